From an optimization exercise on the open Yosys and OpenROAD flow, aimed at a short achievable clock period and few clock cycles; shortcuts taken in it are not production practice. The RTL was checked by simulation tests, not by an equivalence proof against the original design. Order is by start time. A run may have started before the one above it ended, and the first run may already hold edits. The series may have gaps, and a smaller design here may also do less where the tests do not look. Power figures rest on the tool's default switching activity, not on a simulated workload.

==> design.v <==
`timescale 1ns/10ps
module wr_port_buf #(
    parameter int FIFO_DEPTH = 16    
) (
    input  logic        i_clk,
    input  logic        i_reset,
    input  logic        i_start,
    input  logic [7:0]  i_addr,
    input  logic [4:0]  i_len,
    input  logic        i_valid,
    input  logic [15:0] i_data,
    output logic        o_busy,
    output logic        o_req,      
    output logic [7:0]  o_addr,
    output logic [4:0]  o_len,
    output logic [15:0] o_wdata,
    input  logic        i_grant,
    input  logic        i_strobe,   
    input  logic        i_done
);
    localparam int PTR_W = $clog2(FIFO_DEPTH);
    localparam logic [1:0] P_IDLE  = 2'd0;
    localparam logic [1:0] P_FILL  = 2'd1;
    localparam logic [1:0] P_WAIT  = 2'd2;
    localparam logic [1:0] P_DRAIN = 2'd3;
    logic [15:0]      fifo [FIFO_DEPTH];
    logic [PTR_W-1:0] wr_ptr;
    logic [PTR_W-1:0] rd_ptr;
    logic [1:0]       state;
    logic [7:0]       addr_q;
    logic [4:0]       len_q;
    logic [4:0]       in_cnt;
    logic             take;
    logic             push;
    assign take   = (state == P_IDLE) && i_start && (i_len != '0);
    assign push   = (state == P_FILL) && i_valid;   
    assign o_busy = (state != P_IDLE);
    assign o_req   = (state == P_WAIT) || (state == P_DRAIN);
    assign o_addr  = addr_q;
    assign o_len   = len_q;
    assign o_wdata = fifo[rd_ptr];   
    always_ff @(posedge i_clk) begin
        if (push) fifo[wr_ptr] <= i_data;
        if (take) begin
            addr_q <= i_addr;
            len_q  <= i_len;
        end
    end
    always_ff @(posedge i_clk) begin
        if (i_reset) begin
            state  <= P_IDLE;
            wr_ptr <= '0;
            rd_ptr <= '0;
            in_cnt <= '0;
        end else begin
            if (push) wr_ptr <= wr_ptr + 1'b1;
            if (i_strobe) rd_ptr <= rd_ptr + 1'b1;   
            case (state)
                P_IDLE: if (take) begin
                    in_cnt <= '0;
                    state  <= P_FILL;
                end
                P_FILL: if (push) begin
                    in_cnt <= in_cnt + 1'b1;
                    if (in_cnt + 1'b1 == len_q) state <= P_WAIT;   
                end
                P_WAIT: if (i_grant) state <= P_DRAIN;
                P_DRAIN: if (i_done) state <= P_IDLE;
                default: state <= P_IDLE;
            endcase
        end
    end
endmodule
`timescale 1ns/10ps
module rd_port_buf #(
    parameter int FIFO_DEPTH = 16
) (
    input  logic        i_clk,
    input  logic        i_reset,
    input  logic        i_start,
    input  logic [7:0]  i_addr,
    input  logic [4:0]  i_len,
    input  logic        i_credit,
    output logic        o_valid,
    output logic [15:0] o_data,
    output logic        o_busy,
    output logic        o_req,      
    output logic [7:0]  o_addr,
    output logic [4:0]  o_len,
    input  logic        i_grant,
    input  logic        i_strobe,   
    input  logic [15:0] i_rdata,
    input  logic        i_done
);
    localparam int PTR_W = $clog2(FIFO_DEPTH);
    localparam logic [1:0] P_IDLE  = 2'd0;
    localparam logic [1:0] P_FILL  = 2'd1;
    localparam logic [1:0] P_WAIT  = 2'd2;
    localparam logic [1:0] P_DRAIN = 2'd3;
    logic [15:0]      fifo [FIFO_DEPTH];
    logic [PTR_W-1:0] wr_ptr;
    logic [PTR_W-1:0] rd_ptr;
    logic [PTR_W:0]   level;
    logic [4:0]       credits;
    logic [1:0]       state;
    logic [7:0]       addr_q;
    logic [4:0]       len_q;
    logic [4:0]       out_cnt;
    logic             take;
    logic             pop;
    assign take    = (state == P_IDLE) && i_start && (i_len != '0);
    assign pop     = (credits != '0) && (level != '0);
    assign o_valid = pop;
    assign o_data  = fifo[rd_ptr];
    assign o_busy  = (state != P_IDLE);
    assign o_req  = (state == P_WAIT) || (state == P_FILL);
    assign o_addr = addr_q;
    assign o_len  = len_q;
    always_ff @(posedge i_clk) begin
        if (i_strobe) fifo[wr_ptr] <= i_rdata;
        if (take) begin
            addr_q <= i_addr;
            len_q  <= i_len;
        end
    end
    always_ff @(posedge i_clk) begin
        if (i_reset) begin
            state   <= P_IDLE;
            wr_ptr  <= '0;
            rd_ptr  <= '0;
            level   <= '0;
            credits <= '0;
            out_cnt <= '0;
        end else begin
            if (i_strobe) wr_ptr <= wr_ptr + 1'b1;
            if (pop) rd_ptr <= rd_ptr + 1'b1;
            case ({i_strobe, pop})
                2'b10:   level <= level + 1'b1;
                2'b01:   level <= level - 1'b1;
                default: level <= level;
            endcase
            case ({i_credit, pop})
                2'b10:   if (credits != '1) credits <= credits + 1'b1;   
                2'b01:   credits <= credits - 1'b1;
                default: credits <= credits;
            endcase
            if (pop) out_cnt <= out_cnt + 1'b1;
            case (state)
                P_IDLE: if (take) begin
                    out_cnt <= '0;
                    state   <= P_WAIT;
                end
                P_WAIT:  if (i_grant) state <= P_FILL;
                P_FILL:  if (i_done) state <= P_DRAIN;
                P_DRAIN: if (pop && (out_cnt + 1'b1 == len_q)) state <= P_IDLE;
                default: state <= P_IDLE;
            endcase
        end
    end
endmodule
`timescale 1ns/10ps
module rr_arbiter (
    input  logic        i_clk,
    input  logic        i_reset,
    input  logic        i_rd0_req,
    input  logic [7:0]  i_rd0_addr,
    input  logic [4:0]  i_rd0_len,
    output logic        o_rd0_grant,
    output logic        o_rd0_strobe,
    output logic        o_rd0_done,
    input  logic        i_rd1_req,
    input  logic [7:0]  i_rd1_addr,
    input  logic [4:0]  i_rd1_len,
    output logic        o_rd1_grant,
    output logic        o_rd1_strobe,
    output logic        o_rd1_done,
    input  logic        i_wr0_req,
    input  logic [7:0]  i_wr0_addr,
    input  logic [4:0]  i_wr0_len,
    input  logic [15:0] i_wr0_wdata,
    output logic        o_wr0_grant,
    output logic        o_wr0_strobe,
    output logic        o_wr0_done,
    input  logic        i_wr1_req,
    input  logic [7:0]  i_wr1_addr,
    input  logic [4:0]  i_wr1_len,
    input  logic [15:0] i_wr1_wdata,
    output logic        o_wr1_grant,
    output logic        o_wr1_strobe,
    output logic        o_wr1_done,
    output logic        o_mem_valid,
    output logic        o_mem_write,
    output logic [7:0]  o_mem_addr,
    output logic [4:0]  o_mem_len,
    output logic [15:0] o_mem_wdata,
    input  logic        i_mem_strobe,
    input  logic        i_mem_done
);
    localparam int SEL_RD0 = 0;
    localparam int SEL_RD1 = 1;
    localparam int SEL_WR0 = 2;
    localparam int SEL_WR1 = 3;
    logic [3:0] token;   
    logic [3:0] next_token;
    logic [3:0] req_vec;
    logic [3:0] hold;
    logic       locked;
    assign req_vec    = {i_wr1_req, i_wr0_req, i_rd1_req, i_rd0_req};
    assign next_token = {token[2:0], token[3]};
    assign hold       = locked ? token : '0;   
    always_ff @(posedge i_clk) begin
        if (i_reset) begin
            token  <= 4'b0001;   
            locked <= 1'b0;
        end else if (locked) begin
            if (i_mem_done) begin
                locked <= 1'b0;
                token  <= next_token;
            end
        end else if ((req_vec & token) != '0) begin
            locked <= 1'b1;
        end else begin
            token <= next_token;   
        end
    end
    assign o_mem_valid = locked;
    assign o_mem_write = token[SEL_WR0] || token[SEL_WR1];
    always_comb begin
        o_mem_addr  = i_rd0_addr;
        o_mem_len   = i_rd0_len;
        o_mem_wdata = i_wr0_wdata;
        if (token[SEL_RD1]) begin
            o_mem_addr = i_rd1_addr;
            o_mem_len  = i_rd1_len;
        end else if (token[SEL_WR0]) begin
            o_mem_addr = i_wr0_addr;
            o_mem_len  = i_wr0_len;
        end else if (token[SEL_WR1]) begin
            o_mem_addr  = i_wr1_addr;
            o_mem_len   = i_wr1_len;
            o_mem_wdata = i_wr1_wdata;
        end
    end
    assign o_rd0_grant  = hold[SEL_RD0];
    assign o_rd0_strobe = hold[SEL_RD0] && i_mem_strobe;
    assign o_rd0_done   = hold[SEL_RD0] && i_mem_done;
    assign o_rd1_grant  = hold[SEL_RD1];
    assign o_rd1_strobe = hold[SEL_RD1] && i_mem_strobe;
    assign o_rd1_done   = hold[SEL_RD1] && i_mem_done;
    assign o_wr0_grant  = hold[SEL_WR0];
    assign o_wr0_strobe = hold[SEL_WR0] && i_mem_strobe;
    assign o_wr0_done   = hold[SEL_WR0] && i_mem_done;
    assign o_wr1_grant  = hold[SEL_WR1];
    assign o_wr1_strobe = hold[SEL_WR1] && i_mem_strobe;
    assign o_wr1_done   = hold[SEL_WR1] && i_mem_done;
endmodule
`timescale 1ns/10ps
module burst_engine (
    input  logic        i_clk,
    input  logic        i_reset,
    input  logic        i_valid,    
    input  logic        i_write,
    input  logic [7:0]  i_addr,
    input  logic [4:0]  i_len,
    input  logic [15:0] i_wdata,
    output logic        o_strobe,
    output logic [15:0] o_rdata,
    output logic        o_done
);
    localparam logic [1:0] E_IDLE  = 2'd0;
    localparam logic [1:0] E_WRITE = 2'd1;
    localparam logic [1:0] E_READ  = 2'd2;
    logic [15:0] ram [256];
    logic [1:0]  state;
    logic [7:0]  ptr;       
    logic [4:0]  cnt;       
    logic        wr_en;
    logic        rd_en;
    logic        rd_vld;
    logic        rd_last;
    logic [15:0] rd_q;
    assign wr_en = (state == E_WRITE);
    assign rd_en = (state == E_READ) && (cnt != '0);
    assign o_strobe = wr_en || rd_vld;
    assign o_done   = (wr_en && (cnt == 5'd1)) || (rd_vld && rd_last);
    assign o_rdata  = rd_q;
    always_ff @(posedge i_clk) begin
        if (wr_en) ram[ptr] <= i_wdata;
        if (rd_en) rd_q <= ram[ptr];   
    end
    always_ff @(posedge i_clk) begin
        if (i_reset) begin
            state   <= E_IDLE;
            ptr     <= '0;
            cnt     <= '0;
            rd_vld  <= 1'b0;
            rd_last <= 1'b0;
        end else begin
            rd_vld  <= rd_en;
            rd_last <= rd_en && (cnt == 5'd1);
            case (state)
                E_IDLE: if (i_valid) begin
                    ptr   <= i_addr;
                    cnt   <= i_len;
                    state <= i_write ? E_WRITE : E_READ;
                end
                E_WRITE, E_READ: begin
                    if (wr_en || rd_en) begin
                        ptr <= ptr + 1'b1;
                        cnt <= cnt - 1'b1;
                    end
                    if (o_done) state <= E_IDLE;   
                end
                default: state <= E_IDLE;
            endcase
        end
    end
endmodule
`timescale 1ns/10ps
module sdram_port_arb #(
    parameter int FIFO_DEPTH = 16
) (
    input  logic        i_clk,
    input  logic        i_reset,
    input  logic        i_wr0_start,
    input  logic [7:0]  i_wr0_addr,
    input  logic [4:0]  i_wr0_len,
    input  logic        i_wr0_valid,
    input  logic [15:0] i_wr0_data,
    output logic        o_wr0_busy,
    input  logic        i_wr1_start,
    input  logic [7:0]  i_wr1_addr,
    input  logic [4:0]  i_wr1_len,
    input  logic        i_wr1_valid,
    input  logic [15:0] i_wr1_data,
    output logic        o_wr1_busy,
    input  logic        i_rd0_start,
    input  logic [7:0]  i_rd0_addr,
    input  logic [4:0]  i_rd0_len,
    input  logic        i_rd0_credit,
    output logic        o_rd0_valid,
    output logic [15:0] o_rd0_data,
    output logic        o_rd0_busy,
    input  logic        i_rd1_start,
    input  logic [7:0]  i_rd1_addr,
    input  logic [4:0]  i_rd1_len,
    input  logic        i_rd1_credit,
    output logic        o_rd1_valid,
    output logic [15:0] o_rd1_data,
    output logic        o_rd1_busy
);
    logic        rd0_req,   rd1_req,   wr0_req,   wr1_req;
    logic [7:0]  rd0_addr,  rd1_addr,  wr0_addr,  wr1_addr;
    logic [4:0]  rd0_len,   rd1_len,   wr0_len,   wr1_len;
    logic [15:0] wr0_wdata, wr1_wdata;
    logic        rd0_grant, rd1_grant, wr0_grant, wr1_grant;
    logic        rd0_strobe, rd1_strobe, wr0_strobe, wr1_strobe;
    logic        rd0_done,  rd1_done,  wr0_done,  wr1_done;
    logic [15:0] rd_rdata;
    logic        mem_valid;
    logic        mem_write;
    logic [7:0]  mem_addr;
    logic [4:0]  mem_len;
    logic [15:0] mem_wdata;
    logic        mem_strobe;
    logic [15:0] mem_rdata;
    logic        mem_done;
    wr_port_buf #(.FIFO_DEPTH(FIFO_DEPTH)) u_wr0 (
        .i_clk, .i_reset, .i_start(i_wr0_start), .i_addr(i_wr0_addr), .i_len(i_wr0_len),
        .i_valid(i_wr0_valid), .i_data(i_wr0_data), .o_busy(o_wr0_busy),
        .o_req(wr0_req), .o_addr(wr0_addr), .o_len(wr0_len), .o_wdata(wr0_wdata),
        .i_grant(wr0_grant), .i_strobe(wr0_strobe), .i_done(wr0_done)
    );
    wr_port_buf #(.FIFO_DEPTH(FIFO_DEPTH)) u_wr1 (
        .i_clk, .i_reset, .i_start(i_wr1_start), .i_addr(i_wr1_addr), .i_len(i_wr1_len),
        .i_valid(i_wr1_valid), .i_data(i_wr1_data), .o_busy(o_wr1_busy),
        .o_req(wr1_req), .o_addr(wr1_addr), .o_len(wr1_len), .o_wdata(wr1_wdata),
        .i_grant(wr1_grant), .i_strobe(wr1_strobe), .i_done(wr1_done)
    );
    rd_port_buf #(.FIFO_DEPTH(FIFO_DEPTH)) u_rd0 (
        .i_clk, .i_reset, .i_start(i_rd0_start), .i_addr(i_rd0_addr), .i_len(i_rd0_len),
        .i_credit(i_rd0_credit), .o_valid(o_rd0_valid), .o_data(o_rd0_data),
        .o_busy(o_rd0_busy),
        .o_req(rd0_req), .o_addr(rd0_addr), .o_len(rd0_len),
        .i_grant(rd0_grant), .i_strobe(rd0_strobe), .i_rdata(mem_rdata), .i_done(rd0_done)
    );
    rd_port_buf #(.FIFO_DEPTH(FIFO_DEPTH)) u_rd1 (
        .i_clk, .i_reset, .i_start(i_rd1_start), .i_addr(i_rd1_addr), .i_len(i_rd1_len),
        .i_credit(i_rd1_credit), .o_valid(o_rd1_valid), .o_data(o_rd1_data),
        .o_busy(o_rd1_busy),
        .o_req(rd1_req), .o_addr(rd1_addr), .o_len(rd1_len),
        .i_grant(rd1_grant), .i_strobe(rd1_strobe), .i_rdata(mem_rdata), .i_done(rd1_done)
    );
    rr_arbiter u_arb (
        .i_clk, .i_reset,
        .i_rd0_req(rd0_req), .i_rd0_addr(rd0_addr), .i_rd0_len(rd0_len),
        .o_rd0_grant(rd0_grant), .o_rd0_strobe(rd0_strobe), .o_rd0_done(rd0_done),
        .i_rd1_req(rd1_req), .i_rd1_addr(rd1_addr), .i_rd1_len(rd1_len),
        .o_rd1_grant(rd1_grant), .o_rd1_strobe(rd1_strobe), .o_rd1_done(rd1_done),
        .i_wr0_req(wr0_req), .i_wr0_addr(wr0_addr), .i_wr0_len(wr0_len), .i_wr0_wdata(wr0_wdata),
        .o_wr0_grant(wr0_grant), .o_wr0_strobe(wr0_strobe), .o_wr0_done(wr0_done),
        .i_wr1_req(wr1_req), .i_wr1_addr(wr1_addr), .i_wr1_len(wr1_len), .i_wr1_wdata(wr1_wdata),
        .o_wr1_grant(wr1_grant), .o_wr1_strobe(wr1_strobe), .o_wr1_done(wr1_done),
        .o_mem_valid(mem_valid), .o_mem_write(mem_write), .o_mem_addr(mem_addr),
        .o_mem_len(mem_len), .o_mem_wdata(mem_wdata),
        .i_mem_strobe(mem_strobe), .i_mem_done(mem_done)
    );
    burst_engine u_eng (
        .i_clk, .i_reset,
        .i_valid(mem_valid), .i_write(mem_write), .i_addr(mem_addr), .i_len(mem_len),
        .i_wdata(mem_wdata), .o_strobe(mem_strobe), .o_rdata(mem_rdata), .o_done(mem_done)
    );
endmodule
==> run.sh <==
#!/bin/bash
# synth_recipe.tcl (not shown) runs the flow's synth.tcl, then flattens the netlist and writes it again
# the make line also repeats each setting of config.mk as NAME=value (left out here)
make -C /OpenROAD-flow-scripts/flow DESIGN_CONFIG=/design/flow/config.mk WORK_HOME=/design/flow/orfs CLKGATE_MAP_FILE= SYNTH_SCRIPT=/design/flow/synth_recipe.tcl finish
==> config.mk <==
export PLATFORM = sky130hd
export DESIGN_NAME = sdram_port_arb
export DESIGN_NICKNAME = sdram_port_arb
export VERILOG_FILES = /design/flow/design.v
export SDC_FILE = /design/flow/constraint.sdc
export NUM_CORES = 4
export LEC_CHECK = 0
export CAP_MARGIN = 20
export CORE_MARGIN = 2
export CORE_UTILIZATION = 40
export SLEW_MARGIN = 20
export SYNTH_MEMORY_MAX_BITS = 8192
==> constraint.sdc <==
create_clock -name core_clock -period 5.0 [get_ports {i_clk}]
set_input_delay 1.0000 -clock core_clock [delete_from_list [all_inputs] [get_ports {i_clk}]]
set_output_delay 1.0000 -clock core_clock [all_outputs]
set_load 0.01 [all_outputs]
==> impl_metrics.json, run 1 <==
{
  "hold_slack_ns": 0.380,
  "post-place-ws_ns": 0.248,
  "synthMuxAreaShare_pct": 15.2,
  "start_util_pct": 40.1,
  "fin_ws_ns": 0.253,
  "io_buffers": 131,
  "status": "finished clean",
  "p_per_area_nw_per_um2": 496,
  "ys.flop_type": "edfxtp_1",
  "leakagePower_nw": 71.2,
  "synthAdderAreaFrac_pct": 0.435,
  "critPathArrivalTime_ns": 3.75,
  "numCtsBuffers": 543,
  "h-tree-depth": 6,
  "synth_area_leaders": "edfxtp_1 (77%), mux4_2 (15%), a22oi_1 (1.9%), dfxtp_1 (1.2%), a21oi_1 (0.78%)",
  "async_flop_share_pct": 0,
  "grt_antenna_before_repair": 34,
  "first_pass_iters": 6,
  "num_vias": 99200,
  "tns_ns": 0,
  "layout.cells.non_filler": 17000,
  "clock_path_buffers": 4,
  "required_ns": 4.00,
  "synthCells": 9076,
  "hold_viol_final": 0,
  "setup-violations-final": 0,
  "end_kind": "output pin",
  "irDropWorstVdd_v": 0.000424,
  "crit_type": "reg -> out",
  "io_pins": 132,
  "final_nets": 10000,
  "gp_congestion": 0.812,
  "power_mw": 116,
  "placedCellCount": 16000,
  "grt-ovfl-total": 0,
  "min_period_ns": 4.75,
  "synth-xor-area-share_pct": 0.294,
  "cts-resized-gates": 0,
  "critPathMaxFanout": 29,
  "clock_latency_ns": 1.08,
  "drt-initial-drc-count": 12300,
  "drv_slew": 0,
  "drt_wl_total_mm": 524,
  "ys_ff_latch": 5306,
  "slew-limit-headroom_pct": 19.4,
  "die_w_um": 716,
  "ys_warn_count": 4,
  "synth_comb_area_leader": "multiplexers",
  "synth_edf_count": 5188,
  "cp-start-kind": "register",
  "layout-drive-gt1-share_pct": 27.7,
  "grt_max_degree": 153,
  "synth_top_cell_by_area": "edfxtp_1",
  "synth_compound_area_share_pct": 3.34,
  "yosys.area_share.simple_pct": 1.49,
  "period_share_pct": 94.9,
  "rsz0062_at_grt": "no",
  "synth.distinct_cells": 57,
  "finClkSkew_ns": 0.0751,
  "clkSinkCount": 5306,
  "first_global_vias": 99500,
  "num_rows": 261,
  "tightest_slew_ns": 1.21,
  "syn_avg_cell_area_sq_um": 22.3,
  "worstHoldPathType": "in -> reg",
  "regToRegSetupSlack_ns": 0.31,
  "ant_nets": 0,
  "cts_root_buffer": "clkbuf_16",
  "place_hpwl_mm": 309,
  "cts_tree": "done",
  "yosysSeqAreaShare_pct": 78.0,
  "wl_per_cell_um": 30.8,
  "grt_use_total_pct": 20.0,
  "areaGrowthSynthToFinish_pct": 15.3,
  "syn-cell-area_sq_um": 203000,
  "clk_pin_slew_ns": 0.06,
  "routed_via_density": 5.83,
  "drc_errors": 0,
  "max_freq_ghz": 0.211,
  "die_h_um": 716,
  "core_sq_um": 505000,
  "grt_pass1_wl_mm": 743,
  "die_area_sq_um": 512000,
  "drv_cap": 0,
  "synth_nets": 9238,
  "yosysTopAreaCellShare_pct": 76.9
}
==> through the flow <==
step | utilization, % | area (sq um)
finish | 46.3 | 234000
floorplan | - | 203000
detailed placement | 42.9 | 216000
global route | 46.3 | 234000
CTS | 46.3 | 234000
global placement | 42.9 | 216000
==> worst max-delay path: stages (launching register included) <==
cell	delay, ns
dfxtp_4	0.75
buf_4	0.34
mux4_2	0.61
mux4_2	0.49
clkdlybuf4s50_1	0.49
==> final timing paths <==
| path | startpoint | cells past startpoint | end |
|---|---|---|---|
| setup / recovery | register | 4 | o_rd1_data[14] |
| hold / removal | i_reset | 2 | u_rd1.level[4] |
| setup reg to reg | u_eng.ptr[0] | 9 | u_eng.rd_q[6] |
| hold reg to reg | u_eng.cnt[1] | 2 | u_eng.cnt[1] |
==> cell usage after synthesis (5+ instances only) <==
cell,instances
inv_1,43
xnor2_1,26
buf_6,17
clkbuf_1,318
or4_1,8
buf_2,93
mux2_2,17
o211ai_1,5
a21oi_1,316
nor2_1,357
nand2b_1,6
dfxtp_1,118
and3_1,29
and2_1,53
mux4_2,1344
ha_1,64
nor2b_1,18
xor2_1,37
nand2_1,84
nor3_1,18
nor3b_1,6
buf_1,66
o41ai_1,68
or3_1,11
o21ai_0,57
mux2i_1,31
buf_4,27
edfxtp_1,5188
a21o_1,6
nand3_1,41
a22oi_1,519
nand4_1,25
a211oi_1,10
==> area by class of cell <==
class	instances	area (sq um)
Fill cell	41300	271000
Sequential cell	5306	158000
Multi-Input combinational cell	3203	42700
Clock buffer	656	14300
Tap cell	6706	8390
Timing Repair Buffer	772	7140
Clock inverter	306	2780
Inverter	46	173
Antenna cell	17	42.5
==> cell families after synthesis <==
| logic type | count (synthesis) |
|---|---|
| buffers and inverters | 567 |
| and+or+nand+nor | 668 |
| AOI/OAI and AO/OA | 1010 |
| muxes | 1392 |
| xor gates and xnor gates | 65 |
| adders and majority gates | 68 |
| DFF | 5306 |
==> state kept, by name, indices dropped and copies added (netlist names), 8 cells and up, named ones only <==
signal	cells
u_wr1.addr_q	8
u_rd1.addr_q	8
u_wr0.addr_q	8
u_rd1.fifo	256
u_eng.rd_q	16
u_eng.ptr	8
u_rd0.addr_q	8
u_wr0.fifo	256
u_eng.ram	4096
u_wr1.fifo	256
u_rd0.fifo	256
==> layout by cell type, fill, tap and decap left out, drive strengths merged, types with 4 or more instances in the layout <==
master / netlist / routed
a211oi: 10 / 10
a21o: 6 / 6
a21oi: 316 / 316
a22oi: 519 / 519
and2: 54 / 54
and3: 29 / 29
buf: 203 / 642
bufinv: 0 / 33
clkbuf: 318 / 656
clkdlybuf4s50: 0 / 130
clkinv: 0 / 233
clkinvlp: 0 / 13
dfxtp: 118 / 118
diode: 0 / 17
edfxtp: 5188 / 5188
fa: 4 / 4
ha: 64 / 64
inv: 46 / 73
mux2: 17 / 17
mux2i: 31 / 31
mux4: 1344 / 1344
nand2: 84 / 84
nand2b: 6 / 6
nand3: 41 / 41
nand4: 25 / 25
nor2: 357 / 357
nor2b: 18 / 18
nor3: 18 / 18
nor3b: 6 / 6
nor4: 4 / 4
o211ai: 5 / 5
o21ai: 57 / 57
o22ai: 5 / 5
o41ai: 68 / 68
or3: 11 / 11
or4: 8 / 8
xnor2: 26 / 26
xor2: 37 / 37
==> power by group <==
part / internal, mW / switching (mW) / total, mW
logic: 9.67 / 15.5 / 25.2
registers: 51.0 / 0.493 / 51.5
clock network: 22.2 / 16.9 / 39.1
total: 82.9 / 32.9 / 116
==> per-layer routing <==
| metal | wire [um] | global-route usage [%] |
|---|---|---|
| met5 | 103 | 0 |
| met4 | 14300 | 5.26 |
| met3 | 43400 | 3.63 |
| met2 | 254000 | 32.5 |
| met1 | 212000 | 28.2 |
==> timing repair <==
item,in CTS,in global routing
endpoints found under the setup margin,0,2
setup buffers,0,1
hold buffers,0,0
Testbench counts, summed over its fixed seeds: cycles 39,587.
==> inputs of run 2 (changes only) <==
==> design.v (replaced) <==
`timescale 1ns/10ps
module wr_port_buf (
    input  logic         i_clk,
    input  logic         i_reset,
    input  logic         i_start,
    input  logic [7:0]   i_addr,
    input  logic [4:0]   i_len,
    input  logic         i_valid,
    input  logic [15:0]  i_data,
    output logic         o_busy,
    output logic [255:0] o_we,
    output logic [15:0]  o_wdata
);
    logic       busy;
    logic [7:0] ptr;      
    logic [4:0] left;     
    logic       take;
    logic       push;
    assign take   = !busy && i_start && (i_len != '0);
    assign push   = busy && i_valid;
    assign o_busy = busy;
    always_ff @(posedge i_clk) begin
        if (i_reset) begin
            busy <= 1'b0;
            o_we <= '0;
        end else begin
            busy <= take || (busy && !(push && left == 5'd1));
            for (int r = 0; r < 256; r++) o_we[r] <= push && (ptr == 8'(r));
        end
    end
    always_ff @(posedge i_clk) begin
        if (take) begin
            ptr  <= i_addr;
            left <= i_len;
        end else if (push) begin
            ptr  <= ptr + 1'b1;
            left <= left - 1'b1;
        end
        o_wdata <= i_data;   
    end
endmodule
`timescale 1ns/10ps
module rd_port_buf (
    input  logic                i_clk,
    input  logic                i_reset,
    input  logic                i_start,
    input  logic [7:0]          i_addr,
    input  logic [4:0]          i_len,
    input  logic                i_credit,
    input  logic [255:0][15:0]  i_mem,
    output logic                o_valid,
    output logic [15:0]         o_data,
    output logic                o_busy
);
    logic         busy;
    logic         full;       
    logic [4:0]   left;       
    logic [4:0]   bal;        
    logic [255:0] sel;        
    logic [15:0]  rword;
    logic         take;
    logic         load;
    logic         last;
    logic         bal_ok;     
    assign take    = !busy && i_start && (i_len != '0);
    assign load    = busy && (!full || o_valid);
    assign last    = o_valid && (left == 5'd1);
    assign o_busy  = busy;
    always_comb begin
        rword = '0;
        for (int r = 0; r < 256; r++) rword |= {16{sel[r]}} & i_mem[r];
    end
    always_comb begin
        case (bal)
            5'd0:    bal_ok = i_credit;
            5'd1:    bal_ok = i_credit || !o_valid;
            default: bal_ok = 1'b1;
        endcase
    end
    always_ff @(posedge i_clk) begin
        if (i_reset) begin
            busy    <= 1'b0;
            full    <= 1'b0;
            o_valid <= 1'b0;
            bal     <= '0;
        end else begin
            case ({i_credit, o_valid})
                2'b10:   if (bal != '1) bal <= bal + 1'b1;
                2'b01:   bal <= bal - 1'b1;
                default: ;
            endcase
            busy <= take || (busy && !last);
            full <= !take && (full || load);
            o_valid <= busy && !last && (full || load) && bal_ok;
        end
    end
    always_ff @(posedge i_clk) begin
        if (take) begin
            left <= i_len;
            for (int r = 0; r < 256; r++) sel[r] <= (i_addr == 8'(r));
        end else begin
            if (o_valid) left <= left - 1'b1;
            if (load) sel <= {sel[254:0], sel[255]};
        end
        o_data <= ({16{load}} & rword) | ({16{!load}} & o_data);
    end
endmodule
`timescale 1ns/10ps
module rr_arbiter (
    input  logic [255:0]       i_wr0_we,
    input  logic [15:0]        i_wr0_wdata,
    input  logic [255:0]       i_wr1_we,
    input  logic [15:0]        i_wr1_wdata,
    output logic [255:0]       o_row_we,
    output logic [255:0][15:0] o_row_wdata
);
    always_comb begin
        for (int r = 0; r < 256; r++) begin
            o_row_we[r]    = i_wr0_we[r] | i_wr1_we[r];
            o_row_wdata[r] = i_wr1_we[r] ? i_wr1_wdata : i_wr0_wdata;
        end
    end
endmodule
`timescale 1ns/10ps
module burst_engine (
    input  logic                i_clk,
    input  logic [255:0]        i_row_we,
    input  logic [255:0][15:0]  i_row_wdata,
    output logic [255:0][15:0]  o_mem
);
    for (genvar r = 0; r < 256; r++) begin : g_row
        logic [15:0] q;
        always_ff @(posedge i_clk) begin
            if (i_row_we[r]) q <= i_row_wdata[r];
        end
        assign o_mem[r] = q;
    end
endmodule
`timescale 1ns/10ps
module sdram_port_arb #(
    parameter int FIFO_DEPTH = 16
) (
    input  logic        i_clk,
    input  logic        i_reset,
    input  logic        i_wr0_start,
    input  logic [7:0]  i_wr0_addr,
    input  logic [4:0]  i_wr0_len,
    input  logic        i_wr0_valid,
    input  logic [15:0] i_wr0_data,
    output logic        o_wr0_busy,
    input  logic        i_wr1_start,
    input  logic [7:0]  i_wr1_addr,
    input  logic [4:0]  i_wr1_len,
    input  logic        i_wr1_valid,
    input  logic [15:0] i_wr1_data,
    output logic        o_wr1_busy,
    input  logic        i_rd0_start,
    input  logic [7:0]  i_rd0_addr,
    input  logic [4:0]  i_rd0_len,
    input  logic        i_rd0_credit,
    output logic        o_rd0_valid,
    output logic [15:0] o_rd0_data,
    output logic        o_rd0_busy,
    input  logic        i_rd1_start,
    input  logic [7:0]  i_rd1_addr,
    input  logic [4:0]  i_rd1_len,
    input  logic        i_rd1_credit,
    output logic        o_rd1_valid,
    output logic [15:0] o_rd1_data,
    output logic        o_rd1_busy
);
    logic [255:0]        wr0_we, wr1_we;      
    logic [15:0]         wr0_wd, wr1_wd;      
    logic [255:0]        row_we;
    logic [255:0][15:0]  row_wd;
    logic [255:0][15:0]  mem_q;
    wr_port_buf u_wr0 (
        .i_clk, .i_reset, .i_start(i_wr0_start), .i_addr(i_wr0_addr), .i_len(i_wr0_len),
        .i_valid(i_wr0_valid), .i_data(i_wr0_data), .o_busy(o_wr0_busy),
        .o_we(wr0_we), .o_wdata(wr0_wd)
    );
    wr_port_buf u_wr1 (
        .i_clk, .i_reset, .i_start(i_wr1_start), .i_addr(i_wr1_addr), .i_len(i_wr1_len),
        .i_valid(i_wr1_valid), .i_data(i_wr1_data), .o_busy(o_wr1_busy),
        .o_we(wr1_we), .o_wdata(wr1_wd)
    );
    rr_arbiter u_arb (
        .i_wr0_we(wr0_we), .i_wr0_wdata(wr0_wd),
        .i_wr1_we(wr1_we), .i_wr1_wdata(wr1_wd),
        .o_row_we(row_we), .o_row_wdata(row_wd)
    );
    burst_engine u_mem (
        .i_clk, .i_row_we(row_we), .i_row_wdata(row_wd), .o_mem(mem_q)
    );
    rd_port_buf u_rd0 (
        .i_clk, .i_reset, .i_start(i_rd0_start), .i_addr(i_rd0_addr), .i_len(i_rd0_len),
        .i_credit(i_rd0_credit), .i_mem(mem_q),
        .o_valid(o_rd0_valid), .o_data(o_rd0_data), .o_busy(o_rd0_busy)
    );
    rd_port_buf u_rd1 (
        .i_clk, .i_reset, .i_start(i_rd1_start), .i_addr(i_rd1_addr), .i_len(i_rd1_len),
        .i_credit(i_rd1_credit), .i_mem(mem_q),
        .o_valid(o_rd1_valid), .o_data(o_rd1_data), .o_busy(o_rd1_busy)
    );
endmodule
--- a/config.mk
+++ b/config.mk
@@ -7,6 +7,7 @@
 export LEC_CHECK = 0
 export CAP_MARGIN = 20
 export CORE_MARGIN = 2
-export CORE_UTILIZATION = 40
+export CORE_UTILIZATION = 55
+export SETUP_SLACK_MARGIN = 2.5
 export SLEW_MARGIN = 20
 export SYNTH_MEMORY_MAX_BITS = 8192
==> run 2 against run 1 <==
Compared with the run above:
- now fails the layout checks on slew limit
- first-iteration DRC count grew to 3.1 times the previous value
- largest power group unchanged
- die area shrank 6.6%
- critical path depth shrank 3
- fmax grew 34%
- sequential share of layout area shrank 17 points
- sequential cell count shrank 68
- global-route usage grew 31 points
- cell count grew 51%
- power shrank 0.43%
- non-clock buffer count grew 1087
- synthesized area grew 28%
- register-to-register slack gained 1.2 ns
==> impl_metrics.json, run 2 <==
{
  "yosysSeqAreaShare_pct": 58.3,
  "routed_via_density": 8.00,
  "drv_cap": 0,
  "final_nets": 18900,
  "die_w_um": 692,
  "synth_nets": 19100,
  "max_freq_ghz": 0.283,
  "syn_avg_cell_area_sq_um": 13.7,
  "ys_ff_latch": 5238,
  "stdcell_area_sq_um": 302000,
  "num_vias": 205000,
  "leakagePower_nw": 100,
  "final_common_cell": "edfxtp_1",
  "ys_warn_count": 4,
  "clock_latency_ns": 1.18,
  "irDropWorstVdd_v": 0.000427,
  "failed_checks": "slew limit",
  "ant_nets": 0,
  "core_sq_um": 471000,
  "grt_max_degree": 136,
  "clkSinkCount": 5238,
  "end_kind": "output pin",
  "cp-start-kind": "register",
  "p_seq_share_pct": 43.1,
  "grt-ovfl-total": 0,
  "clockPowerShare_pct": 38.4,
  "rsz0062_at_grt": "yes",
  "power_mw": 115,
  "fin_ws_ns": 1.46,
  "post-place-ws_ns": 0.691,
  "worstHoldPathType": "in -> reg",
  "grt_use_total_pct": 51.0,
  "yosysTopAreaCellShare_pct": 54.0,
  "top_register": "u_mem.g_row.q",
  "ys.flop_type": "edfxtp_1",
  "critPathMaxFanout": 1,
  "numCtsBuffers": 585,
  "wl_per_cell_um": 49.4,
  "tns_ns": 0,
  "setup-violations-final": 0,
  "drt-initial-drc-count": 38100,
  "crit_buf_inv": 1,
  "p_per_area_nw_per_um2": 382,
  "first_global_vias": 186000,
  "placedCellCount": 23600,
  "drv_slew": 94,
  "status": "finished with violations",
  "clock_path_buffers": 4,
  "min_period_ns": 3.54,
  "final_util_pct": 64.2,
  "slew-limit-headroom_pct": -6.45,
  "first_pass_iters": 10,
  "path_delay_family": "flip-flops",
  "largest_reg_flops": 4096,
  "start_util_pct": 55.2,
  "grt_pass1_wl_mm": 1670,
  "num_rows": 252,
  "synth_top_cell_by_area": "edfxtp_1",
  "critPathArrivalTime_ns": 2.54,
  "clk_pin_slew_ns": 0.06,
  "syn-cell-area_sq_um": 260000,
  "cts_tree": "done",
  "required_ns": 4.00,
  "areaGrowthSynthToFinish_pct": 16.1,
  "layout.cells.non_filler": 25600,
  "drc_errors": 0,
  "hold_viol_final": 0,
  "die_area_sq_um": 479000,
  "io_pins": 132,
  "gp_congestion": 1.13,
  "synth.distinct_cells": 43,
  "swShare_pct": 29.6,
  "synthCells": 19000,
  "cts_root_buffer": "clkbuf_16",
  "final_cell_mix": "edfxtp_1 (4676), mux2_2 (4101), a22o_1 (2041), a221oi_1 (1441), buf_4 (1316)",
  "io_buffers": 131,
  "h-tree-depth": 6,
  "combPwrFrac_pct": 18.5,
  "die_h_um": 692,
  "cp_slowest_cell": "edfxtp_1",
  "cp_cell_sequence": "buf_2",
  "switching_power_mw": 34.2,
  "hold_slack_ns": 0.275,
  "synth_edf_count": 4676,
  "crit_type": "reg -> out",
  "drt_wl_total_mm": 1270,
  "period_share_pct": 70.7,
  "tightest_slew_ns": 1.60,
  "async_flop_share_pct": 0,
  "synth_area_leaders": "edfxtp_1 (54%), mux2_2 (18%), a22o_1 (6.9%), a221oi_1 (6.9%), dfxtp_1 (4.3%)",
  "synth_most_common_cell": "edfxtp_1",
  "yosys-top-cells-count": "edfxtp_1 (4676), mux2_2 (4101), clkbuf_1 (2329)",
  "layout-drive-gt1-share_pct": 40.9,
  "place_hpwl_mm": 824,
  "slowest_delay_ns": 1.08,
  "finClkSkew_ns": 0.0492,
  "p_int_mw": 81.2,
  "grt_antenna_before_repair": 177,
  "dpl_cell_area_sq_um": 268000
}
-- run 2: changes by cell type after synthesis, sizes merged, moves of 279 or more --
| cell | change |
|---|---|
| a21oi | -279 |
| a221oi | +2046 |
| a22o | +2052 |
| a22oi | -517 |
| clkbuf | +2012 |
| dfxtp | +444 |
| edfxtp | -512 |
| mux2 | +4084 |
| mux4 | -1344 |
| nand2 | +526 |
| nand4 | +528 |
| o31ai | +510 |
-- run 2: logic make-up after synthesis --
kind of cell / after synthesis / share of synthesized area, %
flops: 5238 / 58.3
compound gates: 4679 / 15.4
mux: 4101 / 17.7
buf+inv: 2716 / 4.11
simple gates: 2238 / 4.21
xor+xnor: 29 / 0.0976
fa+ha+maj: 26 / 0.125
-- run 2: worst paths after layout --
| path | startpoint | endpoint | slack, ns | cells past startpoint |
|---|---|---|---|---|
| worst max-delay path | register | o_rd1_data[1] | 1.46 | 1 |
| worst min-delay path | i_wr0_data[0] | u_wr0.o_wdata[0] | 0.28 | 1 |
| worst max register to register | u_rd1.sel[117] | register | 1.49 | 7 |
| worst min register to register | u_rd0.full | u_rd0.full | 0.50 | 1 |
-- run 2: cell type report --
| cell class | count | area, sq um |
|---|---|---|
| Antenna cell | 157 | 393 |
| Clock buffer | 816 | 17000 |
| Clock inverter | 258 | 2160 |
| Fill cell | 35400 | 169000 |
| Inverter | 21 | 80.1 |
| Multi-Input combinational cell | 11100 | 105000 |
| Sequential cell | 5238 | 152000 |
| Tap cell | 6223 | 7790 |
| Timing Repair Buffer | 1859 | 18000 |
-- run 2: routing by layer --
metal	vias to the layer above	global-route usage (%)	routed length [um]
met4	104	39.3	124000
met3	4807	26.1	216000
met2	19400	68.3	498000
met1	104000	61.7	427000
met5	-	1.68	1540
li1	77000	-	-
-- run 2: power by group through the flow --
stage	Sequential, mW	Combinational (mW)	Clock (mW)
floorplan	49.6	8.95	0
global placement	52.2	14.8	0
detailed placement	52.2	14.9	0
CTS	49.6	19.4	44.1
global route	49.6	20.9	45.7
finish	49.7	21.4	44.3
-- run 2: repair_timing --
item,in CTS,in global routing
hold buffers,0,0
gates cloned,10,6
setup buffers,698,73
pin swaps,364,155
setup endpoints to repair,881,598
resized for setup,1054,233
Testbench counts for the RTL of run 2, summed over its fixed seeds: cycles 10,867.
==> inputs of run 3 (changes only) <==
--- a/design.v
+++ b/design.v
@@ -6,10 +6,8 @@
     input  logic [7:0]   i_addr,
     input  logic [4:0]   i_len,
     input  logic         i_valid,
-    input  logic [15:0]  i_data,
     output logic         o_busy,
-    output logic [255:0] o_we,
-    output logic [15:0]  o_wdata
+    output logic [255:0] o_we       
 );
     logic       busy;
     logic [7:0] ptr;      
@@ -17,16 +15,14 @@
     logic       take;
     logic       push;
     assign take   = !busy && i_start && (i_len != '0);
-    assign push   = busy && i_valid;
+    assign push   = busy && i_valid && !i_reset;
     assign o_busy = busy;
+    always_comb begin
+        for (int r = 0; r < 256; r++) o_we[r] = push && (ptr == 8'(r));
+    end
     always_ff @(posedge i_clk) begin
-        if (i_reset) begin
-            busy <= 1'b0;
-            o_we <= '0;
-        end else begin
-            busy <= take || (busy && !(push && left == 5'd1));
-            for (int r = 0; r < 256; r++) o_we[r] <= push && (ptr == 8'(r));
-        end
+        if (i_reset) busy <= 1'b0;
+        else         busy <= take || (busy && !(i_valid && left == 5'd1));
     end
     always_ff @(posedge i_clk) begin
         if (take) begin
@@ -36,7 +32,6 @@
             ptr  <= ptr + 1'b1;
             left <= left - 1'b1;
         end
-        o_wdata <= i_data;   
     end
 endmodule
 `timescale 1ns/10ps
@@ -53,22 +48,25 @@
     output logic                o_busy
 );
     logic         busy;
-    logic         full;       
     logic [4:0]   left;       
     logic [4:0]   bal;        
     logic [255:0] sel;        
+    logic [255:0] dec;        
+    logic [255:0] rsel;       
     logic [15:0]  rword;
     logic         take;
-    logic         load;
     logic         last;
     logic         bal_ok;     
     assign take    = !busy && i_start && (i_len != '0);
-    assign load    = busy && (!full || o_valid);
     assign last    = o_valid && (left == 5'd1);
     assign o_busy  = busy;
     always_comb begin
+        for (int r = 0; r < 256; r++) dec[r] = (i_addr == 8'(r));
+    end
+    assign rsel = !busy ? dec : o_valid ? sel : {sel[0], sel[255:1]};
+    always_comb begin
         rword = '0;
-        for (int r = 0; r < 256; r++) rword |= {16{sel[r]}} & i_mem[r];
+        for (int r = 0; r < 256; r++) rword |= {16{rsel[r]}} & i_mem[r];
     end
     always_comb begin
         case (bal)
@@ -80,7 +78,6 @@
     always_ff @(posedge i_clk) begin
         if (i_reset) begin
             busy    <= 1'b0;
-            full    <= 1'b0;
             o_valid <= 1'b0;
             bal     <= '0;
         end else begin
@@ -89,20 +86,15 @@
                 2'b01:   bal <= bal - 1'b1;
                 default: ;
             endcase
-            busy <= take || (busy && !last);
-            full <= !take && (full || load);
-            o_valid <= busy && !last && (full || load) && bal_ok;
+            busy    <= take || (busy && !last);
+            o_valid <= (take || (busy && !last)) && bal_ok;
         end
     end
     always_ff @(posedge i_clk) begin
-        if (take) begin
-            left <= i_len;
-            for (int r = 0; r < 256; r++) sel[r] <= (i_addr == 8'(r));
-        end else begin
-            if (o_valid) left <= left - 1'b1;
-            if (load) sel <= {sel[254:0], sel[255]};
-        end
-        o_data <= ({16{load}} & rword) | ({16{!load}} & o_data);
+        if (take) left <= i_len;
+        else if (o_valid) left <= left - 1'b1;
+        sel    <= {rsel[254:0], rsel[255]};
+        o_data <= rword;
     end
 endmodule
 `timescale 1ns/10ps
@@ -170,23 +162,20 @@
     output logic        o_rd1_busy
 );
     logic [255:0]        wr0_we, wr1_we;      
-    logic [15:0]         wr0_wd, wr1_wd;      
     logic [255:0]        row_we;
     logic [255:0][15:0]  row_wd;
     logic [255:0][15:0]  mem_q;
     wr_port_buf u_wr0 (
         .i_clk, .i_reset, .i_start(i_wr0_start), .i_addr(i_wr0_addr), .i_len(i_wr0_len),
-        .i_valid(i_wr0_valid), .i_data(i_wr0_data), .o_busy(o_wr0_busy),
-        .o_we(wr0_we), .o_wdata(wr0_wd)
+        .i_valid(i_wr0_valid), .o_busy(o_wr0_busy), .o_we(wr0_we)
     );
     wr_port_buf u_wr1 (
         .i_clk, .i_reset, .i_start(i_wr1_start), .i_addr(i_wr1_addr), .i_len(i_wr1_len),
-        .i_valid(i_wr1_valid), .i_data(i_wr1_data), .o_busy(o_wr1_busy),
-        .o_we(wr1_we), .o_wdata(wr1_wd)
+        .i_valid(i_wr1_valid), .o_busy(o_wr1_busy), .o_we(wr1_we)
     );
     rr_arbiter u_arb (
-        .i_wr0_we(wr0_we), .i_wr0_wdata(wr0_wd),
-        .i_wr1_we(wr1_we), .i_wr1_wdata(wr1_wd),
+        .i_wr0_we(wr0_we), .i_wr0_wdata(i_wr0_data),
+        .i_wr1_we(wr1_we), .i_wr1_wdata(i_wr1_data),
         .o_row_we(row_we), .o_row_wdata(row_wd)
     );
     burst_engine u_mem (
--- a/config.mk
+++ b/config.mk
@@ -7,7 +7,8 @@
 export LEC_CHECK = 0
 export CAP_MARGIN = 20
 export CORE_MARGIN = 2
-export CORE_UTILIZATION = 55
+export CORE_UTILIZATION = 45
+export PLACE_DENSITY = 0.5
 export SETUP_SLACK_MARGIN = 2.5
 export SLEW_MARGIN = 20
 export SYNTH_MEMORY_MAX_BITS = 8192
==> run 3 against run 2 <==
Compared with the run above:
- the flow now stops in global routing (5_1_grt)
- synthesized area rose by 1.4%
- synthesized cell count rose by 13%
==> impl_metrics.json, run 3 <==
{
  "io_buffers": 131,
  "yosysSeqAreaShare_pct": 51.3,
  "grt-ovfl-total": 48900,
  "grt_max_degree": 110,
  "die_w_um": 770,
  "start_util_pct": 45.1,
  "yosysTopAreaCellShare_pct": 47.0,
  "synthCells": 21600,
  "synth_area_leaders": "edfxtp_1 (47%), mux2_2 (18%), a22oi_1 (7.3%), dfxtp_1 (4.2%), a22o_1 (3.7%)",
  "io_pins": 132,
  "tool.error": "[ERROR GRT-0116] Global routing finished with congestion. Check the congestion regions in the DRC Viewer.",
  "syn_avg_cell_area_sq_um": 12.2,
  "status": "stopped before the end",
  "ys.flop_type": "edfxtp_1",
  "synth_most_common_cell": "mux2_2",
  "grt_use_total_pct": 107,
  "gp_congestion": 1.67,
  "num_rows": 281,
  "syn-cell-area_sq_um": 264000,
  "ys_warn_count": 4,
  "placedCellCount": 30600,
  "grt_pass1_wl_mm": 4180,
  "place_hpwl_mm": 2390,
  "synth.distinct_cells": 82,
  "dpl_cell_area_sq_um": 325000,
  "async_flop_share_pct": 0,
  "clock_path_buffers": 4,
  "die_h_um": 770,
  "numCtsBuffers": 553,
  "yosys-top-cells-count": "mux2_2 (4163), edfxtp_1 (4132), a22oi_1 (2580)",
  "first_global_vias": 340000,
  "cts_root_buffer": "clkbuf_16",
  "synth_nets": 21700,
  "lastStage": "global routing (5_1_grt)",
  "h-tree-depth": 6,
  "synth_top_cell_by_area": "edfxtp_1",
  "ys_ff_latch": 4692,
  "clkSinkCount": 4692,
  "synth_edf_count": 4132
}
## run 3: cell count changes after synthesis, moves of 203 or more
cell,delta
nor3_1,+203
mux2i_1,+429
a21oi_1,+646
o31ai_1,-501
edfxtp_1,-544
nand3_1,+278
o22ai_1,+250
a221oi_1,-1051
a22oi_1,+2578
a22o_1,-942
## run 3: routing by layer
metal	GRT usage (%)	GRT overflow
met3	102	7687
met2	116	22300
met4	105	7345
met5	97.4	957
met1	104	10600
## run 3: metrics by stage
step	hold slack, ns	TNS [ns]	utilization (%)	setup WS (ns)	power, mW
2_1_floorplan	0.517	0	-	1.32	51.5
3_3_place_gp	0.508	-30.78	55.3	-3.66	61.7
3_5_place_dp	0.514	-15.57	55.5	-1.24	61.9
4_1_cts	0.432	0	59.4	0.480	104
## run 3: worst max-delay path by stage
stage	start	endpoint	slack (ns)
floorplan	i_rd0_addr[7]	u_rd0.o_data[7]	1.32
global placement	i_rd0_addr[7]	u_rd0.o_data[15]	-3.66
detailed placement	i_rd0_addr[5]	u_rd0.o_data[3]	-1.24
CTS	u_rd0.o_valid	u_rd0.o_data[4]	0.48
## run 3: power by group through the flow
stage	sequential [mW]	combinational, mW	clock [mW]
after floorplan	43.8	7.71	0
after global placement	44.3	17.4	0
after detailed placement	44.3	17.6	0
after CTS	43.4	18.3	42.1
## run 3: cell families after synthesis
family	after synthesis	synth area share (%)
AO/OA/AOI/OAI	6441	18.7
buffers and inverters	2480	3.64
AND/OR/NAND/NOR	3279	6.71
adder cells (fa/ha/maj)	26	0.123
flip-flops	4692	51.3
XOR/XNOR	30	0.0996
multiplexers	4618	19.5
## run 3: timing repair
item,CTS
gates resized for setup,519
gates cloned,15
hold buffers,0
setup buffers,151
setup endpoints to repair,8448
pin swaps,122
Testbench counts for the RTL of run 3, summed over its fixed seeds: cycles 10,366.
==> inputs of run 4 (changes only) <==
--- a/design.v
+++ b/design.v
@@ -9,27 +9,46 @@
     output logic         o_busy,
     output logic [255:0] o_we       
 );
-    logic       busy;
-    logic [7:0] ptr;      
-    logic [4:0] left;     
-    logic       take;
-    logic       push;
+    logic        busy;
+    logic        busy_out;   
+    logic [15:0] lo_p;       
+    logic [15:0] hi_p;       
+    logic [4:0]  left;       
+    logic [15:0] lo_in;
+    logic [15:0] hi_in;
+    logic [15:0] we_hi;
+    logic        take;
+    logic        push;
+    logic        done;
     assign take   = !busy && i_start && (i_len != '0);
     assign push   = busy && i_valid && !i_reset;
-    assign o_busy = busy;
-    always_comb begin
-        for (int r = 0; r < 256; r++) o_we[r] = push && (ptr == 8'(r));
-    end
-    always_ff @(posedge i_clk) begin
-        if (i_reset) busy <= 1'b0;
-        else         busy <= take || (busy && !(i_valid && left == 5'd1));
+    assign done   = i_valid && (left == 5'd1);
+    assign o_busy = busy_out;
+    always_comb begin
+        for (int i = 0; i < 16; i++) begin
+            lo_in[i] = (i_addr[3:0] == 4'(i));
+            hi_in[i] = (i_addr[7:4] == 4'(i));
+            we_hi[i] = push && hi_p[i];
+        end
+        for (int r = 0; r < 256; r++) o_we[r] = we_hi[r / 16] && lo_p[r % 16];
+    end
+    always_ff @(posedge i_clk) begin
+        if (i_reset) begin
+            busy     <= 1'b0;
+            busy_out <= 1'b0;
+        end else begin
+            busy     <= take || (busy && !done);
+            busy_out <= take || (busy_out && !done);
+        end
     end
     always_ff @(posedge i_clk) begin
         if (take) begin
-            ptr  <= i_addr;
+            lo_p <= lo_in;
+            hi_p <= hi_in;
             left <= i_len;
         end else if (push) begin
-            ptr  <= ptr + 1'b1;
+            lo_p <= {lo_p[14:0], lo_p[15]};
+            if (lo_p[15]) hi_p <= {hi_p[14:0], hi_p[15]};
             left <= left - 1'b1;
         end
     end
@@ -47,54 +66,105 @@
     output logic [15:0]         o_data,
     output logic                o_busy
 );
-    logic         busy;
-    logic [4:0]   left;       
-    logic [4:0]   bal;        
-    logic [255:0] sel;        
-    logic [255:0] dec;        
-    logic [255:0] rsel;       
-    logic [15:0]  rword;
-    logic         take;
-    logic         last;
-    logic         bal_ok;     
+    logic              busy;
+    logic              busy_out;   
+    logic              valid_out;
+    logic              valid_int;  
+    logic              bz0;
+    logic              full;       
+    logic [4:0]        left;       
+    logic [4:0]        bal;        
+    logic              grp_lo15;   
+    logic [15:0][15:0] grp;        
+    logic [15:0]       grp_hi;     
+    logic [15:0]       shadow;     
+    logic [15:0]       lo_in;
+    logic [15:0]       hi_in;
+    logic [15:0]       lo_sel;     
+    logic [15:0]       hi_sel;
+    logic [15:0][15:0] pick;
+    logic [15:0]       word;
+    logic              take;
+    logic              adv;
+    logic              last;
+    logic              bal_ok;     
+    logic              full_nx;
+    logic              valid_nx;
     assign take    = !busy && i_start && (i_len != '0);
-    assign last    = o_valid && (left == 5'd1);
-    assign o_busy  = busy;
-    always_comb begin
-        for (int r = 0; r < 256; r++) dec[r] = (i_addr == 8'(r));
-    end
-    assign rsel = !busy ? dec : o_valid ? sel : {sel[0], sel[255:1]};
-    always_comb begin
-        rword = '0;
-        for (int r = 0; r < 256; r++) rword |= {16{rsel[r]}} & i_mem[r];
+    assign adv     = busy && (!full || valid_int);
+    assign last    = valid_int && (left == 5'd1);
+    assign o_busy  = busy_out;
+    assign o_valid = valid_out;
+    always_comb begin
+        for (int i = 0; i < 16; i++) begin
+            lo_in[i] = (i_addr[3:0] == 4'(i));
+            hi_in[i] = (i_addr[7:4] == 4'(i));
+        end
+    end
+    assign hi_sel = !busy ? hi_in : (adv && grp_lo15) ? {grp_hi[14:0], grp_hi[15]} : grp_hi;
+    for (genvar h = 0; h < 16; h++) begin : g_grp
+        logic        bz;           
+        logic [15:0] lc;           
+        logic [15:0] ls;
+        logic        ad;
+        assign ad = !full || valid_int;
+        assign ls = !bz ? lo_in : ad ? {lc[14:0], lc[15]} : lc;
+        always_comb begin
+            pick[h] = '0;
+            for (int l = 0; l < 16; l++) pick[h] |= {16{ls[l]}} & i_mem[h * 16 + l];
+        end
+        always_ff @(posedge i_clk) begin
+            if (i_reset) bz <= 1'b0;
+            else         bz <= take || (bz && !last);
+            lc     <= ls;
+            grp[h] <= pick[h];
+        end
+        if (h == 0) begin : g_ls
+            assign grp_lo15 = lc[15];
+            assign lo_sel = ls;
+            assign bz0    = bz;
+        end
+    end
+    always_comb begin
+        word = '0;
+        for (int h = 0; h < 16; h++) word |= {16{grp_hi[h]}} & grp[h];
     end
     always_comb begin
         case (bal)
             5'd0:    bal_ok = i_credit;
-            5'd1:    bal_ok = i_credit || !o_valid;
+            5'd1:    bal_ok = i_credit || !valid_int;
             default: bal_ok = 1'b1;
         endcase
     end
+    assign full_nx  = busy && !last && (full || adv);
+    assign valid_nx = !i_reset && full_nx && bal_ok;
     always_ff @(posedge i_clk) begin
         if (i_reset) begin
-            busy    <= 1'b0;
-            o_valid <= 1'b0;
-            bal     <= '0;
+            busy      <= 1'b0;
+            busy_out  <= 1'b0;
+            full      <= 1'b0;
+            valid_int <= 1'b0;
+            valid_out <= 1'b0;
+            bal       <= '0;
         end else begin
-            case ({i_credit, o_valid})
+            case ({i_credit, valid_int})
                 2'b10:   if (bal != '1) bal <= bal + 1'b1;
                 2'b01:   bal <= bal - 1'b1;
                 default: ;
             endcase
-            busy    <= take || (busy && !last);
-            o_valid <= (take || (busy && !last)) && bal_ok;
+            busy      <= take || (busy && !last);
+            busy_out  <= take || (busy_out && !last);
+            full      <= full_nx;
+            valid_int <= valid_nx;
+            valid_out <= bz0 && !last && bal_ok;
         end
     end
     always_ff @(posedge i_clk) begin
         if (take) left <= i_len;
-        else if (o_valid) left <= left - 1'b1;
-        sel    <= {rsel[254:0], rsel[255]};
-        o_data <= rword;
+        else if (valid_int) left <= left - 1'b1;
+        grp_hi <= hi_sel;
+        if (adv) shadow <= word;
+        o_data <= valid_nx ? (adv ? word : shadow) : '0;
     end
 endmodule
 `timescale 1ns/10ps
==> config.mk (replaced) <==
export PLATFORM = sky130hd
export DESIGN_NAME = sdram_port_arb
export DESIGN_NICKNAME = sdram_port_arb
export VERILOG_FILES = /design/flow/design.v
export SDC_FILE = /design/flow/constraint.sdc
export NUM_CORES = 4
export LEC_CHECK = 0
export CAP_MARGIN = 40
export CORE_MARGIN = 2
export CORE_UTILIZATION = 40
export PLACE_DENSITY = 0.5
export SETUP_SLACK_MARGIN = 2.3
export SLEW_MARGIN = 50
export SYNTH_MEMORY_MAX_BITS = 8192
==> run 4 against run 3 <==
Compared with the run above:
- synthesized cell count decreased by 3.9%
- synthesized area increased by 2.5%
- now clean on timing, DRC and antenna
==> impl_metrics.json, run 4 <==
{
  "status": "finished clean",
  "num_rows": 302,
  "clk_pin_slew_ns": 0.06,
  "first_global_vias": 206000,
  "drt_wl_total_mm": 1570,
  "core_sq_um": 675000,
  "cp-endpoint": "u_rd0.grp[116]",
  "wl_per_cell_um": 49.3,
  "top_register": "u_mem.g_row.q",
  "start_util_pct": 40.1,
  "numCtsBuffers": 639,
  "layout-drive-gt1-share_pct": 47.5,
  "critPathArrivalTime_ns": 4.02,
  "crit_type": "reg -> reg",
  "end_kind": "register",
  "io_buffers": 131,
  "ys_warn_count": 4,
  "clkSinkCount": 5356,
  "leakagePower_nw": 121,
  "irDropWorstVdd_v": 0.000450,
  "first_pass_iters": 6,
  "syn-cell-area_sq_um": 271000,
  "ant_nets": 0,
  "grt-ovfl-total": 0,
  "final_nets": 22200,
  "die_h_um": 826,
  "drv_slew": 0,
  "synth_edf_count": 4212,
  "areaGrowthSynthToFinish_pct": 28.4,
  "worstSetupStartpoint": "u_rd0.valid_int",
  "layout.cells.non_filler": 31900,
  "rr_worst_depth": 11,
  "min_period_ns": 3.22,
  "async_flop_share_pct": 0,
  "slew-limit-headroom_pct": 35.6,
  "fill_cells": 57900,
  "ys.flop_type": "edfxtp_1",
  "path_delay_family": "simple AND/OR/NAND/NOR gates",
  "yosys-top-cells-count": "edfxtp_1 (4212), mux2_2 (4104), a22oi_1 (2082)",
  "holdBufCountCts": 0,
  "syn_avg_cell_area_sq_um": 13.1,
  "r2r_start": "u_rd0.valid_int",
  "crit_buf_inv": 6,
  "grt_pass1_wl_mm": 2000,
  "cp_cell_sequence": "buf_8 > and2b_4 > buf_12 > buf_16 > buf_12 > buf_12 > buf_12 > o221ai_4 > a22oi_2 > and4_1 > nand4_1",
  "routed_via_density": 7.13,
  "h-tree-depth": 6,
  "clock_path_buffers": 4,
  "place_hpwl_mm": 1050,
  "final_common_cell": "edfxtp_1",
  "tns_ns": 0,
  "largest_reg_flops": 4096,
  "synth_top_cell_by_area": "edfxtp_1",
  "cpMostUsedCell": "buf_12",
  "critical_path_depth": 11,
  "drc_errors": 0,
  "regToRegSetupSlack_ns": 1.78,
  "yosysTopAreaCellShare_pct": 46.8,
  "cts_root_buffer": "clkbuf_16",
  "fin_ws_ns": 1.78,
  "synth_area_leaders": "edfxtp_1 (47%), mux2_2 (17%), dfxtp_1 (8.5%), a22oi_1 (5.8%), a22o_1 (3.4%)",
  "finClkSkew_ns": 0.0471,
  "final_cell_mix": "edfxtp_1 (4212), mux2_2 (4103), nand2_1 (1691), buf_4 (1391), a22oi_1 (1388)",
  "drv_cap": 0,
  "synth_nets": 20800,
  "required_ns": 5.80,
  "max_freq_ghz": 0.311,
  "num_vias": 227000,
  "gp_congestion": 1.05,
  "clock_latency_ns": 1.18,
  "synthCells": 20700,
  "yosysSeqAreaShare_pct": 55.2,
  "tightest_slew_ns": 0.966,
  "hold_viol_final": 0,
  "die_area_sq_um": 683000,
  "slowest_delay_ns": 0.48,
  "rsz0062_at_grt": "yes",
  "synth.distinct_cells": 71,
  "die_w_um": 826,
  "synth_most_common_cell": "edfxtp_1",
  "cp_slowest_cell": "nand4_1",
  "period_share_pct": 64.3,
  "power_mw": 126,
  "post-place-ws_ns": 0.508,
  "io_pins": 132,
  "cp-start-kind": "register",
  "worstHoldPathType": "in -> reg",
  "setup-violations-final": 0,
  "p_per_area_nw_per_um2": 364,
  "grt_antenna_before_repair": 253,
  "grt_use_total_pct": 43.2,
  "drt-initial-drc-count": 36100,
  "critPathMaxFanout": 8,
  "timing.rr.end": "u_rd0.grp[116]",
  "cts_tree": "done",
  "placedCellCount": 29000,
  "grt_max_degree": 99,
  "ys_ff_latch": 5356
}
[run 4: changes by cell type after synthesis, sizes merged, moves of 351 or more]
cell    previous run  this run
a22oi           2580      2082
nand4            642       291
dfxtp            560      1144
a21oi            683        37
clkbuf          2191      1633
buf              262       665
nand2            685      2154
nor2             469        80
mux2i            429         1
o221ai             1       505
[run 4: how the worst min path moves through the flow]
stage | startpoint | to | slack (ns) | cells after the start
6_report | i_wr0_data[9] | u_mem.g_row[107].q[9] | 0.25 | 2
5_1_grt | i_wr0_data[9] | u_mem.g_row[99].q[9] | 0.25 | 2
4_1_cts | i_wr0_data[9] | u_mem.g_row[107].q[9] | 0.19 | 2
3_5_place_dp | u_rd0.busy_out | u_rd0.busy_out | 0.45 | 1
3_3_place_gp | u_rd0.busy_out | u_rd0.busy_out | 0.44 | 1
2_1_floorplan | u_wr1.busy | u_wr1.busy | 0.45 | 2
[run 4: worst register-to-register path, cell delays in order (launching register included)]
cell and delay (ns):
dfxtp_4 0.37, buf_8 0.13, and2b_4 0.28, buf_12 0.17
buf_16 0.25, buf_12 0.15, buf_12 0.15, buf_12 0.15
o221ai_4 0.25, a22oi_2 0.25, and4_1 0.22, nand4_1 0.48
[run 4: kinds of logic (layout without fill, tap and decap cells)]
logic type	count (synthesis)	in the layout	share of synthesized area (%)
simple gates	3642	3642	6.95
fa+ha+maj	18	18	0.0832
compound gates	5061	5115	16.6
other cells	0	262	0
mux	4111	4111	17.1
buf+inv	2524	4393	3.99
xor+xnor	17	17	0.0550
flops	5356	5356	55.2
[run 4: area by class of cell]
type,count,area [sq um],share of cell area (%)
timing repair buffer,2976,36200,10.4
clock inverter,279,3210,0.925
antenna,262,656,0.189
multi-input combinational,12900,127000,36.7
inverter,226,856,0.246
tap,8968,11200,3.23
clock buffer,912,18100,5.21
sequential,5356,150000,43.1
[run 4: stage by stage]
| stage | hold slack [ns] | util [%] | instance area [sq um] |
|---|---|---|---|
| after global placement | 0.444 | 42.7 | 288000 |
| after detailed placement | 0.447 | 43.3 | 292000 |
| after floorplan | 0.450 | - | 274000 |
| final | 0.254 | 51.4 | 347000 |
| after CTS | 0.189 | 49.4 | 334000 |
| after global routing | 0.249 | 51.4 | 347000 |
[run 4: power breakdown]
group	internal, mW	leakage, nW	total (mW)	switching [mW]
registers	50.4	47.6	55.9	5.51
logic	8.03	62.5	21.5	13.5
clock network	28.2	10.4	48.9	20.7
[run 4: layer usage]
metal  up-vias  GRT usage (%)  wire (um)
met5         -              0        962
met4        88           30.6     141000
met3      4588           14.7     197000
met2     18300           62.6     655000
met1    117000           54.0     578000
li1      87000              -          -
[run 4: what timing repair did]
| action | CTS | global route |
|---|---|---|
| endpoints found under the setup margin | 7599 | 951 |
| setup buffers | 745 | 435 |
| resized for setup | 2058 | 1288 |
| gates cloned | 138 | 82 |
| pin swaps | 651 | 797 |
Testbench counts for the RTL of run 4, summed over its fixed seeds: cycles 10,867.
==> inputs of run 5 (changes only) <==
--- a/config.mk
+++ b/config.mk
@@ -9,6 +9,6 @@
 export CORE_MARGIN = 2
 export CORE_UTILIZATION = 40
 export PLACE_DENSITY = 0.5
-export SETUP_SLACK_MARGIN = 2.3
+export SETUP_SLACK_MARGIN = 2.5
 export SLEW_MARGIN = 50
 export SYNTH_MEMORY_MAX_BITS = 8192
==> run 5 against run 4 <==
Compared with the run above:
- still clean on timing, DRC and antenna
- synthesized cell count is the same
- clock-buffer cell count is the same
- combinational power grew 2%
- sequential power is essentially flat
- sequential cell count is the same
==> impl_metrics.json, run 5 <==
{
  "largest_reg_flops": 4096,
  "yosysTopAreaCellShare_pct": 46.8,
  "drc_errors": 0,
  "drv_slew": 0,
  "wl_per_cell_um": 50.3,
  "core_sq_um": 675000,
  "drt-initial-drc-count": 38600,
  "end_kind": "register",
  "setup-violations-final": 0,
  "clock_path_buffers": 4,
  "clkSinkCount": 5356,
  "r2r_start": "u_rd1.full",
  "gp_congestion": 1.04,
  "drt_wl_total_mm": 1610,
  "synth.distinct_cells": 71,
  "cts_root_buffer": "clkbuf_16",
  "start_util_pct": 40.1,
  "die_h_um": 826,
  "irDropWorstVdd_v": 0.000399,
  "required_ns": 5.83,
  "final_cell_mix": "edfxtp_1 (4212), mux2_2 (4089), nand2_1 (1580), buf_4 (1334), a22oi_1 (1171)",
  "crit_type": "reg -> reg",
  "regToRegSetupSlack_ns": 1.88,
  "h-tree-depth": 6,
  "synth_nets": 20800,
  "yosys-top-cells-count": "edfxtp_1 (4212), mux2_2 (4104), a22oi_1 (2082)",
  "critical_path_depth": 10,
  "final_nets": 22300,
  "synth_edf_count": 4212,
  "worstSetupStartpoint": "u_rd1.full",
  "ys_warn_count": 4,
  "num_vias": 230000,
  "first_pass_iters": 9,
  "fill_cells": 56900,
  "drv_cap": 0,
  "cts_tree": "done",
  "critPathArrivalTime_ns": 3.94,
  "routed_via_density": 7.20,
  "io_pins": 132,
  "leakagePower_nw": 123,
  "first_global_vias": 208000,
  "final_common_cell": "edfxtp_1",
  "worstHoldPathType": "in -> reg",
  "synth_area_leaders": "edfxtp_1 (47%), mux2_2 (17%), dfxtp_1 (8.5%), a22oi_1 (5.8%), a22o_1 (3.4%)",
  "areaGrowthSynthToFinish_pct": 31.5,
  "die_w_um": 826,
  "path_delay_family": "simple AND/OR/NAND/NOR gates",
  "layout-drive-gt1-share_pct": 49.8,
  "synthCells": 20700,
  "grt_use_total_pct": 44.3,
  "max_freq_ghz": 0.321,
  "syn_avg_cell_area_sq_um": 13.1,
  "worstHoldStart": "i_wr1_data[8]",
  "cp_cell_sequence": "nor2b_4 > buf_12 > buf_12 > buf_6 > buf_6 > o221ai_4 > buf_6 > a22o_1 > a221oi_2 > nand4_1",
  "num_rows": 302,
  "rr_worst_depth": 10,
  "hold_depth": 2,
  "clk_pin_slew_ns": 0.06,
  "post-place-ws_ns": 0.328,
  "slew-limit-headroom_pct": 25.4,
  "cp-endpoint": "u_rd1.grp[9]",
  "crit_buf_inv": 5,
  "period_share_pct": 62.3,
  "ant_nets": 0,
  "min_period_ns": 3.12,
  "top_register": "u_mem.g_row.q",
  "cpMostUsedCell": "buf_6",
  "clock_latency_ns": 1.17,
  "async_flop_share_pct": 0,
  "status": "finished clean",
  "grt_antenna_before_repair": 264,
  "cp_slowest_cell": "nand4_1",
  "cp-start-kind": "register",
  "timing.rr.end": "u_rd1.grp[9]",
  "ys.flop_type": "edfxtp_1",
  "place_hpwl_mm": 1050,
  "grt_pass1_wl_mm": 2040,
  "fin_ws_ns": 1.88,
  "stdcell_area_sq_um": 356000,
  "die_area_sq_um": 683000,
  "finClkSkew_ns": 0.0548,
  "slowest_delay_ns": 0.54,
  "syn-cell-area_sq_um": 271000,
  "holdBufCountCts": 0,
  "hold_viol_final": 0,
  "p_per_area_nw_per_um2": 357,
  "power_mw": 127,
  "synth_most_common_cell": "edfxtp_1",
  "ys_ff_latch": 5356,
  "io_buffers": 131,
  "multi_input_area_sq_um": 135000,
  "grt_max_degree": 94,
  "dpl_cell_area_sq_um": 296000,
  "tightest_slew_ns": 1.12,
  "register_area_sq_um": 150000,
  "rsz0062_at_grt": "yes",
  "critPathMaxFanout": 5,
  "synth_top_cell_by_area": "edfxtp_1",
  "numCtsBuffers": 637,
  "yosysSeqAreaShare_pct": 55.2,
  "grt-ovfl-total": 0
}
-- run 5: layout make-up --
type / count / area share (%)
flip-flops and latches: 5356 / 42.1
multi-input cells: 13000 / 37.9
repair buffers: 3034 / 10.5
clock buffers: 912 / 5.11
well taps: 8968 / 3.15
clock inverters: 274 / 0.845
inverters: 226 / 0.240
diodes: 218 / 0.153
-- run 5: per-stage QoR --
step           TNS, ns  util (%)  hold WS [ns]  std cells
6_report             0      52.7         0.306      32000
5_1_grt              0      52.6         0.324      31800
4_1_cts              0      50.8         0.272      31200
3_5_place_dp         0      43.9         0.450      28800
3_3_place_gp     -5.77      43.2         0.444      28600
2_1_floorplan        0         -         0.450      20700
-- run 5: worst reg2reg max path, cell delays in order, from the launching register on --
cell      delay [ns]
dfxtp_4         0.52
nor2b_4         0.28
buf_12          0.20
buf_12          0.14
buf_6           0.09
buf_6           0.08
o221ai_4        0.17
buf_6           0.20
a22o_1          0.27
a221oi_2        0.30
nand4_1         0.54
-- run 5: cells by family (layout without fill, tap and decap cells) --
family | count (synthesis) | count (layout) | synth area share (%)
AO/OA/AOI/OAI | 5061 | 5104 | 16.6
adder cells (fa/ha/maj) | 18 | 18 | 0.0832
AND/OR/NAND/NOR | 3642 | 3719 | 6.95
buffers and inverters | 2524 | 4446 | 3.99
flip-flops | 5356 | 5356 | 55.2
XOR/XNOR | 17 | 17 | 0.0550
other | 0 | 218 | 0
multiplexers | 4111 | 4111 | 17.1
-- run 5: worst min-delay path by stage --
stage / end / slack (ns)
final: u_mem.g_row[120].q[8] / 0.31
after global placement: u_rd0.busy_out / 0.44
after global routing: u_mem.g_row[119].q[8] / 0.32
after floorplan: u_wr0.busy / 0.45
after detailed placement: u_rd0.busy_out / 0.45
after CTS: u_mem.g_row[120].q[8] / 0.27
-- run 5: layer usage --
metal	up-vias	part of all wire (%)	wire, um	global-route usage (%)
met4	82	8.8	141000	31.3
met2	19000	41	659000	62.5
met1	119000	37	595000	56.2
met3	4589	13	210000	15.9
met5	-	0.042	673	0
li1	87400	-	-	-
-- run 5: timing repair --
item / CTS / global route
endpoints found under the setup margin: 7130 / 4093
gates resized for setup: 2552 / 1241
cloned: 150 / 113
pin swaps: 818 / 794
setup buffers: 1069 / 382
-- run 5: power by group --
part	internal [mW]	leakage (nW)	total (mW)	switching, mW
registers	50.4	47.6	56.1	5.69
logic	8.26	65.1	22.0	13.7
clock network	27.9	10.4	48.7	20.8
total	86.6	123	127	40.2

-- what the ideal ports hide --
No port has a modelled driver above. Below, the same layouts with a new extraction and two added sets of constraints. Step 1, drivers: a clkbuf_16 drives i_clk and a buf_2 each remaining input, both assumed. Step 2, shift: input delay + t, output delay - t, t = (earliest + latest rising clock arrival at the registers) / 2. This alone moves slack from input paths to output paths. a / b / c = no drivers / after step 1 / after step 2; a / b = the first two.
run	t (ns)	slack for setup (ns)	worst register clock-pin slew, ns
run 1	1.153	0.253 / 0.141 / 0.312	0.07 / 0.07
run 2	1.279	1.464 / 1.342 / 0.988	0.07 / 0.07
run 4	1.305	1.784 / 1.784 / 0.607	0.07 / 0.07
run 5	1.290	1.883 / 1.883 / 0.824	0.07 / 0.07
For run 4, which loses most, drivers alone change the setup slack by 0.000 ns; drivers and shift together by -1.177 ns.
